From an optimization exercise on the open Yosys and OpenROAD flow, aimed at small area; shortcuts taken in it are not production practice.
The RTL was checked by simulation tests, not by an equivalence proof against the original design.
Runs are listed by start time; runs that overlapped did not see each other's results, and the first one shown may already differ from the original design.
The series may have gaps, and a smaller design here may also do less where the tests do not look.
Power and IR drop assume default switching activity. The flow treats the clock pin as an ideal source, which a real chip does not have.

File: flow/design.v
package radar_pkg;
  localparam int word_w = 32;
  localparam int param_bus_w = 4 * word_w;
  localparam int prf_count_w = 2 * word_w;
  localparam logic [word_w-1:0] chirp_count_max_init = 32'h0000_0dff;
  localparam logic [word_w-1:0] chirp_tuning_coef_init = 32'h0000_0001;
  localparam logic [word_w-1:0] chirp_freq_offset_init = 32'h0000_0b00;
  localparam logic [word_w-1:0] chirp_ctrl_word_init = 32'h0000_0020;
  localparam logic [word_w-1:0] prf_int_init = 32'h0000_0000;
  localparam logic [word_w-1:0] prf_frac_init = 32'h1d4c_0000;
  localparam logic [word_w-1:0] adc_sample_count_init = 32'h0000_01fe;
  localparam logic [3:0] process_cycles = 4'd2;
  localparam logic [3:0] overhead_cycles = 4'd2;
  typedef enum logic [2:0] {
    idle     = 3'b000,
    active   = 3'b001,
    chirp    = 3'b010,
    collect  = 3'b011,
    process  = 3'b100,
    overhead = 3'b111
  } gen_state_t;
endpackage
`timescale 1ns/1ps
module param_sync #(
  parameter logic [radar_pkg::word_w-1:0] reset_value = '0
) (
  input  logic                          aclk,
  input  logic                          aresetn,
  input  logic [radar_pkg::word_w-1:0]  din,
  output logic [radar_pkg::word_w-1:0]  dout
);
  logic [radar_pkg::word_w-1:0] din_r;
  logic [radar_pkg::word_w-1:0] din_rr;
  logic [radar_pkg::word_w-1:0] din_rrr;
  always_ff @(posedge aclk) begin
    if (!aresetn) begin
      din_r   <= reset_value;
      din_rr  <= reset_value;
      din_rrr <= reset_value;
    end else begin
      din_r  <= din;
      din_rr <= din_r;
      if (din_rrr != din_rr) begin
        din_rrr <= din_rr;
      end
    end
  end
  assign dout = din_rrr;
endmodule
`timescale 1ns/1ps
module pulse_timers (
  input  logic                          aclk,
  input  logic                          aresetn,
  input  logic [radar_pkg::word_w-1:0]  prf_int,
  input  logic [radar_pkg::word_w-1:0]  prf_frac,
  input  logic [radar_pkg::word_w-1:0]  adc_count,
  input  radar_pkg::gen_state_t         state,
  output logic                          prf_done,
  output logic                          collect_done,
  output logic                          process_done,
  output logic                          overhead_done
);
  logic [radar_pkg::prf_count_w-1:0] prf_count_max;
  logic [radar_pkg::word_w-1:0]      adc_count_max;
  always_ff @(posedge aclk) begin
    if (!aresetn) begin
      prf_count_max <= {radar_pkg::prf_int_init, radar_pkg::prf_frac_init};
      adc_count_max <= radar_pkg::adc_sample_count_init;
    end else begin
      prf_count_max <= {prf_int, prf_frac};
      adc_count_max <= adc_count;
    end
  end
  logic [radar_pkg::prf_count_w-1:0] prf_count;
  logic [radar_pkg::word_w-1:0]      collect_count;
  logic [3:0]             process_count;
  logic [3:0]             overhead_count;
  always_ff @(posedge aclk) begin
    if (!aresetn) begin
      prf_count <= '0;
    end else if (state == radar_pkg::idle) begin
      prf_count <= prf_count_max;
    end else if (state == radar_pkg::active && prf_count != '0) begin
      prf_count <= prf_count - 1'b1;
    end
  end
  always_ff @(posedge aclk) begin
    if (!aresetn) begin
      collect_count <= '0;
    end else if (state == radar_pkg::idle) begin
      collect_count <= adc_count_max;
    end else if (state == radar_pkg::collect && collect_count != '0) begin
      collect_count <= collect_count - 1'b1;
    end
  end
  always_ff @(posedge aclk) begin
    if (!aresetn) begin
      process_count <= '0;
    end else if (state == radar_pkg::idle) begin
      process_count <= radar_pkg::process_cycles;
    end else if (state == radar_pkg::process && process_count != '0) begin
      process_count <= process_count - 1'b1;
    end
  end
  always_ff @(posedge aclk) begin
    if (!aresetn) begin
      overhead_count <= '0;
    end else if (state == radar_pkg::idle) begin
      overhead_count <= radar_pkg::overhead_cycles;
    end else if (state == radar_pkg::overhead && overhead_count != '0) begin
      overhead_count <= overhead_count - 1'b1;
    end
  end
  assign prf_done = (prf_count == '0);
  assign collect_done = (collect_count <= 32'd1);
  assign process_done = (process_count <= 4'd1);
  assign overhead_done = (overhead_count <= 4'd1);
endmodule
`timescale 1ns/1ps
module pulse_sequencer (
  input  logic                   aclk,
  input  logic                   aresetn,
  input  logic                   chirp_ready,
  input  logic                   chirp_active,
  input  logic                   chirp_done,
  input  logic                   prf_done,
  input  logic                   collect_done,
  input  logic                   process_done,
  input  logic                   overhead_done,
  output radar_pkg::gen_state_t  state,
  output logic                   chirp_init,
  output logic                   chirp_enable,
  output logic                   adc_enable
);
  radar_pkg::gen_state_t next_state;
  always_comb begin
    next_state = state;
    case (state)
      radar_pkg::idle: begin
        if (chirp_ready) begin
          next_state = radar_pkg::active;
        end
      end
      radar_pkg::active: begin
        if (chirp_ready && prf_done) begin
          next_state = radar_pkg::chirp;
        end
      end
      radar_pkg::chirp: begin
        if (chirp_done) begin
          next_state = radar_pkg::collect;
        end
      end
      radar_pkg::collect: begin
        if (collect_done) begin
          next_state = radar_pkg::process;
        end
      end
      radar_pkg::process: begin
        if (process_done) begin
          next_state = radar_pkg::overhead;
        end
      end
      radar_pkg::overhead: begin
        if (overhead_done) begin
          next_state = radar_pkg::idle;
        end
      end
      default: begin
        next_state = radar_pkg::idle;
      end
    endcase
  end
  always_ff @(posedge aclk) begin
    if (!aresetn) begin
      state <= radar_pkg::idle;
    end else begin
      state <= next_state;
    end
  end
  always_ff @(posedge aclk) begin
    if (!aresetn) begin
      chirp_enable <= 1'b0;
      chirp_init   <= 1'b0;
      adc_enable   <= 1'b0;
    end else begin
      chirp_enable <= (state == radar_pkg::chirp);
      chirp_init <= (state == radar_pkg::chirp) && !chirp_active && !chirp_enable;
      adc_enable <= (state == radar_pkg::chirp) || (state == radar_pkg::collect);
    end
  end
endmodule
`timescale 1ns/1ps
module radar_pulse_controller (
  input  logic                               aclk,
  input  logic                               aresetn,
  input  logic                               chirp_ready,
  input  logic                               chirp_active,
  input  logic                               chirp_done,
  input  logic [radar_pkg::word_w-1:0]       chirp_time_int,
  input  logic [radar_pkg::word_w-1:0]       chirp_time_frac,
  input  logic [radar_pkg::word_w-1:0]       adc_sample_time,
  input  logic [radar_pkg::param_bus_w-1:0]  chirp_parameters_in,
  output logic [radar_pkg::param_bus_w-1:0]  chirp_parameters_out,
  output logic                               chirp_init,
  output logic                               chirp_enable,
  output logic                               adc_enable
);
  logic [radar_pkg::word_w-1:0] ch_counter_max;
  logic [radar_pkg::word_w-1:0] ch_tuning_coef;
  logic [radar_pkg::word_w-1:0] ch_freq_offset;
  logic [radar_pkg::word_w-1:0] ch_ctrl_word;
  logic [radar_pkg::word_w-1:0] prf_int;
  logic [radar_pkg::word_w-1:0] prf_frac;
  logic [radar_pkg::word_w-1:0] adc_count;
  radar_pkg::gen_state_t gen_state;
  logic       prf_done;
  logic       collect_done;
  logic       process_done;
  logic       overhead_done;
  param_sync #(.reset_value(radar_pkg::chirp_count_max_init)) counter_max_sync_i (
    .aclk(aclk), .aresetn(aresetn),
    .din(chirp_parameters_in[radar_pkg::word_w-1:0]), .dout(ch_counter_max)
  );
  param_sync #(.reset_value(radar_pkg::chirp_tuning_coef_init)) tuning_coef_sync_i (
    .aclk(aclk), .aresetn(aresetn),
    .din(chirp_parameters_in[2*radar_pkg::word_w-1:radar_pkg::word_w]), .dout(ch_tuning_coef)
  );
  param_sync #(.reset_value(radar_pkg::chirp_freq_offset_init)) freq_offset_sync_i (
    .aclk(aclk), .aresetn(aresetn),
    .din(chirp_parameters_in[3*radar_pkg::word_w-1:2*radar_pkg::word_w]), .dout(ch_freq_offset)
  );
  param_sync #(.reset_value(radar_pkg::chirp_ctrl_word_init)) ctrl_word_sync_i (
    .aclk(aclk), .aresetn(aresetn),
    .din(chirp_parameters_in[4*radar_pkg::word_w-1:3*radar_pkg::word_w]), .dout(ch_ctrl_word)
  );
  assign chirp_parameters_out = {ch_ctrl_word, ch_freq_offset, ch_tuning_coef, ch_counter_max};
  param_sync #(.reset_value(radar_pkg::prf_int_init)) prf_int_sync_i (
    .aclk(aclk), .aresetn(aresetn), .din(chirp_time_int), .dout(prf_int)
  );
  param_sync #(.reset_value(radar_pkg::prf_frac_init)) prf_frac_sync_i (
    .aclk(aclk), .aresetn(aresetn), .din(chirp_time_frac), .dout(prf_frac)
  );
  param_sync #(.reset_value(radar_pkg::adc_sample_count_init)) adc_count_sync_i (
    .aclk(aclk), .aresetn(aresetn), .din(adc_sample_time), .dout(adc_count)
  );
  pulse_timers pulse_timers_i (
    .aclk          (aclk),
    .aresetn       (aresetn),
    .prf_int       (prf_int),
    .prf_frac      (prf_frac),
    .adc_count     (adc_count),
    .state         (gen_state),
    .prf_done      (prf_done),
    .collect_done  (collect_done),
    .process_done  (process_done),
    .overhead_done (overhead_done)
  );
  pulse_sequencer pulse_sequencer_i (
    .aclk          (aclk),
    .aresetn       (aresetn),
    .chirp_ready   (chirp_ready),
    .chirp_active  (chirp_active),
    .chirp_done    (chirp_done),
    .prf_done      (prf_done),
    .collect_done  (collect_done),
    .process_done  (process_done),
    .overhead_done (overhead_done),
    .state         (gen_state),
    .chirp_init    (chirp_init),
    .chirp_enable  (chirp_enable),
    .adc_enable    (adc_enable)
  );
endmodule
File: flow/run.sh
#!/bin/bash
# synth_recipe.tcl (not shown) runs the flow's synth.tcl, then flattens the netlist and writes it again
# the make line also repeats each setting of config.mk as NAME=value (left out here)
make -C /OpenROAD-flow-scripts/flow DESIGN_CONFIG=/design/flow/config.mk WORK_HOME=/design/flow/orfs CLKGATE_MAP_FILE= SYNTH_SCRIPT=/design/flow/synth_recipe.tcl finish
File: flow/config.mk
export PLATFORM = sky130hd
export DESIGN_NAME = radar_pulse_controller
export DESIGN_NICKNAME = radar_pulse_controller
export VERILOG_FILES = /design/flow/design.v
export SDC_FILE = /design/flow/constraint.sdc
export NUM_CORES = 4
export LEC_CHECK = 0
export CAP_MARGIN = 20
export CORE_MARGIN = 2
export CORE_UTILIZATION = 40
export SLEW_MARGIN = 20
File: flow/constraint.sdc
create_clock -name core_clock -period 4.0 [get_ports {aclk}]
set_input_delay 0.8000 -clock core_clock [delete_from_list [all_inputs] [get_ports {aclk}]]
set_output_delay 0.8000 -clock core_clock [all_outputs]
set_load 0.01 [all_outputs]
==> flow_summary.ini, run 1 <==
[sta]
max_freq_ghz = 0.304
finalSetupTns_ps = 0
rsz0062_at_grt = no
finalMaxSlewViolations = 0
period_share_pct = 82.2
slew-limit-headroom_pct = 34.5
fin_ws_ps = 712
skew_ps = 16.0
hold_violations = 0
setup_violations = 0
fin_crit_ps = 3290
max_slew.worst_pin.slew_ps = 977
holdWs_ps = 399

[final_layout]
fill_cells = 5954
design_area_um2 = 34400
syn_to_final_growth_pct = 27.8
instances_no_fill = 3701
final_cell_mix = dfxtp_1, and2_1, clkdlybuf4s50_1
drive_gt1_share_pct = 7.43
top_regs = pulse_timers_i.prf_count: 64 flops, pulse_timers_i.prf_count_max: 64 flops
final_common_cell = dfxtp_1
diodes = 0
nets = 2992
final-seq-area_um2 = 17600
multi_input_area_um2 = 8730

[placement]
place_area_um2 = 31300
numPortBuffers = 359
dp_hpwl_um = 36800
dpl_worst_slack_ps = 755
dp_cells = 3537
place_congestion = 0.857

[yosys]
syn-cell-area_um2 = 26900
synth_edf_count = 0
synthArstFlopShare_pct = 0
synth_top_area_share_pct = 65.3
synthCells = 2421
synth_area_leaders = dfxtp_1, and2_1, nand2b_1, o21ai_0, clkbuf_1
synthesis.nets = 2659
ys_seq_area_share_pct = 65.3
synth_top_cell_by_area = dfxtp_1
avgSynthCellArea_um2 = 11.1
ys.flop_type = dfxtp_1
synth_cell_types = 62
synth-seq-cells = 878
yosysWarningCount = 9

[clock_tree]
path_clk_slew_ps = 60
cts_tree = done
ctsHoldBuffers = 0
cts_sinks = 878
cts_resized = 0
numCtsBuffers = 88
clock_path_buffers = 3
cts-root-buf = clkbuf_16
htreeDepth = 3
clock_latency_ps = 630
cts_post_setup_buffers_inserted = 0

[critical_path]
cp-end-kind = flip-flop
critPathLaunchType = flip-flop
worstPathArrival_ps = 3750
crit_required_ps = 4460
crit_fanout = 12
path_class = reg2reg

[detailed_routing]
viasPerCell = 4.57
wl_um = 55400
drt_iter0_drc = 945
ant_nets = 0
wire_per_inst_um = 15.0
post-route-drc-count = 0
num_vias = 16900
drt_first_pass_iters = 5

[floorplan]
die_area_um2 = 69300
pin_count = 360
core_um2 = 66900
die_w_um = 263
start_util_pct = 40.2
fp-row-count = 95
fp.dieH_um = 263

[power]
powerDensity_nw_per_um2 = 553
p_leak_nw = 13.3
irDropWorstVdd_uv = 366

[global_route]
grt_max_degree = 185
track_usage_pct = 15.9
grt_pass1_vias = 17100
grt_pass1_wl_um = 89500
grt_overflow = 0
antenna_found_initial = 8

[flow_run]
max_cap_viol_count = 0

[status]
outcome = finished clean

[min_path]
hp-class = reg2reg
-- cells by family (layout without fill, tap and decap cells) --
family,after synthesis,after routing,synth area share [%]
flip-flops,878,878,65.3
adder cells (fa/ha/maj),9,9,0.419
buffers and inverters,148,555,2.23
multiplexers,2,2,0.0837
XOR/XNOR,47,47,1.53
AND/OR/NAND/NOR,1076,1076,24.7
AO/OA/AOI/OAI,261,261,5.66
-- Yosys cell counts, types with 8 or more instances --
| master | instances |
|---|---|
| xor2_1 | 13 |
| nand2_1 | 31 |
| a211oi_1 | 12 |
| ha_1 | 9 |
| o31ai_1 | 20 |
| nand4_1 | 8 |
| dfxtp_1 | 878 |
| nor3_1 | 33 |
| or3_1 | 35 |
| nor2_1 | 50 |
| inv_1 | 13 |
| nand3_1 | 23 |
| nand2b_1 | 108 |
| or4_1 | 34 |
| a21oi_1 | 52 |
| nor4_1 | 33 |
| clkbuf_1 | 117 |
| o21ai_0 | 113 |
| a31oi_1 | 41 |
| xnor2_1 | 34 |
| or2_2 | 11 |
| and2_1 | 662 |
-- worst max-delay path, cell delays in order (launching register included) --
cell,delay (ps)
dfxtp_1,350
or4_1,610
nor4_1,680
nand4_1,400
nor2_1,570
buf_4,290
or4_1,140
a31oi_1,80
-- path summary, 6_finish.rpt --
check | slack [ps] | cells past startpoint | start | endpoint
min reg2reg | 400 | 1 | counter_max_sync_i.din_r[8] | counter_max_sync_i.din_rr[8]
max | 710 | 7 | pulse_timers_i.prf_count[8] | pulse_timers_i.prf_count[51]
max reg2reg | 710 | 7 | pulse_timers_i.prf_count[8] | pulse_timers_i.prf_count[51]
min | 400 | 1 | counter_max_sync_i.din_r[8] | counter_max_sync_i.din_rr[8]
-- power by group --
group          internal, mW  switching, mW  total (mW)  leakage (nW)
Combinational         0.592          0.563        1.15          4.54
Clock                  5.22           3.39        8.61          1.53
Sequential             9.11          0.146        9.26          7.22
-- through the flow --
step	util [%]	total power [mW]
floorplan	-	10.1
global placement	46.7	10.6
detailed placement	46.7	10.6
CTS	51.4	19.3
global route	51.4	19.8
finish	51.4	19.0
-- routing by layer --
layer | up-vias | track usage, % | part of all wire, %
li1 | 8605 | - | -
met1 | 7813 | 20.2 | 45
met2 | 378 | 24.6 | 44
met3 | 101 | 6.09 | 8.9
met4 | 12 | 5.67 | 2.3
met5 | - | 0 | 0.12
-- area by class of cell --
| type | instances | share of cell area [%] |
|---|---|---|
| Multi-Input combinational cell | 1395 | 25.4 |
| Timing Repair Buffer | 378 | 11.1 |
| Sequential cell | 878 | 51.1 |
| Clock inverter | 41 | 1.59 |
| Inverter | 13 | 0.142 |
| Clock buffer | 123 | 7.47 |
| Tap cell | 873 | 3.18 |
==> run 2, diff against run 1 <==
==> flow/design.v (replaced) <==
package radar_pkg;
  localparam int word_w = 32;
  localparam int param_bus_w = 4 * word_w;
  localparam int prf_count_w = 2 * word_w;
  localparam logic [word_w-1:0] chirp_count_max_init = 32'h0000_0dff;
  localparam logic [word_w-1:0] chirp_tuning_coef_init = 32'h0000_0001;
  localparam logic [word_w-1:0] chirp_freq_offset_init = 32'h0000_0b00;
  localparam logic [word_w-1:0] chirp_ctrl_word_init = 32'h0000_0020;
  localparam logic [word_w-1:0] prf_int_init = 32'h0000_0000;
  localparam logic [word_w-1:0] prf_frac_init = 32'h1d4c_0000;
  localparam logic [word_w-1:0] adc_sample_count_init = 32'h0000_01fe;
  typedef enum logic [2:0] {
    idle      = 3'b000,
    active    = 3'b001,
    chirp     = 3'b011,
    collect   = 3'b010,
    process1  = 3'b110,
    process2  = 3'b111,
    overhead1 = 3'b101,
    overhead2 = 3'b100
  } gen_state_t;
endpackage
`timescale 1ns/1ps
module param_sync #(
  parameter int width = 32,
  parameter logic [width-1:0] reset_value = '0
) (
  input  logic              aclk,
  input  logic              force_init,
  input  logic [width-1:0]  din,
  output logic [width-1:0]  dout
);
  logic [width-1:0] din_r;
  logic [width-1:0] din_rr;
  always_ff @(posedge aclk) begin
    din_r  <= din;
    din_rr <= din_r;
    dout   <= force_init ? reset_value : din_rr;
  end
endmodule
`timescale 1ns/1ps
module pulse_timers (
  input  logic                               aclk,
  input  logic                               aresetn,
  input  logic                               recent_reset,
  input  logic                               chirp_ready,
  input  logic [radar_pkg::word_w-1:0]       prf_int,
  input  logic [radar_pkg::word_w-1:0]       prf_frac,
  input  logic [radar_pkg::word_w-1:0]       adc_count,
  input  radar_pkg::gen_state_t              state,
  output logic                               prf_done,
  output logic                               collect_done
);
  logic [radar_pkg::word_w-1:0] prf_int_r, prf_int_rr, prf_int_rrr;
  logic [radar_pkg::word_w-1:0] prf_frac_r, prf_frac_rr, prf_frac_rrr;
  logic [radar_pkg::word_w-1:0] adc_r, adc_rr, adc_rrr;
  always_ff @(posedge aclk) begin
    prf_int_r    <= prf_int;
    prf_int_rr   <= prf_int_r;
    prf_int_rrr  <= prf_int_rr;
    prf_frac_r   <= prf_frac;
    prf_frac_rr  <= prf_frac_r;
    prf_frac_rrr <= prf_frac_rr;
    adc_r        <= adc_count;
    adc_rr       <= adc_r;
    adc_rrr      <= adc_rr;
  end
  logic                                force_init;
  logic [radar_pkg::prf_count_w-1:0]   prf_next_max;
  logic [radar_pkg::word_w-1:0]        adc_next_max;
  assign force_init   = !aresetn || recent_reset;
  assign prf_next_max = force_init ? {radar_pkg::prf_int_init, radar_pkg::prf_frac_init}
                                   : {prf_int_rrr, prf_frac_rrr};
  assign adc_next_max = force_init ? radar_pkg::adc_sample_count_init : adc_rrr;
  logic [radar_pkg::prf_count_w-1:0] prf_count;
  logic [radar_pkg::word_w-1:0]      collect_count;
  logic is_idle, is_active, is_collect, leave_idle;
  assign is_idle    = (state == radar_pkg::idle);
  assign is_active  = (state == radar_pkg::active);
  assign is_collect = (state == radar_pkg::collect);
  assign leave_idle = is_idle && chirp_ready;
  assign prf_done     = (prf_count == '0);
  assign collect_done = (collect_count[radar_pkg::word_w-1:1] == '0);
  always_ff @(posedge aclk) begin
    if (!aresetn || !(is_active || leave_idle)) begin
      prf_count <= prf_next_max;
    end else if (is_active && !prf_done) begin
      prf_count <= prf_count - 1'b1;
    end
  end
  always_ff @(posedge aclk) begin
    if (!aresetn || (is_idle && !chirp_ready) || state[2]) begin
      collect_count <= adc_next_max;
    end else if (is_collect && collect_count != '0) begin
      collect_count <= collect_count - 1'b1;
    end
  end
endmodule
`timescale 1ns/1ps
module pulse_sequencer (
  input  logic                   aclk,
  input  logic                   aresetn,
  input  logic                   chirp_ready,
  input  logic                   chirp_active,
  input  logic                   chirp_done,
  input  logic                   prf_done,
  input  logic                   collect_done,
  output radar_pkg::gen_state_t  state,
  output logic                   chirp_init,
  output logic                   chirp_enable,
  output logic                   adc_enable
);
  radar_pkg::gen_state_t next_state;
  always_comb begin
    next_state = state;
    case (state)
      radar_pkg::idle:      if (chirp_ready) next_state = radar_pkg::active;
      radar_pkg::active:    if (chirp_ready && prf_done) next_state = radar_pkg::chirp;
      radar_pkg::chirp:     if (chirp_done) next_state = radar_pkg::collect;
      radar_pkg::collect:   if (collect_done) next_state = radar_pkg::process1;
      radar_pkg::process1:  next_state = radar_pkg::process2;
      radar_pkg::process2:  next_state = radar_pkg::overhead1;
      radar_pkg::overhead1: next_state = radar_pkg::overhead2;
      default:              next_state = radar_pkg::idle;
    endcase
  end
  always_ff @(posedge aclk) begin
    if (!aresetn) begin
      state        <= radar_pkg::idle;
      chirp_enable <= 1'b0;
      chirp_init   <= 1'b0;
      adc_enable   <= 1'b0;
    end else begin
      state        <= next_state;
      chirp_enable <= (state == radar_pkg::chirp);
      chirp_init   <= (state == radar_pkg::chirp) && !chirp_active && !chirp_enable;
      adc_enable   <= (state == radar_pkg::chirp) || (state == radar_pkg::collect);
    end
  end
endmodule
`timescale 1ns/1ps
module radar_pulse_controller (
  input  logic                               aclk,
  input  logic                               aresetn,
  input  logic                               chirp_ready,
  input  logic                               chirp_active,
  input  logic                               chirp_done,
  input  logic [radar_pkg::word_w-1:0]       chirp_time_int,
  input  logic [radar_pkg::word_w-1:0]       chirp_time_frac,
  input  logic [radar_pkg::word_w-1:0]       adc_sample_time,
  input  logic [radar_pkg::param_bus_w-1:0]  chirp_parameters_in,
  output logic [radar_pkg::param_bus_w-1:0]  chirp_parameters_out,
  output logic                               chirp_init,
  output logic                               chirp_enable,
  output logic                               adc_enable
);
  logic [2:0] reset_hist;
  always_ff @(posedge aclk) begin
    reset_hist <= {reset_hist[1:0], !aresetn};
  end
  radar_pkg::gen_state_t gen_state;
  logic prf_done;
  logic collect_done;
  param_sync #(
    .width(radar_pkg::param_bus_w),
    .reset_value({radar_pkg::chirp_ctrl_word_init, radar_pkg::chirp_freq_offset_init,
                  radar_pkg::chirp_tuning_coef_init, radar_pkg::chirp_count_max_init})
  ) param_sync_i (
    .aclk       (aclk),
    .force_init (!aresetn || reset_hist[0] || reset_hist[1]),
    .din        (chirp_parameters_in),
    .dout       (chirp_parameters_out)
  );
  pulse_timers pulse_timers_i (
    .aclk          (aclk),
    .aresetn       (aresetn),
    .recent_reset  (|reset_hist),
    .chirp_ready   (chirp_ready),
    .prf_int       (chirp_time_int),
    .prf_frac      (chirp_time_frac),
    .adc_count     (adc_sample_time),
    .state         (gen_state),
    .prf_done      (prf_done),
    .collect_done  (collect_done)
  );
  pulse_sequencer pulse_sequencer_i (
    .aclk          (aclk),
    .aresetn       (aresetn),
    .chirp_ready   (chirp_ready),
    .chirp_active  (chirp_active),
    .chirp_done    (chirp_done),
    .prf_done      (prf_done),
    .collect_done  (collect_done),
    .state         (gen_state),
    .chirp_init    (chirp_init),
    .chirp_enable  (chirp_enable),
    .adc_enable    (adc_enable)
  );
endmodule
==> run 2 against run 1 <==
Against the previous run: clock-buffer cell count fell by 13; via count down 34%; still clean; power is 14% lower.
==> flow_summary.ini, run 2 <==
[sta]
max_slew.worst_pin.slew_ps = 999
slew-limit-headroom_pct = 33.2
max_freq_ghz = 0.312
period_share_pct = 80.1
hold_violations = 0
setup_violations = 0
finalMaxSlewViolations = 0
fin_crit_ps = 3200
finalSetupTns_ps = 0
skew_ps = 15.6
rsz0062_at_grt = no

[detailed_routing]
post-route-drc-count = 0
drt_iter0_drc = 550
drt_first_pass_iters = 5
wire_per_inst_um = 16.0
ant_nets = 0
num_vias = 11200
viasPerCell = 4.33
wl_um = 41600

[clock_tree]
cts-root-buf = clkbuf_16
cts_tree = done
ctsHoldBuffers = 0
cts_sinks = 777
clock_path_buffers = 3
htreeDepth = 3
cts_post_setup_buffers_inserted = 0
path_clk_slew_ps = 60
clock_latency_ps = 610
cts_resized = 0
numCtsBuffers = 77

[critical_path]
crit_fanout = 33
critPathLaunchType = flip-flop
crit_required_ps = 4250
reg2regPathDepth = 9
path_class = reg2reg
worstPathArrival_ps = 3460
cp-end-kind = flip-flop

[yosys]
synthCells = 1443
synth_common_cells = dfxtp_1, and2_1, nand2_1, edfxtp_1, o21ai_0
synth_area_leaders = dfxtp_1, edfxtp_1, and2_1, nand2_1, xor2_1
syn-cell-area_um2 = 20400
synthArstFlopShare_pct = 0
synth-seq-cells = 777
avgSynthCellArea_um2 = 14.1
synthesis.nets = 1676
yosysMostFrequentCell = dfxtp_1
synth_top_area_share_pct = 66.8
synth_edf_count = 96
ys.flop_type = dfxtp_1
synth_top_cell_by_area = dfxtp_1
ys_seq_area_share_pct = 80.9
synth_cell_types = 47
yosysWarningCount = 4

[floorplan]
core_um2 = 50300
fp-row-count = 82
start_util_pct = 40.6
die_w_um = 230
pin_count = 360
die_area_um2 = 52800
fp.dieH_um = 230

[power]
p_sw_mw = 3.40
clockPowerShare_pct = 43.5
pwr-share-seq_pct = 52.3
total_power_mw = 16.3
switching_share_pct = 20.9
irDropWorstVdd_uv = 455
powerDensity_nw_per_um2 = 594
combPwrFrac_pct = 4.2
p_leak_nw = 10.6
intPower_mw = 12.9

[global_route]
grt_pass1_vias = 11500
grt_pass1_wl_um = 63800
antenna_found_initial = 10
track_usage_pct = 15.7
grt_max_degree = 129
grt_overflow = 0

[final_layout]
top_regs = param_sync_i.din_r: 128 flops, param_sync_i.din_rr: 128 flops, param_sync_i.dout: 128 flops
final_common_cell = dfxtp_1
syn_to_final_growth_pct = 34.3
fill_cells = 4141
nets = 2092
final_cell_mix = dfxtp_1, clkdlybuf4s50_1, and2_1
drive_gt1_share_pct = 8.08

[placement]
dp_hpwl_um = 28300
numPortBuffers = 359
place_congestion = 0.787

[min_path]
hold_depth = 0
hp-class = reg2reg

[flow_run]
max_cap_viol_count = 0

[status]
outcome = finished clean
run 2: area by class of cell:
cell class | instances | area, um2 | area share, %
antenna | 2 | 5.00 | 0.0183
timing repair buffer | 370 | 3700 | 13.5
inverter | 9 | 33.8 | 0.123
sequential | 777 | 16500 | 60.2
multi-input combinational | 624 | 3760 | 13.7
clock inverter | 29 | 283 | 1.03
clock buffer | 110 | 2280 | 8.30
tap | 672 | 841 | 3.07
run 2: cells by family (layout without fill, tap and decap cells):
logic type | Yosys count | after routing | synth area share, %
buffers and inverters | 42 | 518 | 0.809
XOR/XNOR | 83 | 83 | 3.56
flip-flops | 777 | 777 | 80.9
other | 0 | 2 | 0
AO/OA/AOI/OAI | 118 | 118 | 3.16
adder cells (fa/ha/maj) | 4 | 4 | 0.245
AND/OR/NAND/NOR | 419 | 419 | 11.3
run 2: worst paths after layout:
check | startpoint | endpoint | slack, ps
hold reg to reg | pulse_timers_i.adc_r[7] | pulse_timers_i.adc_rr[7] | 320
setup / recovery | pulse_timers_i.prf_count[0] | pulse_timers_i.prf_count[57] | 800
hold / removal | pulse_timers_i.adc_r[7] | pulse_timers_i.adc_rr[7] | 320
setup reg to reg | pulse_timers_i.prf_count[0] | pulse_timers_i.prf_count[57] | 800
run 2: layer usage:
metal  vias up  track usage [%]  wire, um
met4        16             5.60      1100
met1      5153             18.4     17300
li1       5621                -         -
met5         -                0       110
met2       342             24.5     18600
met3        90             8.53      4480
run 2: power by group through the flow:
stage	Sequential, mW	Clock [mW]	Combinational (mW)
6_report	8.52	7.08	0.688
3_3_place_gp	8.68	0	0.683
5_1_grt	8.56	7.62	0.753
4_1_cts	8.52	7.30	0.697
3_5_place_dp	8.69	0	0.691
2_1_floorplan	8.66	0	0.286
run 2: per-stage QoR:
| step | area [um2] | utilization (%) | instances | setup slack [ps] | hold WS (ps) |
|---|---|---|---|---|---|
| after floorplan | 20400 | - | 1443 | 437 | 310 |
| after global placement | 24800 | 49.4 | 2452 | 810 | 310 |
| after detailed placement | 24800 | 49.4 | 2452 | 714 | 312 |
| after CTS | 27400 | 54.5 | 2591 | 701 | 322 |
| final | 27400 | 54.5 | 2593 | 796 | 316 |
| after global routing | 27400 | 54.5 | 2591 | 478 | 326 |
run 2: worst max-delay path: stages (launching register included):
cell and delay, ps:
edfxtp_1 380, inv_1 60, ha_1 230, nor4b_1 180, nand4b_1 240, nor4_4 80, and2_1 200, and2_1 170
o21ai_4 770, buf_4 530
==> run 3, diff against run 2 <==
--- a/flow/design.v
+++ b/flow/design.v
@@ -81,19 +81,16 @@
   assign leave_idle = is_idle && chirp_ready;
   assign prf_done     = (prf_count == '0);
   assign collect_done = (collect_count[radar_pkg::word_w-1:1] == '0);
+  logic prf_load, prf_dec, collect_load, collect_dec;
+  assign prf_load     = !aresetn || !(is_active || leave_idle);
+  assign prf_dec      = is_active && !prf_done;
+  assign collect_load = !aresetn || (is_idle && !chirp_ready) || state[2];
+  assign collect_dec  = is_collect && (collect_count != '0);
   always_ff @(posedge aclk) begin
-    if (!aresetn || !(is_active || leave_idle)) begin
-      prf_count <= prf_next_max;
-    end else if (is_active && !prf_done) begin
-      prf_count <= prf_count - 1'b1;
-    end
+    prf_count <= prf_load ? prf_next_max : prf_count - prf_dec;
   end
   always_ff @(posedge aclk) begin
-    if (!aresetn || (is_idle && !chirp_ready) || state[2]) begin
-      collect_count <= adc_next_max;
-    end else if (is_collect && collect_count != '0) begin
-      collect_count <= collect_count - 1'b1;
-    end
+    collect_count <= collect_load ? adc_next_max : collect_count - collect_dec;
   end
 endmodule
 `timescale 1ns/1ps
==> flow/flow/run.sh (new file) <==
#!/bin/bash
# Standard layout, with every port buffered by the smallest buffer
# (sky130_fd_sc_hd__buf_1) instead of the one buffer_ports picks itself.
set -euo pipefail
export BUFFER_PORTS_ARGS="-buffer_cell sky130_fd_sc_hd__buf_1"
bash standard.sh > standard_flow.log 2>&1
==> flow/standard.sh (new file) <==
#!/bin/bash
# synth_recipe.tcl (not shown) runs the flow's synth.tcl, then flattens the netlist and writes it again
# the make line also repeats each setting of config.mk as NAME=value (left out here)
make -C /OpenROAD-flow-scripts/flow DESIGN_CONFIG=/design/flow/config.mk WORK_HOME=/design/flow/orfs CLKGATE_MAP_FILE= SYNTH_SCRIPT=/design/flow/synth_recipe.tcl "${@:-finish}"
--- a/flow/config.mk
+++ b/flow/config.mk
@@ -7,5 +7,6 @@
 export LEC_CHECK = 0
 export CAP_MARGIN = 20
 export CORE_MARGIN = 2
-export CORE_UTILIZATION = 40
+export CORE_UTILIZATION = 65
+export CTS_BUF_LIST = sky130_fd_sc_hd__clkbuf_4 sky130_fd_sc_hd__clkbuf_8
 export SLEW_MARGIN = 20
removed: flow/run.sh
==> run 3 against run 2 <==
Against the previous run: still clean on timing, DRC and antenna; sequential share of layout area rose by 5.6 points; routed wire length fell by 8.0%; synthesized cell count fell by 0.21%; critical path depth rose by 3; combinational power fell by 31%; fmax fell by 15%; largest cell class unchanged; utilization rose by 25 points; critical endpoint is now pulse_timers_i.prf_count[22]; power fell by 8.9%; sequential power fell by 3.4%.
==> flow_summary.ini, run 3 <==
[status]
outcome = finished clean

[detailed_routing]
drt_first_pass_iters = 4
post-route-drc-count = 0
num_vias = 11200
wire_per_inst_um = 16.2
wl_um = 38200
ant_nets = 0
drt_iter0_drc = 512
viasPerCell = 4.74

[clock_tree]
path_clk_slew_ps = 70
numCtsBuffers = 107
cts_sinks = 777
cts_post_setup_buffers_inserted = 0
ctsHoldBuffers = 0
htreeDepth = 3
clock_latency_ps = 640
cts_tree = done
cts-root-buf = clkbuf_8
clock_path_buffers = 3
cts_resized = 0

[critical_path]
critPathLaunchType = flip-flop
cp-end-kind = flip-flop
crit_required_ps = 4520
path_class = reg2reg
worstPathArrival_ps = 4280
crit_fanout = 6

[placement]
numPortBuffers = 359
dp_cells = 2156
dp_hpwl_um = 25100
place_congestion = 0.845

[global_route]
track_usage_pct = 24.0
grt_pass1_wl_um = 58600
antenna_found_initial = 8
grt_pass1_vias = 11700
grt_max_degree = 129
grt_overflow = 0

[yosys]
synth_top_cell_by_area = dfxtp_1
synthArstFlopShare_pct = 0
synth_area_leaders = dfxtp_1, and2_1, xnor2_1, nand2_1, o21ai_0
synth_cell_types = 44
ys.flop_type = dfxtp_1
synth_common_cells = dfxtp_1, and2_1, nand2_1, o21ai_0, xnor2_1
synth_top_area_share_pct = 79.6
syn-cell-area_um2 = 19600
ys_seq_area_share_pct = 79.6
synth_edf_count = 0
avgSynthCellArea_um2 = 13.6
yosysWarningCount = 4
yosysMostFrequentCell = dfxtp_1
synth-seq-cells = 777
synthCells = 1440
synthesis.nets = 1675

[sta]
skew_ps = 14.3
max_slew.worst_pin.slew_ps = 1130
finalMaxSlewViolations = 0
rsz0062_at_grt = no
fin_crit_ps = 3760
finalSetupTns_ps = 0
setup_violations = 0
hold_violations = 0
slew-limit-headroom_pct = 23.8
period_share_pct = 93.9
max_freq_ghz = 0.266

[final_layout]
drive_gt1_share_pct = 11.8
instances_no_fill = 2354
fill_cells = 1786
final_common_cell = dfxtp_1
final_cell_mix = dfxtp_1, buf_1, clkbuf_8
syn_to_final_growth_pct = 20.8
top_regs = param_sync_i.din_r: 128 flops, param_sync_i.din_rr: 128 flops, param_sync_i.dout: 128 flops
nets = 2110

[floorplan]
pin_count = 360
die_w_um = 177
start_util_pct = 66.0
core_um2 = 29600
die_area_um2 = 31500
fp-row-count = 63
fp.dieH_um = 177

[power]
powerDensity_nw_per_um2 = 628
irDropWorstVdd_uv = 619
p_leak_nw = 9.37

[min_path]
hp-class = in2reg

[flow_run]
max_cap_viol_count = 0
## run 3: changes by cell type in the layout (fill, tap and decap cells not counted), sizes merged, moves of 19 or more
cell           before  now
clkdlybuf4s50     359    0
buf                11  369
dfxtp             681  777
edfxtp             96    0
clkbuf            110  174
nor2               55   31
a21oi              19    0
nor4               19   38
## run 3: cell type report
class                           count  area (um2)  share of cell area (%)
Timing Repair Buffer              369        1440                    6.08
Clock inverter                     19         130                   0.551
Multi-Input combinational cell    612        3810                    16.2
Antenna cell                        5        12.5                  0.0530
Clock buffer                      174        2140                    9.08
Sequential cell                   777       15600                    65.9
Inverter                            8        30.0                   0.127
Tap cell                          390         488                    2.07
## run 3: cell families (layout without fill, tap and decap cells)
kind of cell | after synthesis | after routing | synth area share (%)
DFF | 777 | 777 | 79.6
and+or+nand+nor | 410 | 410 | 11.8
AOI/OAI and AO/OA | 105 | 105 | 3.12
xor gates and xnor gates | 90 | 90 | 4.07
buffers and inverters | 51 | 570 | 1.06
adders and majority gates | 6 | 6 | 0.384
muxes | 1 | 1 | 0.0512
other | 0 | 5 | 0
## run 3: power breakdown
group | internal, mW | leakage (nW) | switching, mW
Combinational | 0.209 | 1.66 | 0.268
Clock | 3.40 | 1.23 | 2.73
Sequential | 8.11 | 6.49 | 0.125
## run 3: critical path, cell delays in order, from the launching register on
cell and delay [ps]:
dfxtp_1 340, or4_4 550, or4_4 560, or3_1 380, nor3_1 330, nor2_1 100
ha_1 230, ha_1 220, nand3_1 130, or2_1 370, nor2_1 110, xor2_1 150
o22a_1 170
## run 3: final timing paths
kind	startpoint	to	slack, ps	cells after the start
min	chirp_parameters_in[73]	param_sync_i.din_r[73]	250	1
min reg2reg	pulse_timers_i.adc_rr[31]	pulse_timers_i.adc_rrr[31]	320	0
max	pulse_timers_i.prf_count[10]	pulse_timers_i.prf_count[22]	240	12
max reg2reg	pulse_timers_i.prf_count[10]	pulse_timers_i.prf_count[22]	240	12
## run 3: metal layers
metal  track usage [%]  wire length, um  up-vias
met5                 0               39        -
met3              8.95             2930       78
met4              11.3             1250        6
met1              26.1            15000     5185
met2              41.6            19000      328
li1                  -                -     5565
## run 3: metrics by stage
| step | instance area, um2 | setup slack (ps) | total power [mW] | hold WS, ps | utilization, % |
|---|---|---|---|---|---|
| global route | 23600 | 20.1 | 15.4 | 198 | 79.7 |
| detailed placement | 21300 | 301 | 8.87 | 312 | 71.9 |
| finish | 23600 | 242 | 14.8 | 250 | 79.7 |
| CTS | 23600 | 290 | 15.0 | 202 | 79.6 |
| floorplan | 19600 | 635 | 8.65 | 310 | - |
| global placement | 21300 | 371 | 8.84 | 310 | 71.9 |
==> run 4, diff against run 3 <==
==> flow/run.sh (new file) <==
#!/bin/bash
# synth_recipe.tcl (not shown) runs the flow's synth.tcl, then flattens the netlist and writes it again
# the make line also repeats each setting of config.mk as NAME=value (left out here)
make -C /OpenROAD-flow-scripts/flow DESIGN_CONFIG=/design/flow/config.mk WORK_HOME=/design/flow/orfs CLKGATE_MAP_FILE= SYNTH_SCRIPT=/design/flow/synth_recipe.tcl finish
removed: flow/flow/run.sh
removed: flow/standard.sh
==> run 4 against run 3 <==
Against the previous run: combinational power up about 40%; first-iteration DRC count is 23% higher; clock power barely moved; critical path type unchanged; critical endpoint is now pulse_timers_i.prf_count[28].
==> flow_summary.ini, run 4 <==
[status]
outcome = finished clean

[clock_tree]
path_clk_slew_ps = 60
cts_tree = done
numCtsBuffers = 108
cts_post_setup_buffers_inserted = 0
clock_path_buffers = 3
cts-root-buf = clkbuf_8
cts_sinks = 777
clock_latency_ps = 650
ctsHoldBuffers = 0
htreeDepth = 3

[sta]
fin_ws_ps = 286
setup_violations = 0
max_freq_ghz = 0.269
hold_violations = 0
finalSetupTns_ps = 0
fin_crit_ps = 3710
finalMaxSlewViolations = 0
period_share_pct = 92.8
slew-limit-headroom_pct = 44.9
max_slew.worst_pin.slew_ps = 819
skew_ps = 30.8

[yosys]
synth_top_cell_by_area = dfxtp_1
synth_edf_count = 0
yosysWarningCount = 4
synth_area_leaders = dfxtp_1, and2_1, xnor2_1, nand2_1, o21ai_0
synth_cell_types = 44
synth_common_cells = dfxtp_1, and2_1, nand2_1, o21ai_0, xnor2_1
synthCells = 1440
ys_seq_area_share_pct = 79.6
synth-seq-cells = 777
syn-cell-area_um2 = 19600
avgSynthCellArea_um2 = 13.6
yosysMostFrequentCell = dfxtp_1
synthArstFlopShare_pct = 0
ys.flop_type = dfxtp_1
synth_top_area_share_pct = 79.6
synthesis.nets = 1675

[floorplan]
pin_count = 360
die_w_um = 177
die_area_um2 = 31500
fp.dieH_um = 177
fp-row-count = 63
core_um2 = 29600
start_util_pct = 66.0

[final_layout]
nets = 2108
syn_to_final_growth_pct = 32.2
final_common_cell = dfxtp_1
top_regs = param_sync_i.din_r: 128 flops, param_sync_i.din_rr: 128 flops, param_sync_i.dout: 128 flops
final_cell_mix = dfxtp_1, clkdlybuf4s50_1, clkbuf_8
drive_gt1_share_pct = 11.4

[power]
irDropWorstVdd_uv = 536
p_leak_nw = 10.3
powerDensity_nw_per_um2 = 582

[critical_path]
cp-end-kind = flip-flop
crit_required_ps = 4510
crit_fanout = 7
reg2regPathDepth = 12
path_class = reg2reg
worstPathArrival_ps = 4220
critPathLaunchType = flip-flop

[placement]
dp_hpwl_um = 27100
dpl_worst_slack_ps = 262
place_congestion = 0.859
numPortBuffers = 359

[global_route]
grt_max_degree = 129
grt_pass1_wl_um = 63900
antenna_found_initial = 11
track_usage_pct = 26.8
grt_pass1_vias = 12200
grt_overflow = 0

[detailed_routing]
wl_um = 42700
drt_iter0_drc = 630
num_vias = 11400
drt_first_pass_iters = 5
post-route-drc-count = 0
wire_per_inst_um = 18.2
ant_nets = 0
viasPerCell = 4.86

[flow_run]
max_cap_viol_count = 0

[min_path]
hold_depth = 0
hp-class = reg2reg
-- run 4: where the power goes --
part / switching, mW / total [mW] / internal [mW]
clock: 2.73 / 6.14 / 3.41
sequential: 0.131 / 8.24 / 8.11
combinational: 0.277 / 0.668 / 0.391
-- run 4: cells by family (layout without fill, tap and decap cells) --
| group | after synthesis | count (layout) | synth area share [%] |
|---|---|---|---|
| xor gates and xnor gates | 90 | 90 | 4.07 |
| other | 0 | 11 | 0 |
| buffers and inverters | 51 | 559 | 1.06 |
| DFF | 777 | 777 | 79.6 |
| AOI/OAI and AO/OA | 105 | 105 | 3.12 |
| and+or+nand+nor | 410 | 410 | 11.8 |
| muxes | 1 | 1 | 0.0512 |
| adders and majority gates | 6 | 6 | 0.384 |
-- run 4: final cells by class --
class / instances / area [um2]
diodes: 11 / 27.5
clock buffers: 177 / 2170
multi-input cells: 612 / 3830
repair buffers: 366 / 3670
inverters: 8 / 30.0
fillers: 1340 / 3790
clock inverters: 8 / 78.8
well taps: 390 / 488
flip-flops and latches: 777 / 15600
-- run 4: worst max-delay path: stages, from the launching register on --
cell	delay, ps
dfxtp_1	350
or4_4	560
or4_4	570
or3_1	400
nor3_2	230
nor2_1	100
ha_1	220
ha_1	200
nand3_1	170
or3_1	340
nor4_1	100
xor2_1	160
o22a_1	200
-- run 4: worst paths after layout --
kind,start,slack (ps),endpoint
setup / recovery,pulse_timers_i.prf_count[10],290,pulse_timers_i.prf_count[28]
hold / removal,param_sync_i.din_r[59],320,param_sync_i.din_rr[59]
setup reg to reg,pulse_timers_i.prf_count[10],290,pulse_timers_i.prf_count[28]
hold reg to reg,param_sync_i.din_r[59],320,param_sync_i.din_rr[59]
-- run 4: stage by stage --
stage | util, % | instance area [um2] | hold WS [ps] | total power, mW | std cells
floorplan | - | 19600 | 310 | 8.65 | 1440
global placement | 79.5 | 23600 | 310 | 9.01 | 2153
detailed placement | 79.5 | 23600 | 312 | 9.05 | 2153
CTS | 87.1 | 25800 | 317 | 15.2 | 2338
global route | 87.2 | 25800 | 326 | 15.6 | 2347
finish | 87.2 | 25800 | 319 | 15.1 | 2349
-- run 4: timing repair --
action / 4_1_cts / 5_1_grt
resized for setup: 0 / 2
hold endpoints to repair: 0 / 0
setup endpoints to repair: 0 / 7
-- run 4: per-layer routing --
metal / share of wire [%] / GRT usage [%] / wire [um] / up-vias
met5: 0.028 / 0 / 12 / -
met4: 4.3 / 14.8 / 1840 / 2
met3: 9.0 / 11.6 / 3840 / 104
met2: 49 / 45.4 / 21100 / 385
met1: 37 / 27.8 / 15900 / 5352
li1: - / - / - / 5569
==> run 5, diff against run 4 <==
==> flow/flow/run.sh (new file) <==
#!/bin/bash
# Standard layout with two changes, set through ORFS's own variables:
#  - every port is buffered by the smallest buffer (sky130_fd_sc_hd__buf_1)
#    instead of the one buffer_ports picks itself;
#  - the clock tree clusters up to 30 flip-flops per leaf buffer and inserts
#    no dummy loads.
set -euo pipefail
export BUFFER_PORTS_ARGS="-buffer_cell sky130_fd_sc_hd__buf_1"
export CTS_ARGS="-sink_clustering_enable -repair_clock_nets -dont_use_dummy_load -buf_list {sky130_fd_sc_hd__clkbuf_8 sky130_fd_sc_hd__clkbuf_16} -sink_clustering_size 30 -sink_clustering_max_diameter 120"
bash standard.sh > standard_flow.log 2>&1
==> flow/standard.sh (new file) <==
#!/bin/bash
# synth_recipe.tcl (not shown) runs the flow's synth.tcl, then flattens the netlist and writes it again
# the make line also repeats each setting of config.mk as NAME=value (left out here)
make -C /OpenROAD-flow-scripts/flow DESIGN_CONFIG=/design/flow/config.mk WORK_HOME=/design/flow/orfs CLKGATE_MAP_FILE= SYNTH_SCRIPT=/design/flow/synth_recipe.tcl "${@:-finish}"
--- a/flow/config.mk
+++ b/flow/config.mk
@@ -8,5 +8,4 @@
 export CAP_MARGIN = 20
 export CORE_MARGIN = 2
 export CORE_UTILIZATION = 65
-export CTS_BUF_LIST = sky130_fd_sc_hd__clkbuf_4 sky130_fd_sc_hd__clkbuf_8
 export SLEW_MARGIN = 20
removed: flow/run.sh
==> run 5 against run 4 <==
Against the previous run: still clean on timing, DRC and antenna; synthesized cell count stayed put; die area is the same; sequential cell count is the same; cell count is 6.7% lower; sequential power hardly changed; combinational power fell by 29%; fmax is 1.6% lower; critical path depth did not move; largest power group unchanged.
==> flow_summary.ini, run 5 <==
[critical_path]
crit_slowest_cell = or4_4
cp.buffers_inverters = 0
r2r_end = pulse_timers_i.prf_count[26]
path_class = reg2reg
rrSetupSlack_ps = 220
timing.rr.start = pulse_timers_i.prf_count[10]
worstPathArrival_ps = 4230
cpLargestDelayFamily = simple AND/OR/NAND/NOR gates
crit_required_ps = 4460
reg2regPathDepth = 12
cpPeakStageDelay_ps = 560
cp-end-kind = flip-flop
critPathLaunchType = flip-flop
crit_fanout = 7
cp_cell_sequence = or4_4 -> or4_4 -> or3_1 -> nor3_1 -> nor2_1 -> ha_1 -> ha_1 -> nand3_1 -> or3_1 -> nor2_1 -> xor2_1 -> o22a_1

[floorplan]
die_area_um2 = 31500
die_w_um = 177
fp.dieH_um = 177
pin_count = 360
start_util_pct = 66.0
fp-row-count = 63
core_um2 = 29600

[yosys]
synth-compound-area-share_pct = 3.12
synth_top_cell_by_area = dfxtp_1
synthCells = 1440
synth_cell_types = 44
yosysMostFrequentCell = dfxtp_1
syn-cell-area_um2 = 19600
yosysWarningCount = 4
ys.flop_type = dfxtp_1
synth_edf_count = 0
synth_xor_area_share_pct = 4.07
synth_area_leaders = dfxtp_1, and2_1, xnor2_1, nand2_1, o21ai_0
synthArstFlopShare_pct = 0
synth.area.mux_share_pct = 0.0512
synth_comb_area_leader = simple AND/OR/NAND/NOR gates
synth_top_area_share_pct = 79.6
synth_common_cells = dfxtp_1, and2_1, nand2_1, o21ai_0, xnor2_1
avgSynthCellArea_um2 = 13.6
ys_seq_area_share_pct = 79.6
synth-simple-area-share_pct = 11.8
synthAdderAreaFrac_pct = 0.384
synth-seq-cells = 777
synthesis.nets = 1675

[global_route]
antenna_found_initial = 9
grt_overflow = 0
track_usage_pct = 22.1
grt_pass1_vias = 10500
grt_pass1_wl_um = 54100
grt_max_degree = 129

[sta]
slew-limit-headroom_pct = 27.6
fin_ws_ps = 225
fin_crit_ps = 3780
setup_violations = 0
finalMaxSlewViolations = 0
max_freq_ghz = 0.265
skew_ps = 46.4
period_share_pct = 94.4
max_slew.worst_pin.slew_ps = 1080
rsz0062_at_grt = no
hold_violations = 0
finalSetupTns_ps = 0

[min_path]
min_from = chirp_parameters_in[124]
hp-class = in2reg
hold_end = param_sync_i.din_r[124]
hold_depth = 1

[clock_tree]
cts_resized = 0
clock_path_buffers = 3
cts-root-buf = clkbuf_16
cts_tree = done
numCtsBuffers = 29
htreeDepth = 1
cts_sinks = 777
ctsHoldBuffers = 0
clock_latency_ps = 600
cts_post_setup_buffers_inserted = 0
path_clk_slew_ps = 110

[power]
p_leak_nw = 8.50
irDropWorstVdd_uv = 546
powerDensity_nw_per_um2 = 546

[final_layout]
drive_gt1_share_pct = 3.79
fill_cells = 2008
instances_no_fill = 2191
nets = 2032
final_util_pct = 74.5
syn_to_final_growth_pct = 12.9
final_common_cell = dfxtp_1
final_cell_mix = dfxtp_1, buf_1, and2_1
top_regs = param_sync_i.din_r: 128 flops, param_sync_i.din_rr: 128 flops, param_sync_i.dout: 128 flops

[detailed_routing]
ant_nets = 0
num_vias = 10500
drt_iter0_drc = 525
wl_um = 35600
drt_first_pass_iters = 5
viasPerCell = 4.78
wire_per_inst_um = 16.2
post-route-drc-count = 0

[status]
outcome = finished clean

[placement]
numPortBuffers = 359
dp_hpwl_um = 25100
dpl_worst_slack_ps = 301
dp_cells = 2156
place_congestion = 0.845

[flow_run]
max_cap_viol_count = 0
==> run 5: layout make-up <==
cell class	count	area, um2	area share, %
Antenna cell	6	15.0	0.0680
Clock buffer	29	726	3.29
Inverter	8	30.0	0.136
Multi-Input combinational cell	612	3820	17.3
Sequential cell	777	15600	70.5
Tap cell	390	488	2.21
Timing Repair Buffer	369	1440	6.50
==> run 5: per-stage QoR <==
step / instance area (um2) / total power, mW / hold WS, ps
final: 22100 / 12.1 / 283
after global placement: 21300 / 8.84 / 310
after floorplan: 19600 / 8.65 / 310
after global routing: 22100 / 12.5 / 252
after CTS: 22000 / 12.1 / 249
after detailed placement: 21300 / 8.87 / 312
==> run 5: power breakdown <==
part / internal, mW / total, mW / switching [mW]
registers: 8.10 / 8.22 / 0.120
logic: 0.210 / 0.475 / 0.264
clock network: 1.30 / 3.37 / 2.06
total: 9.61 / 12.1 / 2.45
==> run 5: metal layers <==
metal	track usage [%]	share of wire [%]	vias up	wire length, um
li1	-	-	5336	-
met1	25.6	40	4795	14200
met2	37.7	48	264	17100
met3	7.71	8.2	63	2930
met4	8.33	3.6	6	1270
met5	0	0.12	-	41
==> run 5: logic make-up (layout without fill, tap and decap cells) <==
kind of cell,count (synthesis),in the layout
simple gates,410,410
buf+inv,51,406
other cells,0,6
fa+ha+maj,6,6
flops,777,777
xor+xnor,90,90
mux,1,1
compound gates,105,105
==> run 5: how the worst max path moves through the flow <==
stage                                      from                               end  slack (ps)  cells after the start
6_report           pulse_timers_i.prf_count[10]      pulse_timers_i.prf_count[26]         220                     12
5_1_grt        pulse_timers_i.collect_count[15]  pulse_timers_i.collect_count[24]          20                     13
4_1_cts            pulse_timers_i.prf_count[10]      pulse_timers_i.prf_count[62]         270                     12
3_5_place_dp       pulse_timers_i.prf_count[10]      pulse_timers_i.prf_count[22]         300                     12
3_3_place_gp       pulse_timers_i.prf_count[12]      pulse_timers_i.prf_count[22]         370                     12
2_1_floorplan      pulse_timers_i.prf_count[12]      pulse_timers_i.prf_count[24]         640                     13
==> run 6, diff against run 5 <==
==> flow/flow/run.sh (replaced) <==
#!/bin/bash
# Standard layout with two changes, set through ORFS's own variables:
#  - every port is buffered by the smallest buffer (sky130_fd_sc_hd__buf_1)
#    instead of the one buffer_ports picks itself;
#  - the clock tree clusters up to 20 flip-flops per clkbuf_8 leaf buffer and inserts
#    no dummy loads.
set -euo pipefail
export BUFFER_PORTS_ARGS="-buffer_cell sky130_fd_sc_hd__buf_1"
export CTS_ARGS="-sink_clustering_enable -repair_clock_nets -dont_use_dummy_load -buf_list {sky130_fd_sc_hd__clkbuf_8} -sink_clustering_size 20 -sink_clustering_max_diameter 80"
bash standard.sh > standard_flow.log 2>&1
==> run 6 against run 5 <==
Against the previous run: still clean; first-iteration DRC count is 17% higher; clock power is 8.6% lower; die area stayed put; setup slack improved by 2.0 ps; power down 2.4%.
==> flow_summary.ini, run 6 <==
[floorplan]
fp.dieH_um = 177
start_util_pct = 66.0
die_w_um = 177
fp-row-count = 63
die_area_um2 = 31500
core_um2 = 29600
pin_count = 360

[detailed_routing]
drt_first_pass_iters = 4
post-route-drc-count = 0
drt_iter0_drc = 614
wire_per_inst_um = 16.2
ant_nets = 0
viasPerCell = 4.79
num_vias = 10600
wl_um = 35700

[global_route]
grt_overflow = 0
grt_pass1_vias = 10600
grt_pass1_wl_um = 54400
track_usage_pct = 22.3
grt_max_degree = 129
antenna_found_initial = 7

[critical_path]
worstPathArrival_ps = 4220
reg2regPathDepth = 12
crit_required_ps = 4450
critPathLaunch = pulse_timers_i.prf_count[10]
critPathCapture = pulse_timers_i.prf_count[32]
crit_fanout = 7
cp-end-kind = flip-flop
path_class = reg2reg
timing.rr.start = pulse_timers_i.prf_count[10]
rrSetupSlack_ps = 230
r2r_end = pulse_timers_i.prf_count[32]
critPathLaunchType = flip-flop

[final_layout]
final_common_cell = dfxtp_1
final-seq-area_um2 = 15600
final_cell_mix = dfxtp_1, buf_1, and2_1
drive_gt1_share_pct = 4.59
fill_cells = 2032
syn_to_final_growth_pct = 12.2
design_area_um2 = 21900
multi_input_area_um2 = 3820
final_util_pct = 74.0
nets = 2047
top_regs = param_sync_i.din_r: 128 flops, param_sync_i.din_rr: 128 flops, param_sync_i.dout: 128 flops

[yosys]
synth-seq-cells = 777
avgSynthCellArea_um2 = 13.6
synth_common_cells = dfxtp_1, and2_1, nand2_1, o21ai_0, xnor2_1
yosysWarningCount = 4
synth_edf_count = 0
ys_seq_area_share_pct = 79.6
syn-cell-area_um2 = 19600
synthArstFlopShare_pct = 0
synthCells = 1440
synth_top_area_share_pct = 79.6
synth_top_cell_by_area = dfxtp_1
ys.flop_type = dfxtp_1
synthesis.nets = 1675
yosysMostFrequentCell = dfxtp_1
synth_area_leaders = dfxtp_1, and2_1, xnor2_1, nand2_1, o21ai_0
synth_cell_types = 44

[sta]
fin_crit_ps = 3770
rsz0062_at_grt = no
max_freq_ghz = 0.265
skew_ps = 30.1
finalMaxSlewViolations = 0
slew-limit-headroom_pct = 24.4
setup_violations = 0
fin_ws_ps = 227
hold_violations = 0
finalSetupTns_ps = 0
max_slew.worst_pin.slew_ps = 1120
period_share_pct = 94.3

[placement]
place_area_um2 = 21300
place_congestion = 0.845
dpl_worst_slack_ps = 301
dp_hpwl_um = 25100
numPortBuffers = 359

[flow_run]
max_cap_viol_count = 0

[status]
outcome = finished clean

[power]
p_leak_nw = 8.46
total_power_mw = 11.8
powerDensity_nw_per_um2 = 537
irDropWorstVdd_uv = 402

[min_path]
hp-class = in2reg

[clock_tree]
path_clk_slew_ps = 120
numCtsBuffers = 44
clock_path_buffers = 3
cts_sinks = 777
cts_post_setup_buffers_inserted = 0
cts_tree = done
cts-root-buf = clkbuf_8
htreeDepth = 2
clock_latency_ps = 590
run 6: cell counts after synthesis:
No cell type changed its count.
run 6: metrics by stage:
stage,instances,hold slack [ps]
final,2204,284
after global routing,2203,251
after CTS,2200,252
after detailed placement,2156,312
after global placement,2156,310
after floorplan,1440,310
run 6: power by group:
part | leakage, nW | total (mW) | switching [mW] | internal (mW)
clock | 0.316 | 3.08 | 2.08 | 1.00
sequential | 6.49 | 8.22 | 0.120 | 8.10
combinational | 1.66 | 0.475 | 0.265 | 0.210
run 6: critical path: stages (launching register included):
cell and delay [ps]:
dfxtp_1 370, or4_4 550, or4_4 570, or3_1 380, nor3_1 340, nor2_1 100
ha_1 230, ha_1 210, nand3_1 170, or3_1 320, or3_1 170, xor2_1 150
o21ai_0 80
run 6: worst min path at each step:
stage	slack (ps)	startpoint	endpoint	cells after the start
final	280	chirp_parameters_in[124]	param_sync_i.din_r[124]	1
after global routing	250	adc_sample_time[27]	pulse_timers_i.adc_r[27]	1
after CTS	250	chirp_parameters_in[110]	param_sync_i.din_r[110]	1
after detailed placement	310	pulse_timers_i.prf_frac_rr[14]	pulse_timers_i.prf_frac_rrr[14]	0
after global placement	310	param_sync_i.din_r[29]	param_sync_i.din_rr[29]	0
after floorplan	310	param_sync_i.din_r[0]	param_sync_i.din_rr[0]	0
run 6: per-layer routing:
metal	track usage, %	vias up	part of all wire (%)
li1	-	5352	-
met1	25.5	4811	40
met2	38.1	304	48
met3	7.82	77	8.4
met4	8.81	6	3.3
met5	0	-	0.12
run 6: logic make-up after synthesis:
kind of cell / count (synthesis) / share of synthesized area, %
flip-flops: 777 / 79.6
AND/OR/NAND/NOR: 410 / 11.8
AO/OA/AOI/OAI: 105 / 3.12
XOR/XNOR: 90 / 4.07
buffers and inverters: 51 / 1.06
adder cells (fa/ha/maj): 6 / 0.384
multiplexers: 1 / 0.0512
run 6: repair_timing:
action                     4_1_cts  5_1_grt
resized for setup                0        1
setup endpoints to repair        0        1
hold buffers                     0        0
run 6: layout make-up:
| type | count | area share, % |
|---|---|---|
| diodes | 4 | 0.0456 |
| inverters | 8 | 0.137 |
| flip-flops and latches | 777 | 70.9 |
| clock buffers | 44 | 2.76 |
| well taps | 390 | 2.22 |
| repair buffers | 369 | 6.54 |
| multi-input cells | 612 | 17.4 |
==> run 7, diff against run 6 <==
--- a/flow/design.v
+++ b/flow/design.v
@@ -72,25 +72,66 @@
   assign prf_next_max = force_init ? {radar_pkg::prf_int_init, radar_pkg::prf_frac_init}
                                    : {prf_int_rrr, prf_frac_rrr};
   assign adc_next_max = force_init ? radar_pkg::adc_sample_count_init : adc_rrr;
-  logic [radar_pkg::prf_count_w-1:0] prf_count;
-  logic [radar_pkg::word_w-1:0]      collect_count;
+  localparam int prf_lo_w = 7;
+  localparam int prf_hi_w = radar_pkg::prf_count_w - prf_lo_w;
+  localparam int col_lo_w = 6;
+  localparam int col_hi_w = radar_pkg::word_w - col_lo_w;
   logic is_idle, is_active, is_collect, leave_idle;
   assign is_idle    = (state == radar_pkg::idle);
   assign is_active  = (state == radar_pkg::active);
   assign is_collect = (state == radar_pkg::collect);
   assign leave_idle = is_idle && chirp_ready;
-  assign prf_done     = (prf_count == '0);
-  assign collect_done = (collect_count[radar_pkg::word_w-1:1] == '0);
-  logic prf_load, prf_dec, collect_load, collect_dec;
+  logic prf_load, collect_load;
   assign prf_load     = !aresetn || !(is_active || leave_idle);
-  assign prf_dec      = is_active && !prf_done;
   assign collect_load = !aresetn || (is_idle && !chirp_ready) || state[2];
-  assign collect_dec  = is_collect && (collect_count != '0);
-  always_ff @(posedge aclk) begin
-    prf_count <= prf_load ? prf_next_max : prf_count - prf_dec;
-  end
-  always_ff @(posedge aclk) begin
-    collect_count <= collect_load ? adc_next_max : collect_count - collect_dec;
+  logic [prf_lo_w-1:0] prf_lo;
+  logic [prf_hi_w-1:0] prf_hi;
+  logic [5:0]          prf_phase;
+  logic                prf_owed;     
+  logic                prf_borrow;   
+  logic prf_dec, prf_start, prf_borrow_in;
+  assign prf_done      = (prf_lo == '0) && (prf_hi == '0);
+  assign prf_dec       = is_active && !prf_done;
+  assign prf_start     = prf_owed && (prf_phase == '0);
+  assign prf_borrow_in = prf_start || prf_borrow;
+  always_ff @(posedge aclk) begin
+    if (prf_load) begin
+      {prf_hi, prf_lo} <= prf_next_max;
+      prf_phase        <= '0;
+      prf_owed         <= 1'b0;
+      prf_borrow       <= 1'b0;
+    end else begin
+      prf_lo     <= prf_lo - prf_dec;
+      prf_hi     <= {prf_hi[0] ^ prf_borrow_in, prf_hi[prf_hi_w-1:1]};
+      prf_phase  <= (prf_phase == 6'(prf_hi_w - 1)) ? '0 : prf_phase + 1'b1;
+      prf_owed   <= (prf_owed && !prf_start) || (prf_dec && prf_lo == '0);
+      prf_borrow <= prf_borrow_in && !prf_hi[0];
+    end
+  end
+  logic [col_lo_w-1:0] col_lo;
+  logic [col_hi_w-1:0] col_hi;
+  logic [4:0]          col_phase;
+  logic                col_owed;
+  logic                col_borrow;
+  logic col_hi_zero, col_dec, col_start, col_borrow_in;
+  assign col_hi_zero   = (col_hi == '0);
+  assign collect_done  = col_hi_zero && (col_lo[col_lo_w-1:1] == '0);
+  assign col_dec       = is_collect && !(col_hi_zero && col_lo == '0);
+  assign col_start     = col_owed && (col_phase == '0);
+  assign col_borrow_in = col_start || col_borrow;
+  always_ff @(posedge aclk) begin
+    if (collect_load) begin
+      {col_hi, col_lo} <= adc_next_max;
+      col_phase        <= '0;
+      col_owed         <= 1'b0;
+      col_borrow       <= 1'b0;
+    end else begin
+      col_lo     <= col_lo - col_dec;
+      col_hi     <= {col_hi[0] ^ col_borrow_in, col_hi[col_hi_w-1:1]};
+      col_phase  <= (col_phase == 5'(col_hi_w - 1)) ? '0 : col_phase + 1'b1;
+      col_owed   <= (col_owed && !col_start) || (col_dec && col_lo == '0);
+      col_borrow <= col_borrow_in && !col_hi[0];
+    end
   end
 endmodule
 `timescale 1ns/1ps
@@ -107,20 +148,20 @@
   output logic                   chirp_enable,
   output logic                   adc_enable
 );
-  radar_pkg::gen_state_t next_state;
+  logic       advance;
+  logic [2:0] flip;
   always_comb begin
-    next_state = state;
     case (state)
-      radar_pkg::idle:      if (chirp_ready) next_state = radar_pkg::active;
-      radar_pkg::active:    if (chirp_ready && prf_done) next_state = radar_pkg::chirp;
-      radar_pkg::chirp:     if (chirp_done) next_state = radar_pkg::collect;
-      radar_pkg::collect:   if (collect_done) next_state = radar_pkg::process1;
-      radar_pkg::process1:  next_state = radar_pkg::process2;
-      radar_pkg::process2:  next_state = radar_pkg::overhead1;
-      radar_pkg::overhead1: next_state = radar_pkg::overhead2;
-      default:              next_state = radar_pkg::idle;
+      radar_pkg::idle:    advance = chirp_ready;
+      radar_pkg::active:  advance = chirp_ready && prf_done;
+      radar_pkg::chirp:   advance = chirp_done;
+      radar_pkg::collect: advance = collect_done;
+      default:            advance = 1'b1;
     endcase
   end
+  assign flip = !advance ? 3'b000 :
+                !(^state) ? 3'b001 :
+                state[0] ? 3'b010 : 3'b100;
   always_ff @(posedge aclk) begin
     if (!aresetn) begin
       state        <= radar_pkg::idle;
@@ -128,7 +169,7 @@
       chirp_init   <= 1'b0;
       adc_enable   <= 1'b0;
     end else begin
-      state        <= next_state;
+      state        <= radar_pkg::gen_state_t'(state ^ flip);
       chirp_enable <= (state == radar_pkg::chirp);
       chirp_init   <= (state == radar_pkg::chirp) && !chirp_active && !chirp_enable;
       adc_enable   <= (state == radar_pkg::chirp) || (state == radar_pkg::collect);
==> run 7 against run 6 <==
Against the previous run: global-route usage decreased by 2.6 points; clock-buffer cell count is 1 higher; via count is 12% lower; critical path type unchanged; critical endpoint is now pulse_timers_i.prf_lo[4].
==> flow_summary.ini, run 7 <==
[status]
outcome = finished clean

[critical_path]
path_class = reg2reg
r2r_end = pulse_timers_i.prf_lo[4]
worstPathArrival_ps = 3100
critPathLaunchType = flip-flop
reg2regPathDepth = 10
cp-end-kind = flip-flop
crit_fanout = 3
timing.rr.start = pulse_timers_i.prf_hi[29]
crit_required_ps = 4430
rrSetupSlack_ps = 1330

[global_route]
grtUsageMet1_pct = 22.2
grt_max_degree = 101
antenna_found_initial = 3
track_usage_pct = 19.7
grt_pass1_vias = 9334
busiest_layer = met2
use_met3_pct = 7.57
grt_pass1_wl_um = 46900
grt_overflow = 0
use_met2_pct = 34.2

[detailed_routing]
num_vias = 9255
drt_iter0_drc = 373
viasPerCell = 4.64
wl_um = 30000
ant_nets = 0
wire_per_inst_um = 15.0
post-route-drc-count = 0
drt_first_pass_iters = 4

[placement]
dpl_worst_slack_ps = 1160
numPortBuffers = 359
dp_hpwl_um = 21000
place_congestion = 0.799

[final_layout]
top_regs = param_sync_i.din_r: 128 flops, param_sync_i.din_rr: 128 flops, param_sync_i.dout: 128 flops
drive_gt1_share_pct = 4.10
final_common_cell = dfxtp_1
final_cell_mix = dfxtp_1, buf_1, and2_1
syn_to_final_growth_pct = 12.7
nets = 1856
final_util_pct = 74.1

[yosys]
yosysMostFrequentCell = dfxtp_1
synth-seq-cells = 792
synth_top_area_share_pct = 84.5
synthCells = 1232
yosysWarningCount = 4
syn-cell-area_um2 = 18800
synth_top_cell_by_area = dfxtp_1
synth_common_cells = dfxtp_1, and2_1, a22o_1, nor2_1
synth_edf_count = 0
synthesis.nets = 1476
ys.flop_type = dfxtp_1
synthArstFlopShare_pct = 0
ys_seq_area_share_pct = 84.5
synth_cell_types = 47
avgSynthCellArea_um2 = 15.2
synth_area_leaders = dfxtp_1, and2_1, a22o_1, ha_1, nor4_1

[min_path]
hp-class = in2reg
hold_depth = 1
min_from = chirp_parameters_in[56]
hold_end = param_sync_i.din_r[56]

[sta]
finalMaxSlewViolations = 0
setup_violations = 0
max_slew.worst_pin.slew_ps = 827
slew-limit-headroom_pct = 44.9
skew_ps = 31.3
fin_ws_ps = 1330
finalSetupTns_ps = 0
fin_crit_ps = 2670
hold_violations = 0
max_freq_ghz = 0.375
rsz0062_at_grt = no
period_share_pct = 66.7

[clock_tree]
clock_path_buffers = 3
path_clk_slew_ps = 110
clock_latency_ps = 590
cts-root-buf = clkbuf_8
htreeDepth = 2
cts_tree = done
cts_sinks = 792
cts_post_setup_buffers_inserted = 0
ctsHoldBuffers = 0
numCtsBuffers = 45
cts_resized = 0

[floorplan]
start_util_pct = 65.7
die_w_um = 174
core_um2 = 28500
fp-row-count = 62
die_area_um2 = 30200
fp.dieH_um = 174
pin_count = 360

[power]
irDropWorstVdd_uv = 437
powerDensity_nw_per_um2 = 578
p_leak_nw = 8.46

[flow_run]
max_cap_viol_count = 0
run 7: changes by cell type in the layout (fill, tap and decap cells not counted), sizes merged, moves of 22 or more:
cell	previous run	this run
a22o	0	71
nand2	110	21
nor3	27	5
o21ai	82	12
xnor2	54	10
xor2	36	6
run 7: worst max-delay path: stages, from the launching register on:
cell,delay [ps]
dfxtp_1,320
nor4_1,410
nand4_1,200
nor4_2,510
a21oi_1,180
ha_1,280
ha_1,220
nand2b_1,120
nor2_1,70
xnor2_1,160
o21ai_1,70
run 7: cells by family (layout without fill, tap and decap cells):
kind of cell,count (synthesis),after routing,synth area share (%)
flops,792,792,84.5
simple gates,244,244,7.78
compound gates,116,116,4.91
buf+inv,49,427,1.03
xor+xnor,16,16,0.747
fa+ha+maj,15,15,1.00
other cells,0,2,0
run 7: layout make-up:
class	count	area [um2]
fillers	1972	7400
repair buffers	365	1390
inverters	17	63.8
clock buffers	45	619
diodes	2	5.00
flip-flops and latches	792	15900
multi-input cells	391	2730
well taps	384	480
run 7: power breakdown:
group          switching (mW)  total (mW)  internal (mW)
clock network            2.04        3.06           1.02
logic                   0.388       0.669          0.280
registers               0.160        8.48           8.32
run 7: how the worst max path moves through the flow:
| stage | cells past startpoint | end | start |
|---|---|---|---|
| after floorplan | 9 | pulse_timers_i.col_lo[4] | pulse_timers_i.col_lo[2] |
| after global placement | 7 | pulse_timers_i.prf_hi[1] | aresetn |
| after detailed placement | 6 | pulse_timers_i.prf_hi[15] | chirp_ready |
| after CTS | 10 | pulse_timers_i.prf_lo[4] | pulse_timers_i.prf_hi[29] |
| after global routing | 10 | pulse_timers_i.prf_lo[4] | pulse_timers_i.prf_hi[9] |
| final | 10 | pulse_timers_i.prf_lo[4] | pulse_timers_i.prf_hi[29] |
run 7: routing by layer:
| layer | vias up | part of all wire, % | routed length [um] |
|---|---|---|---|
| met5 | - | 0.040 | 12 |
| met4 | 2 | 2.2 | 664 |
| met1 | 4198 | 39 | 11800 |
| li1 | 4729 | - | - |
| met2 | 271 | 49 | 14700 |
| met3 | 55 | 9.5 | 2860 |
run 7: per-stage QoR:
stage | total power, mW | hold slack (ps) | cells | area, um2
floorplan | 9.06 | 310 | 1232 | 18800
global placement | 9.30 | 310 | 1949 | 20500
detailed placement | 9.33 | 312 | 1949 | 20500
CTS | 12.3 | 245 | 1994 | 21100
global route | 12.8 | 238 | 1995 | 21100
finish | 12.2 | 286 | 1996 | 21100
==> run 8, diff against run 7 <==
--- a/flow/design.v
+++ b/flow/design.v
@@ -72,65 +72,49 @@
   assign prf_next_max = force_init ? {radar_pkg::prf_int_init, radar_pkg::prf_frac_init}
                                    : {prf_int_rrr, prf_frac_rrr};
   assign adc_next_max = force_init ? radar_pkg::adc_sample_count_init : adc_rrr;
-  localparam int prf_lo_w = 7;
-  localparam int prf_hi_w = radar_pkg::prf_count_w - prf_lo_w;
   localparam int col_lo_w = 6;
   localparam int col_hi_w = radar_pkg::word_w - col_lo_w;
-  logic is_idle, is_active, is_collect, leave_idle;
+  localparam int prf_hi_w = 2 * col_hi_w;
+  localparam int prf_lo_w = radar_pkg::prf_count_w - prf_hi_w;
+  logic is_idle, is_active, is_collect;
   assign is_idle    = (state == radar_pkg::idle);
   assign is_active  = (state == radar_pkg::active);
   assign is_collect = (state == radar_pkg::collect);
-  assign leave_idle = is_idle && chirp_ready;
-  logic prf_load, collect_load;
-  assign prf_load     = !aresetn || !(is_active || leave_idle);
-  assign collect_load = !aresetn || (is_idle && !chirp_ready) || state[2];
+  logic load;
+  assign load = !aresetn || (is_idle && !chirp_ready) || state[2];
   logic [prf_lo_w-1:0] prf_lo;
   logic [prf_hi_w-1:0] prf_hi;
-  logic [5:0]          prf_phase;
-  logic                prf_owed;     
-  logic                prf_borrow;   
-  logic prf_dec, prf_start, prf_borrow_in;
-  assign prf_done      = (prf_lo == '0) && (prf_hi == '0);
-  assign prf_dec       = is_active && !prf_done;
-  assign prf_start     = prf_owed && (prf_phase == '0);
-  assign prf_borrow_in = prf_start || prf_borrow;
-  always_ff @(posedge aclk) begin
-    if (prf_load) begin
-      {prf_hi, prf_lo} <= prf_next_max;
-      prf_phase        <= '0;
-      prf_owed         <= 1'b0;
-      prf_borrow       <= 1'b0;
-    end else begin
-      prf_lo     <= prf_lo - prf_dec;
-      prf_hi     <= {prf_hi[0] ^ prf_borrow_in, prf_hi[prf_hi_w-1:1]};
-      prf_phase  <= (prf_phase == 6'(prf_hi_w - 1)) ? '0 : prf_phase + 1'b1;
-      prf_owed   <= (prf_owed && !prf_start) || (prf_dec && prf_lo == '0);
-      prf_borrow <= prf_borrow_in && !prf_hi[0];
-    end
-  end
   logic [col_lo_w-1:0] col_lo;
   logic [col_hi_w-1:0] col_hi;
-  logic [4:0]          col_phase;
-  logic                col_owed;
-  logic                col_borrow;
-  logic col_hi_zero, col_dec, col_start, col_borrow_in;
-  assign col_hi_zero   = (col_hi == '0);
-  assign collect_done  = col_hi_zero && (col_lo[col_lo_w-1:1] == '0);
-  assign col_dec       = is_collect && !(col_hi_zero && col_lo == '0);
-  assign col_start     = col_owed && (col_phase == '0);
-  assign col_borrow_in = col_start || col_borrow;
-  always_ff @(posedge aclk) begin
-    if (collect_load) begin
+  logic [5:0]          phase;    
+  logic                owed;     
+  logic                borrow;   
+  logic prf_dec, col_hi_zero, col_dec;
+  logic aligned, start, borrow_in, bit0;
+  assign prf_done     = (prf_lo == '0) && (prf_hi == '0);
+  assign prf_dec      = is_active && !prf_done;
+  assign col_hi_zero  = (col_hi == '0);
+  assign collect_done = col_hi_zero && (col_lo[col_lo_w-1:1] == '0);
+  assign col_dec      = is_collect && !(col_hi_zero && col_lo == '0);
+  assign aligned   = (phase == '0) || (is_collect && phase == 6'(col_hi_w));
+  assign start     = owed && aligned;
+  assign borrow_in = start || borrow;
+  assign bit0      = is_collect ? col_hi[0] : prf_hi[0];
+  always_ff @(posedge aclk) begin
+    if (load) begin
+      {prf_hi, prf_lo} <= prf_next_max;
       {col_hi, col_lo} <= adc_next_max;
-      col_phase        <= '0;
-      col_owed         <= 1'b0;
-      col_borrow       <= 1'b0;
+      phase            <= '0;
+      owed             <= 1'b0;
+      borrow           <= 1'b0;
     end else begin
-      col_lo     <= col_lo - col_dec;
-      col_hi     <= {col_hi[0] ^ col_borrow_in, col_hi[col_hi_w-1:1]};
-      col_phase  <= (col_phase == 5'(col_hi_w - 1)) ? '0 : col_phase + 1'b1;
-      col_owed   <= (col_owed && !col_start) || (col_dec && col_lo == '0);
-      col_borrow <= col_borrow_in && !col_hi[0];
+      prf_lo <= prf_lo - prf_dec;
+      col_lo <= col_lo - col_dec;
+      prf_hi <= {prf_hi[0] ^ borrow_in, prf_hi[prf_hi_w-1:1]};
+      col_hi <= {col_hi[0] ^ (borrow_in && is_collect), col_hi[col_hi_w-1:1]};
+      phase  <= (phase == 6'(prf_hi_w - 1)) ? '0 : phase + 1'b1;
+      owed   <= (owed && !start) || (prf_dec && prf_lo == '0) || (col_dec && col_lo == '0);
+      borrow <= borrow_in && !bit0;
     end
   end
 endmodule
==> run 8 against run 7 <==
Against the previous run: combinational power fell by 7.8%; sequential cell count shrank 7; clock skew increased by 22 ps; worst hold slack lost 8.1 ps; register-to-register slack better by 20 ps; synthesized area fell by 1.3%; setup slack better by 24 ps; sequential share of layout area up 0.23 points; cell area decreased by 1.2%; largest power group unchanged.
==> flow_summary.ini, run 8 <==
[detailed_routing]
post-route-drc-count = 0
wl_um = 28600
wire_per_inst_um = 14.5
drt_first_pass_iters = 4
num_vias = 9096
drt_iter0_drc = 392
ant_nets = 0
viasPerCell = 4.61

[floorplan]
die_area_um2 = 29900
core_um2 = 27900
fp-row-count = 61
fp.dieH_um = 173
die_w_um = 173
pin_count = 360
start_util_pct = 66.3

[critical_path]
critPathLaunchType = flip-flop
worstPathArrival_ps = 3070
crit_fanout = 3
crit_required_ps = 4430
cp-end-kind = flip-flop
path_class = reg2reg
rrSetupSlack_ps = 1350

[sta]
max_slew.worst_pin.slew_ps = 721
period_share_pct = 66.2
finalSetupTns_ps = 0
setup_violations = 0
skew_ps = 53.2
rsz0062_at_grt = no
fin_crit_ps = 2650
slew-limit-headroom_pct = 51.8
max_freq_ghz = 0.378
finalMaxSlewViolations = 0
hold_violations = 0

[yosys]
yosysMostFrequentCell = dfxtp_1
yosysWarningCount = 4
syn-cell-area_um2 = 18500
synthCells = 1217
avgSynthCellArea_um2 = 15.2
synth_top_cell_by_area = dfxtp_1
synth_top_area_share_pct = 84.9
synthArstFlopShare_pct = 0
synth_edf_count = 0
synth-seq-cells = 785
synthesis.nets = 1457
synth_common_cells = dfxtp_1, and2_1, a22o_1, nand2_1, nor2_1
ys_seq_area_share_pct = 84.9
synth_cell_types = 38
synth_area_leaders = dfxtp_1, and2_1, a22o_1, ha_1, nor4_1
ys.flop_type = dfxtp_1

[status]
outcome = finished clean

[final_layout]
final_cell_mix = dfxtp_1, buf_1, and2_1
syn_to_final_growth_pct = 12.8
diodes = 0
drive_gt1_share_pct = 4.02
top_regs = param_sync_i.din_r: 128 flops, param_sync_i.din_rr: 128 flops, param_sync_i.dout: 128 flops
final_common_cell = dfxtp_1
final_util_pct = 74.8
nets = 1836
multi_input_area_um2 = 2630
design_area_um2 = 20900
final-seq-area_um2 = 15700
fill_cells = 1861

[global_route]
grt_pass1_vias = 9074
antenna_found_initial = 0
track_usage_pct = 18.8
grt_overflow = 0
grt_pass1_wl_um = 45200
grt_max_degree = 129

[clock_tree]
cts_post_setup_buffers_inserted = 0
clock_path_buffers = 3
cts_tree = done
path_clk_slew_ps = 110
numCtsBuffers = 45
htreeDepth = 2
cts_sinks = 785
clock_latency_ps = 580
ctsHoldBuffers = 0
cts_resized = 0
cts-root-buf = clkbuf_8

[power]
irDropWorstVdd_uv = 433
total_power_mw = 12.1
p_leak_nw = 8.32
powerDensity_nw_per_um2 = 577

[flow_run]
max_cap_viol_count = 0

[placement]
place_congestion = 0.798
place_area_um2 = 20300
dp_hpwl_um = 19700
numPortBuffers = 359

[min_path]
hp-class = reg2reg
-- run 8: cell count changes after synthesis, sizes merged, moves of 4 or more --
cell and delta:
o21ai +5, nand2 +10, dfxtp -7, ha -4, nor2 -5, inv -5
a22o -5
-- run 8: report_power, final --
group,switching (mW),internal (mW)
clock network,2.03,1.02
logic,0.345,0.272
registers,0.153,8.24
-- run 8: cell families after synthesis --
kind of cell,Yosys count,share of synthesized area (%)
XOR/XNOR,20,0.946
AO/OA/AOI/OAI,115,4.85
AND/OR/NAND/NOR,239,7.49
flip-flops,785,84.9
buffers and inverters,45,0.987
multiplexers,2,0.115
adder cells (fa/ha/maj),11,0.743
-- run 8: critical path, stage by stage, from the launching register on --
cell	delay, ps
dfxtp_1	350
nor4_1	380
nand4_1	180
nor4_2	410
a21oi_1	170
ha_1	250
ha_1	220
nor3b_1	180
nand2_1	110
nor3_1	60
xnor2_1	130
o21ai_1	70
-- run 8: area by class of cell --
type / count / area share (%)
inverter: 12 / 0.216
clock buffer: 45 / 2.96
timing repair buffer: 365 / 6.73
sequential: 785 / 75.2
multi-input combinational: 387 / 12.6
tap: 378 / 2.26
-- run 8: worst paths after layout --
| kind | cells after the start | endpoint | from |
|---|---|---|---|
| hold reg to reg | 0 | param_sync_i.din_rr[12] | param_sync_i.din_r[12] |
| setup / recovery | 11 | pulse_timers_i.prf_lo[10] | pulse_timers_i.prf_hi[0] |
| hold / removal | 0 | param_sync_i.din_rr[12] | param_sync_i.din_r[12] |
| setup reg to reg | 11 | pulse_timers_i.prf_lo[10] | pulse_timers_i.prf_hi[0] |
-- run 8: stage by stage --
step                      hold WS (ps)  worst slack, ps  instances
after floorplan                    310             1770       1217
after global placement             310             1310       1927
after detailed placement           312             1170       1927
after CTS                          256             1300       1972
after global routing               254             1100       1972
final                              277             1350       1972
-- run 8: metal layers --
layer  GRT usage (%)  wire (um)  up-vias
li1                -          -     4681
met1            22.7      11900     4107
met2            32.2      13800      256
met3            6.24       2230       52
met4            5.79        657        0
met5               0          0        -
==> run 9, diff against run 8 <==
--- a/flow/config.mk
+++ b/flow/config.mk
@@ -7,5 +7,5 @@
 export LEC_CHECK = 0
 export CAP_MARGIN = 20
 export CORE_MARGIN = 2
-export CORE_UTILIZATION = 65
+export CORE_UTILIZATION = 55
 export SLEW_MARGIN = 20
==> run 9 against run 8 <==
Against the previous run: combinational power about the same; clock skew up 2.7 ps; utilization down 12 points; clock-buffer cell count unchanged; largest power group unchanged; critical endpoint unchanged; sequential share of layout area down 0.30 points; still clean; cell area up 0.40%; first-iteration DRC count down 3.6%; sequential power about the same; routed wire length up 3.5%; setup slack better by 35 ps; cell count up 3.6%; largest cell class unchanged; highest routed layer unchanged.
==> flow_summary.ini, run 9 <==
[yosys]
ys.flop_type = dfxtp_1
synth-seq-cells = 785
synth_top_cell_by_area = dfxtp_1
yosysWarningCount = 4
ys_seq_area_share_pct = 84.9
synthCells = 1217
syn-cell-area_um2 = 18500
synth_area_leaders = dfxtp_1, and2_1, a22o_1, ha_1, nor4_1
synth_top_area_share_pct = 84.9
synth_common_cells = dfxtp_1, and2_1, a22o_1, nand2_1, nor2_1
avgSynthCellArea_um2 = 15.2
yosysMostFrequentCell = dfxtp_1
synth_cell_types = 38
synthArstFlopShare_pct = 0
synth_edf_count = 0
synthesis.nets = 1457

[global_route]
grt_max_degree = 95
grt_overflow = 0
grt_pass1_wl_um = 46500
antenna_found_initial = 0
grt_pass1_vias = 9096
track_usage_pct = 16.9

[clock_tree]
cts-root-buf = clkbuf_8
clock_path_buffers = 3
cts_post_setup_buffers_inserted = 0
cts_sinks = 785
cts_tree = done
path_clk_slew_ps = 120
cts_resized = 0
numCtsBuffers = 45
clock_latency_ps = 630
htreeDepth = 2
ctsHoldBuffers = 0

[critical_path]
r2r_end = pulse_timers_i.prf_lo[10]
rrSetupSlack_ps = 1390
cp-end-kind = flip-flop
critPathLaunchType = flip-flop
crit_fanout = 3
timing.rr.start = pulse_timers_i.prf_hi[19]
path_class = reg2reg
crit_required_ps = 4500
critPathCapture = pulse_timers_i.prf_lo[10]
critPathLaunch = pulse_timers_i.prf_hi[19]
worstPathArrival_ps = 3110
reg2regPathDepth = 11

[flow_run]
max_cap_viol_count = 0

[min_path]
hp-class = in2reg

[floorplan]
fp.dieH_um = 187
fp-row-count = 67
core_um2 = 33400
die_area_um2 = 35100
start_util_pct = 55.5
die_w_um = 187
pin_count = 360

[power]
powerDensity_nw_per_um2 = 577
total_power_mw = 12.1
irDropWorstVdd_uv = 396
p_leak_nw = 8.33

[detailed_routing]
ant_nets = 0
drt_iter0_drc = 378
met2WireLength_um = 13600
wl_um = 29600
dr.max_layer_used = met4
viasPerCell = 4.47
met1_length_um = 12300
post-route-drc-count = 0
num_vias = 9133
dr_wl_met3_um = 2920
wire_per_inst_um = 14.5
drt_first_pass_iters = 4

[placement]
place_congestion = 0.778
dp_hpwl_um = 20300
dpl_worst_slack_ps = 1400
numPortBuffers = 359

[sta]
fin_ws_ps = 1390
skew_ps = 55.9
fin_crit_ps = 2610
slew-limit-headroom_pct = 45.4
max_freq_ghz = 0.383
rsz0062_at_grt = no
period_share_pct = 65.3
finalMaxSlewViolations = 0
max_slew.worst_pin.slew_ps = 819
hold_violations = 0
setup_violations = 0
finalSetupTns_ps = 0

[status]
outcome = finished clean

[final_layout]
drive_gt1_share_pct = 4.08
diodes = 0
top_regs = param_sync_i.din_r: 128 flops, param_sync_i.din_rr: 128 flops, param_sync_i.dout: 128 flops
final_common_cell = dfxtp_1
syn_to_final_growth_pct = 13.3
final_cell_mix = dfxtp_1, buf_1, and2_1
nets = 1837
==> run 9: cell counts after synthesis <==
No cell type changed its count.
==> run 9: final cells by class <==
type | instances | area [um2]
Clock buffer | 45 | 619
Fill cell | 2716 | 12400
Inverter | 12 | 45.0
Multi-Input combinational cell | 387 | 2630
Sequential cell | 785 | 15700
Tap cell | 448 | 561
Timing Repair Buffer | 366 | 1400
==> run 9: stage by stage <==
step           hold WS (ps)  area (um2)  utilization (%)  cells
6_report                248       21000             62.9   2043
5_1_grt                 192       21000             62.9   2043
4_1_cts                 183       21000             62.9   2043
3_5_place_dp            312       20400             61.0   1998
3_3_place_gp            310       20400             61.0   1998
2_1_floorplan           310       18500                -   1217
==> run 9: power breakdown <==
group / internal, mW / switching, mW
combinational: 0.271 / 0.346
sequential: 8.24 / 0.150
clock: 1.02 / 2.08
==> run 9: layer usage <==
layer  vias up  track usage [%]
met5         -                0
li1       4686                -
met4         0             7.15
met1      4141             19.6
met2       257             27.6
met3        49             7.13
==> run 9: worst max-delay path: stages (launching register included) <==
cell	delay [ps]
dfxtp_1	330
nor4_1	370
nand2_1	150
nor4_2	450
a21oi_1	160
ha_1	240
ha_1	230
nor3b_1	180
nand2_1	110
nor3_1	60
xnor2_1	140
o21ai_1	70
==> run 9: logic make-up after synthesis <==
family                   after synthesis  share of synthesized area (%)
multiplexers                           2                          0.115
adder cells (fa/ha/maj)               11                          0.743
AO/OA/AOI/OAI                        115                           4.85
AND/OR/NAND/NOR                      239                           7.49
flip-flops                           785                           84.9
XOR/XNOR                              20                          0.946
buffers and inverters                 45                          0.987
==> run 9: how the worst min path moves through the flow <==
stage	cells past startpoint	endpoint	startpoint	slack, ps
2_1_floorplan	0	param_sync_i.din_rr[0]	param_sync_i.din_r[0]	310
3_3_place_gp	0	param_sync_i.din_rr[124]	param_sync_i.din_r[124]	310
3_5_place_dp	0	pulse_timers_i.adc_rrr[30]	pulse_timers_i.adc_rr[30]	310
4_1_cts	1	param_sync_i.din_r[89]	chirp_parameters_in[89]	180
5_1_grt	1	param_sync_i.din_r[57]	chirp_parameters_in[57]	190
6_report	1	param_sync_i.din_r[10]	chirp_parameters_in[10]	250
==> run 10, diff against run 9 <==
--- a/flow/config.mk
+++ b/flow/config.mk
@@ -7,5 +7,5 @@
 export LEC_CHECK = 0
 export CAP_MARGIN = 20
 export CORE_MARGIN = 2
-export CORE_UTILIZATION = 55
+export CORE_UTILIZATION = 75
 export SLEW_MARGIN = 20
==> run 10 against run 9 <==
Against the previous run: fmax down 6.0%; worst hold slack better by 18 ps; still clean on timing, DRC and antenna; critical endpoint unchanged; cell count shrank 6.2%; sequential share of layout area rose by 0.61 points; critical path depth unchanged.
==> flow_summary.ini, run 10 <==
[floorplan]
die_area_um2 = 26000
start_util_pct = 76.4
pin_count = 360
fp-row-count = 57
die_w_um = 161
fp.dieH_um = 161
core_um2 = 24200

[critical_path]
cp.buffers_inverters = 0
cpPeakStageDelay_ps = 510
crit_required_ps = 4430
crit_fanout = 3
crit_slowest_cell = nor4_2
cpLargestDelayFamily = simple AND/OR/NAND/NOR gates
path_class = reg2reg
cp_common_cell = ha_1
cp-end-kind = flip-flop
worstPathArrival_ps = 3210
critPathLaunchType = flip-flop
cp_cell_sequence = nor4_1 -> nand4_1 -> nor4_2 -> a21oi_1 -> ha_1 -> ha_1 -> nor3b_1 -> nand2_1 -> nor3_1 -> xnor2_1 -> o21ai_1

[clock_tree]
cts_post_setup_buffers_inserted = 0
numCtsBuffers = 45
path_clk_slew_ps = 110
htreeDepth = 2
clock_path_buffers = 3
cts_sinks = 785
clock_latency_ps = 580
cts_resized = 0
cts-root-buf = clkbuf_8
ctsHoldBuffers = 0
cts_tree = done

[sta]
skew_ps = 57.1
rsz0062_at_grt = no
finalMaxSlewViolations = 0
finalSetupTns_ps = 0
max_freq_ghz = 0.360
max_slew.worst_pin.slew_ps = 836
hold_violations = 0
period_share_pct = 69.4
setup_violations = 0
slew-limit-headroom_pct = 44.3
fin_ws_ps = 1220
fin_crit_ps = 2780

[detailed_routing]
ant_nets = 0
viasPerCell = 4.93
num_vias = 9444
wl_um = 32600
wire_per_inst_um = 17.0
drt_iter0_drc = 494
post-route-drc-count = 0
drt_first_pass_iters = 4

[final_layout]
final_common_cell = dfxtp_1
final_cell_mix = dfxtp_1, buf_1, and2_1
nets = 1834
top_regs = param_sync_i.din_r: 128 flops, param_sync_i.din_rr: 128 flops, param_sync_i.dout: 128 flops
diodes = 0
drive_gt1_share_pct = 3.89
syn_to_final_growth_pct = 12.4

[global_route]
grt_pass1_vias = 10100
grt_max_degree = 93
antenna_found_initial = 0
grt_overflow = 0
grt_pass1_wl_um = 50000
track_usage_pct = 25.0

[yosys]
synth_cell_types = 38
ys_seq_area_share_pct = 84.9
synth_common_cells = dfxtp_1, and2_1, a22o_1, nand2_1, nor2_1
synth_top_area_share_pct = 84.9
synthArstFlopShare_pct = 0
synth_edf_count = 0
synth_top_cell_by_area = dfxtp_1
ys.flop_type = dfxtp_1
synthCells = 1217
synthesis.nets = 1457
yosysMostFrequentCell = dfxtp_1
avgSynthCellArea_um2 = 15.2
yosysWarningCount = 4
synth_area_leaders = dfxtp_1, and2_1, a22o_1, ha_1, nor4_1
synth-seq-cells = 785
syn-cell-area_um2 = 18500

[placement]
numPortBuffers = 359
place_congestion = 0.774
dpl_worst_slack_ps = 969
dp_hpwl_um = 21400

[power]
powerDensity_nw_per_um2 = 583
total_power_mw = 12.1
irDropWorstVdd_uv = 589
p_leak_nw = 8.31

[flow_run]
max_cap_viol_count = 0

[min_path]
hp-class = reg2reg

[status]
outcome = finished clean
==> run 10: cell counts after synthesis <==
Identical to the previous run, type by type.
==> run 10: routing by layer <==
metal  part of all wire (%)  up-vias  GRT usage (%)
met5                      0        -              0
met4                    3.6        0           9.58
met3                    6.9       83           6.93
met2                     52      294           46.6
met1                     38     4397           26.8
li1                       -     4670              -
==> run 10: metrics by stage <==
step	std cells	hold slack, ps	utilization [%]	area, um2
detailed placement	1871	312	83.2	20200
floorplan	1217	310	-	18500
CTS	1916	270	85.8	20800
global placement	1871	310	83.2	20200
finish	1916	266	85.8	20800
global route	1916	263	85.8	20800
==> run 10: worst paths after layout <==
path | start | endpoint | slack [ps] | depth (start not counted)
min | param_sync_i.din_r[40] | param_sync_i.din_rr[40] | 270 | 0
max reg2reg | pulse_timers_i.prf_hi[7] | pulse_timers_i.prf_lo[10] | 1220 | 11
max | pulse_timers_i.prf_hi[7] | pulse_timers_i.prf_lo[10] | 1220 | 11
min reg2reg | param_sync_i.din_r[40] | param_sync_i.din_rr[40] | 270 | 0
==> run 10: final cells by class <==
cell class                 count  area [um2]
sequential                   785       15700
fill                        1147        3440
multi-input combinational    387        2640
timing repair buffer         363        1380
clock buffer                  45         619
tap                          324         405
inverter                      12        45.0
==> run 10: cell families after synthesis <==
| group | synth area share [%] |
|---|---|
| compound gates | 4.85 |
| buf+inv | 0.987 |
| mux | 0.115 |
| fa+ha+maj | 0.743 |
| flops | 84.9 |
| simple gates | 7.49 |
| xor+xnor | 0.946 |
==> run 10: worst register-to-register path, delay by kind of cell, from the launching register on <==
family	cells	cell delay [ps]
compound gates	2	260
fa+ha+maj	2	480
xor+xnor	1	150
flops	1	340
simple gates	6	1390
==> run 10: power breakdown <==
group	switching, mW	leakage, nW	total (mW)	internal (mW)
sequential	0.169	6.55	8.41	8.24
combinational	0.355	1.44	0.623	0.268
clock	2.07	0.324	3.09	1.02

==> what the ideal ports hide <==
The flow's constraints put no driver on any port. The routed layouts listed below were extracted and timed again, unchanged, in two steps.
Step 1: set_driving_cell puts a clkbuf_16 on aclk and a buf_2 on each other input, an assumption about the parent block.
Step 2 also shifts input and output timing later by t, the mid clock arrival at the registers, as if the neighbouring blocks saw the same clock.
a / b / c = ideal / step 1 / step 2; a / b = the first two.
run | shift t [ns] | slack for setup (ns) | worst setup path after step 2 | slew at the worst register clock pin (ns)
run 1 | 0.685 | 0.712 / 0.712 / 0.712 | register to register | 0.06 / 0.06
run 2 | 0.663 | 0.796 / 0.796 / 0.796 | register to register | 0.06 / 0.06
run 3 | 0.673 | 0.242 / 0.242 / 0.242 | register to register | 0.07 / 0.07
run 4 | 0.683 | 0.286 / 0.286 / 0.286 | register to register | 0.07 / 0.07
run 5 | 0.623 | 0.225 / 0.225 / 0.225 | register to register | 0.11 / 0.11
run 6 | 0.627 | 0.227 / 0.227 / 0.227 | register to register | 0.12 / 0.12
run 7 | 0.619 | 1.330 / 1.330 / 1.138 | input to register | 0.11 / 0.11
run 8 | 0.597 | 1.354 / 1.354 / 1.163 | input to register | 0.12 / 0.12
run 9 | 0.653 | 1.388 / 1.388 / 1.388 | register to register | 0.12 / 0.12
run 10 | 0.599 | 1.223 / 1.223 / 1.031 | input to register | 0.12 / 0.12
After both steps setup and hold are still met in every run listed.
